Background: an optimization exercise with open tools, aiming at a short achievable clock period and few clock cycles. Do not read the settings as production practice.
Only simulation tests tie the RTL to the original design; equivalence was not proved.
The runs stand in the order in which they began. Some may have run side by side, so a run need not build on the results above it, and the first need not be the original design.
Some runs may be left out. An edit can pass the tests and still lose a function that they never use.
No activity file was given, so power comes from the tool's default toggle rates.

==> design/flow/design.v <==
`default_nettype none
package axi_pkg;
	typedef logic [4-1:0] axi_id_t;
	typedef logic [3:0] axi_len_t;
	typedef logic [26-1:0] axi_addr_t;
	typedef logic [32-1:0] axi_data_t;
	localparam axi_id_t DCACHE_ID = axi_id_t'(1);
endpackage
`default_nettype wire
`default_nettype none
package cache_pkg;
	localparam int BYTE_BITS   = $clog2(32 / 8);
	localparam int OFFSET_BITS = $clog2(4);
	localparam int INDEX_BITS  = $clog2(16);
	localparam int INDEX_LSB   = BYTE_BITS + OFFSET_BITS;
	localparam int TAG_LSB     = INDEX_LSB + INDEX_BITS;
	localparam int TAG_BITS    = 26 - TAG_LSB;
	typedef enum logic {READ, WRITE} mem_action_t;
	typedef logic [TAG_BITS-1:0]    cache_tag_t;
	typedef logic [INDEX_BITS-1:0]  cache_index_t;
	typedef logic [OFFSET_BITS-1:0] cache_offset_t;
	typedef enum logic [1:0] {STATE_IDLE, STATE_REQUEST, STATE_REFILL, STATE_WRITE} line_state_t;
endpackage
`default_nettype wire
`timescale 1ns/1ps
`default_nettype none
module i_cache (
	input  logic               clk,
	input  logic               i_arst_n,
	input  logic               i_if_req,
	input  axi_pkg::axi_addr_t i_if_addr,
	output logic               o_if_valid,
	output axi_pkg::axi_data_t o_if_data,
	output logic               o_fill_req,
	output axi_pkg::axi_addr_t o_fill_addr,
	input  logic               i_fill_go,
	input  logic               i_beat,
	input  logic               i_last,
	input  axi_pkg::axi_data_t i_rdata
);
	localparam int L = 16;
	localparam int W = 4;
	logic [L-1:0]               lv_q;
	logic [L-1:0][W-1:0]        wv_q;
	cache_pkg::cache_tag_t      tag_q  [L];
	axi_pkg::axi_data_t         data_q [L][W];
	logic                       fill_q;
	cache_pkg::cache_index_t    fill_idx_q;
	cache_pkg::cache_offset_t   beat_q;
	logic                       run_q;
	cache_pkg::cache_tag_t      req_tag;
	cache_pkg::cache_index_t    req_idx;
	cache_pkg::cache_offset_t   req_off;
	logic [L-1:0]               line_eq;
	logic [L-1:0][W-1:0]        fwd_pos;
	logic [L-1:0][W-1:0]        word_ok;
	logic                       present;
	logic                       fwd;
	assign req_tag = i_if_addr[26-1:cache_pkg::TAG_LSB];
	assign req_idx = i_if_addr[cache_pkg::TAG_LSB-1:cache_pkg::INDEX_LSB];
	assign req_off = i_if_addr[cache_pkg::INDEX_LSB-1:cache_pkg::BYTE_BITS];
	always_comb
	begin
		for (int j = 0; j < L; j++)
		begin
			line_eq[j] = lv_q[j] && (tag_q[j] == req_tag);
			for (int w = 0; w < W; w++)
				fwd_pos[j][w] = fill_q && (fill_idx_q == cache_pkg::cache_index_t'(j))
					&& (beat_q == cache_pkg::cache_offset_t'(w));
		end
	end
	assign word_ok    = wv_q | (fwd_pos & {(L*W){i_beat}});
	assign present    = line_eq[req_idx];
	assign fwd        = i_beat && fwd_pos[req_idx][req_off];
	assign o_if_valid = i_if_req && present && word_ok[req_idx][req_off];
	assign o_if_data  = fwd ? i_rdata : data_q[req_idx][req_off];
	assign o_fill_req  = run_q && i_if_req && !present && !fill_q;
	assign o_fill_addr = {i_if_addr[26-1:cache_pkg::INDEX_LSB], cache_pkg::INDEX_LSB'(0)};
	always_ff @(posedge clk or negedge i_arst_n)
	begin
		if (!i_arst_n)
		begin
			run_q  <= 1'b0;
			lv_q   <= '0;
			fill_q <= 1'b0;
			beat_q <= '0;
		end
		else
		begin
			run_q <= 1'b1;
			if (i_fill_go)
			begin
				lv_q[req_idx] <= 1'b1;
				fill_q        <= 1'b1;
				beat_q        <= '0;
			end
			if (i_beat && fill_q)
			begin
				beat_q <= beat_q + 1'b1;
				if (i_last)
					fill_q <= 1'b0;
			end
		end
	end
	always_ff @(posedge clk)
	begin
		if (i_fill_go)
		begin
			tag_q[req_idx] <= req_tag;
			wv_q[req_idx]  <= '0;
			fill_idx_q     <= req_idx;
		end
		if (i_beat && fill_q)
		begin
			data_q[fill_idx_q][beat_q] <= i_rdata;
			wv_q[fill_idx_q][beat_q]   <= 1'b1;
		end
	end
endmodule
`default_nettype wire
`timescale 1ns/1ps
`default_nettype none
module d_cache (
	input  logic                   clk,
	input  logic                   i_arst_n,
	input  logic                   i_dc_req,
	input  cache_pkg::mem_action_t i_dc_action,
	input  axi_pkg::axi_addr_t     i_dc_addr,
	input  axi_pkg::axi_data_t     i_dc_wdata,
	output logic                   o_dc_done,
	output axi_pkg::axi_data_t     o_dc_rdata,
	output logic                   o_fill_req,
	output axi_pkg::axi_addr_t     o_fill_addr,
	input  logic                   i_fill_go,
	input  logic                   i_beat,
	input  logic                   i_last,
	input  axi_pkg::axi_data_t     i_rdata,
	output logic                   o_awvalid,
	output axi_pkg::axi_addr_t     o_awaddr,
	input  logic                   i_awready,
	output logic                   o_wvalid,
	output axi_pkg::axi_data_t     o_wdata,
	input  logic                   i_wready
);
	localparam int L  = 16;
	localparam int W  = 4;
	localparam int WB = 2;
	localparam int WP = $clog2(WB);
	logic [L-1:0]               lv_q;
	logic [L-1:0][W-1:0]        wv_q;
	cache_pkg::cache_tag_t      tag_q  [L];
	axi_pkg::axi_data_t         data_q [L][W];
	logic                       fill_q;
	cache_pkg::cache_index_t    fill_idx_q;
	cache_pkg::cache_offset_t   beat_q;
	logic                       run_q;
	axi_pkg::axi_addr_t         wb_addr_q [WB];
	axi_pkg::axi_data_t         wb_data_q [WB];
	logic [WP:0]                wb_in_q;
	logic [WP:0]                wb_aw_q;
	logic [WP:0]                wb_w_q;
	logic [WP:0]                aw_cnt;
	logic [WP:0]                w_cnt;
	logic                       wb_full;
	logic                       wb_clear;
	cache_pkg::cache_tag_t      req_tag;
	cache_pkg::cache_index_t    req_idx;
	cache_pkg::cache_offset_t   req_off;
	logic                       is_store;
	logic [L-1:0]               line_eq;
	logic [L-1:0][W-1:0]        fwd_pos;
	logic [L-1:0][W-1:0]        word_ok;
	logic                       present;
	logic                       fwd;
	logic                       load_done;
	logic                       store_done;
	assign req_tag  = i_dc_addr[26-1:cache_pkg::TAG_LSB];
	assign req_idx  = i_dc_addr[cache_pkg::TAG_LSB-1:cache_pkg::INDEX_LSB];
	assign req_off  = i_dc_addr[cache_pkg::INDEX_LSB-1:cache_pkg::BYTE_BITS];
	assign is_store = (i_dc_action == cache_pkg::WRITE);
	always_comb
	begin
		for (int j = 0; j < L; j++)
		begin
			line_eq[j] = lv_q[j] && (tag_q[j] == req_tag);
			for (int w = 0; w < W; w++)
				fwd_pos[j][w] = fill_q && (fill_idx_q == cache_pkg::cache_index_t'(j))
					&& (beat_q == cache_pkg::cache_offset_t'(w)) && !wv_q[j][w];
		end
	end
	assign word_ok    = wv_q | (fwd_pos & {(L*W){i_beat}});
	assign present    = line_eq[req_idx];
	assign fwd        = i_beat && fwd_pos[req_idx][req_off];
	assign load_done  = i_dc_req && !is_store && present && word_ok[req_idx][req_off];
	assign store_done = run_q && i_dc_req && is_store && !wb_full;
	assign o_dc_done  = load_done || store_done;
	assign o_dc_rdata = fwd ? i_rdata : data_q[req_idx][req_off];
	assign aw_cnt   = wb_in_q - wb_aw_q;
	assign w_cnt    = wb_in_q - wb_w_q;
	assign wb_full  = (aw_cnt == (WP+1)'(WB)) || (w_cnt == (WP+1)'(WB));
	assign wb_clear = ((aw_cnt == '0) || ((aw_cnt == (WP+1)'(1)) && i_awready))
		&& ((w_cnt == '0) || ((w_cnt == (WP+1)'(1)) && i_wready));
	assign o_fill_req  = run_q && i_dc_req && !is_store && !present && !fill_q && wb_clear;
	assign o_fill_addr = {i_dc_addr[26-1:cache_pkg::INDEX_LSB], cache_pkg::INDEX_LSB'(0)};
	assign o_awvalid = (aw_cnt != '0);
	assign o_awaddr  = wb_addr_q[wb_aw_q[WP-1:0]];
	assign o_wvalid  = (w_cnt != '0);
	assign o_wdata   = wb_data_q[wb_w_q[WP-1:0]];
	always_ff @(posedge clk or negedge i_arst_n)
	begin
		if (!i_arst_n)
		begin
			run_q   <= 1'b0;
			lv_q    <= '0;
			fill_q  <= 1'b0;
			beat_q  <= '0;
			wb_in_q <= '0;
			wb_aw_q <= '0;
			wb_w_q  <= '0;
		end
		else
		begin
			run_q <= 1'b1;
			if (i_fill_go)
			begin
				lv_q[req_idx] <= 1'b1;
				fill_q        <= 1'b1;
				beat_q        <= '0;
			end
			if (i_beat && fill_q)
			begin
				beat_q <= beat_q + 1'b1;
				if (i_last)
					fill_q <= 1'b0;
			end
			if (store_done)
				wb_in_q <= wb_in_q + 1'b1;
			if (o_awvalid && i_awready)
				wb_aw_q <= wb_aw_q + 1'b1;
			if (o_wvalid && i_wready)
				wb_w_q <= wb_w_q + 1'b1;
		end
	end
	always_ff @(posedge clk)
	begin
		if (i_fill_go)
		begin
			tag_q[req_idx] <= req_tag;
			wv_q[req_idx]  <= '0;
			fill_idx_q     <= req_idx;
		end
		if (i_beat && fill_q && !wv_q[fill_idx_q][beat_q])
		begin
			data_q[fill_idx_q][beat_q] <= i_rdata;
			wv_q[fill_idx_q][beat_q]   <= 1'b1;
		end
		if (store_done && present)
		begin
			data_q[req_idx][req_off] <= i_dc_wdata;
			wv_q[req_idx][req_off]   <= 1'b1;
		end
		if (store_done)
		begin
			wb_addr_q[wb_in_q[WP-1:0]] <= i_dc_addr;
			wb_data_q[wb_in_q[WP-1:0]] <= i_dc_wdata;
		end
	end
endmodule
`default_nettype wire
`timescale 1ns/1ps
`default_nettype none
module memory_arbiter (
	input  logic               clk,
	input  logic               i_arst_n,
	input  logic               i_i_req,
	input  axi_pkg::axi_addr_t i_i_addr,
	output logic               o_i_go,
	output logic               o_i_beat,
	output logic               o_i_last,
	input  logic               i_d_req,
	input  axi_pkg::axi_addr_t i_d_addr,
	output logic               o_d_go,
	output logic               o_d_beat,
	output logic               o_d_last,
	input  logic               i_m_awvalid,
	input  axi_pkg::axi_addr_t i_m_awaddr,
	input  logic               i_m_wvalid,
	input  axi_pkg::axi_data_t i_m_wdata,
	output logic               o_arvalid,
	output axi_pkg::axi_id_t   o_arid,
	output axi_pkg::axi_len_t  o_arlen,
	output axi_pkg::axi_addr_t o_araddr,
	input  logic               i_arready,
	output logic               o_rready,
	input  logic               i_rvalid,
	input  logic               i_rlast,
	input  axi_pkg::axi_id_t   i_rid,
	output logic               o_awvalid,
	output axi_pkg::axi_id_t   o_awid,
	output axi_pkg::axi_addr_t o_awaddr,
	output logic               o_wvalid,
	output logic               o_wlast,
	output axi_pkg::axi_data_t o_wdata,
	output logic               o_bready
);
	logic               hold_q;
	logic               hold_d_q;
	axi_pkg::axi_addr_t hold_addr_q;
	logic               sel_d;
	assign sel_d     = hold_q ? hold_d_q : !i_i_req;
	assign o_arvalid = hold_q || i_i_req || i_d_req;
	assign o_araddr  = hold_q ? hold_addr_q : (i_i_req ? i_i_addr : i_d_addr);
	assign o_arid    = axi_pkg::axi_id_t'(sel_d);
	assign o_arlen   = axi_pkg::axi_len_t'(4 - 1);
	assign o_rready  = 1'b1;
	assign o_i_go   = o_arvalid && i_arready && !sel_d;
	assign o_d_go   = o_arvalid && i_arready && sel_d;
	assign o_i_beat = i_rvalid && (i_rid == axi_pkg::axi_id_t'(0));
	assign o_i_last = i_rlast;
	assign o_d_beat = i_rvalid && (i_rid == axi_pkg::DCACHE_ID);
	assign o_d_last = i_rlast;
	always_ff @(posedge clk or negedge i_arst_n)
	begin
		if (!i_arst_n)
			hold_q <= 1'b0;
		else
			hold_q <= o_arvalid && !i_arready;
	end
	always_ff @(posedge clk)
	begin
		if (!hold_q)
		begin
			hold_d_q    <= sel_d;
			hold_addr_q <= o_araddr;
		end
	end
	assign o_awvalid = i_m_awvalid;
	assign o_awid    = axi_pkg::DCACHE_ID;
	assign o_awaddr  = i_m_awaddr;
	assign o_wvalid  = i_m_wvalid;
	assign o_wlast   = 1'b1;
	assign o_wdata   = i_m_wdata;
	assign o_bready  = 1'b1;
endmodule
`default_nettype wire
`timescale 1ns/1ps
`default_nettype none
module mem_subsys_top (
	input  logic                   clk,
	input  logic                   i_arst_n,
	input  logic                   i_if_req,
	input  axi_pkg::axi_addr_t     i_if_addr,
	output logic                   o_if_valid,
	output axi_pkg::axi_data_t     o_if_data,
	input  logic                   i_dc_req,
	input  cache_pkg::mem_action_t i_dc_action,
	input  axi_pkg::axi_addr_t     i_dc_addr,
	input  axi_pkg::axi_data_t     i_dc_wdata,
	output logic                   o_dc_done,
	output axi_pkg::axi_data_t     o_dc_rdata,
	output logic                   o_arvalid,
	output axi_pkg::axi_id_t       o_arid,
	output axi_pkg::axi_len_t      o_arlen,
	output axi_pkg::axi_addr_t     o_araddr,
	input  logic                   i_arready,
	output logic                   o_rready,
	input  logic                   i_rvalid,
	input  logic                   i_rlast,
	input  axi_pkg::axi_id_t       i_rid,
	input  axi_pkg::axi_data_t     i_rdata,
	output logic                   o_awvalid,
	output axi_pkg::axi_id_t       o_awid,
	output axi_pkg::axi_addr_t     o_awaddr,
	input  logic                   i_awready,
	output logic                   o_wvalid,
	output logic                   o_wlast,
	output axi_pkg::axi_data_t     o_wdata,
	input  logic                   i_wready,
	output logic                   o_bready,
	input  logic                   i_bvalid
);
	logic               i_fill_req;
	axi_pkg::axi_addr_t i_fill_addr;
	logic               i_fill_go;
	logic               i_beat;
	logic               i_last;
	logic               d_fill_req;
	axi_pkg::axi_addr_t d_fill_addr;
	logic               d_fill_go;
	logic               d_beat;
	logic               d_last;
	logic               dc_awvalid;
	logic               dc_wvalid;
	axi_pkg::axi_addr_t dc_awaddr;
	axi_pkg::axi_data_t dc_wdata;
	i_cache u_i_cache (
		.clk         (clk),
		.i_arst_n    (i_arst_n),
		.i_if_req    (i_if_req),
		.i_if_addr   (i_if_addr),
		.o_if_valid  (o_if_valid),
		.o_if_data   (o_if_data),
		.o_fill_req  (i_fill_req),
		.o_fill_addr (i_fill_addr),
		.i_fill_go   (i_fill_go),
		.i_beat      (i_beat),
		.i_last      (i_last),
		.i_rdata     (i_rdata)
	);
	d_cache u_d_cache (
		.clk         (clk),
		.i_arst_n    (i_arst_n),
		.i_dc_req    (i_dc_req),
		.i_dc_action (i_dc_action),
		.i_dc_addr   (i_dc_addr),
		.i_dc_wdata  (i_dc_wdata),
		.o_dc_done   (o_dc_done),
		.o_dc_rdata  (o_dc_rdata),
		.o_fill_req  (d_fill_req),
		.o_fill_addr (d_fill_addr),
		.i_fill_go   (d_fill_go),
		.i_beat      (d_beat),
		.i_last      (d_last),
		.i_rdata     (i_rdata),
		.o_awvalid   (dc_awvalid),
		.o_awaddr    (dc_awaddr),
		.i_awready   (i_awready),
		.o_wvalid    (dc_wvalid),
		.o_wdata     (dc_wdata),
		.i_wready    (i_wready)
	);
	memory_arbiter u_memory_arbiter (
		.clk         (clk),
		.i_arst_n    (i_arst_n),
		.i_i_req     (i_fill_req),
		.i_i_addr    (i_fill_addr),
		.o_i_go      (i_fill_go),
		.o_i_beat    (i_beat),
		.o_i_last    (i_last),
		.i_d_req     (d_fill_req),
		.i_d_addr    (d_fill_addr),
		.o_d_go      (d_fill_go),
		.o_d_beat    (d_beat),
		.o_d_last    (d_last),
		.i_m_awvalid (dc_awvalid),
		.i_m_awaddr  (dc_awaddr),
		.i_m_wvalid  (dc_wvalid),
		.i_m_wdata   (dc_wdata),
		.o_arvalid   (o_arvalid),
		.o_arid      (o_arid),
		.o_arlen     (o_arlen),
		.o_araddr    (o_araddr),
		.i_arready   (i_arready),
		.o_rready    (o_rready),
		.i_rvalid    (i_rvalid),
		.i_rlast     (i_rlast),
		.i_rid       (i_rid),
		.o_awvalid   (o_awvalid),
		.o_awid      (o_awid),
		.o_awaddr    (o_awaddr),
		.o_wvalid    (o_wvalid),
		.o_wlast     (o_wlast),
		.o_wdata     (o_wdata),
		.o_bready    (o_bready)
	);
endmodule
`default_nettype wire
==> design/flow/run.sh <==
#!/bin/bash
# synth_recipe.tcl (not shown) runs the flow's synth.tcl, then flattens the netlist and writes it again
# the make line also repeats each setting of config.mk as NAME=value (left out here)
make -C /OpenROAD-flow-scripts/flow DESIGN_CONFIG=/design/flow/config.mk WORK_HOME=/design/flow/orfs CLKGATE_MAP_FILE= SYNTH_SCRIPT=/design/flow/synth_recipe.tcl finish
==> design/flow/config.mk <==
export PLATFORM = sky130hd
export DESIGN_NAME = mem_subsys_top
export DESIGN_NICKNAME = mem_subsys_top
export VERILOG_FILES = /design/flow/design.v
export SDC_FILE = /design/flow/constraint.sdc
export NUM_CORES = 4
export LEC_CHECK = 0
export CAP_MARGIN = 20
export CORE_MARGIN = 2
export CORE_UTILIZATION = 45
export PLACE_DENSITY = 0.6
export SLEW_MARGIN = 20
==> design/flow/constraint.sdc <==
create_clock -name core_clock -period 8.0 [get_ports {clk}]
set_input_delay 1.6000 -clock core_clock [delete_from_list [all_inputs] [get_ports {clk}]]
set_output_delay 1.6000 -clock core_clock [all_outputs]
set_load 0.01 [all_outputs]
==> metrics.md, run 1 <==
| Metric | Value |
|---|---|
| Main synth FF type | edfxtp_1 |
| DP Cell Count | 19.9k |
| FF+latch count, synth | 4,997 |
| Register area | 149,000 sq um |
| Syn Area/Cell | roughly 17 sq um |
| H-tree depth | 6 |
| Critical Path Fanout Max | 33 |
| Post-CTS Setup Bufs | 0 |
| Post-synthesis cell area | around 220,000 sq um |
| Clock skew | between 0.09 and 0.1 ns |
| Switch share | about a quarter |
| EDFF count, synth | just under 5k |
| Sequential cell area fraction in the yosys report | between 60% and 70% |
| Crit path launch type | primary input |
| Flop pwr share | about 49% |
| Pre-CTS setup slack | 0.244 ns |
| Synth async-reset ratio | less than 1% |
| Setup TNS | 0 ns |
| Worst path required time | around 6.4 ns |
| Top delay family on crit path | simple AND/OR/NAND/NOR gates |
| Die W | a little over 700 microns |
| Most common cell after layout, fill and taps aside | edfxtp_1 |
| Final design utilization | about half |
| I/O pin count | about 300 |
| Worst Path Buf+Inv | 3 |
| Pint | about 45 mW |
| First-pass GRT wire length | between 1000 and 1500 mm |
| DRT Wirelength | between 800 and 900 mm |
| Worst-case vdd ir drop | ~230 uV |
| Logic pwr share | between 10% and 20% |
| Post-DP Area | 239,000 sq um |
| Fin Hold WS | 0.455 ns |
| Row cnt | ~260 |
| CTS Buf Count | ~550 |
| Netlist cell types | just over 80 |
| Tightest Pin Transition | 1.39 ns |
| Max-Cap Viols | 0 |
| Crit path capture type | output port |
| Multi-input gate area | just over 70,000 sq um |
| YS warnings | 3 |
| Setup CP Type | primary input to output port |
| Unrepaired setup endpoints after global routing | false |
| Arrival @ worst endpoint | roughly 6.3 ns |
| Psw | ~15 mW |
| Global placer's final weighted congestion | 0.945 |
| Fin crit share | between 90% and 100% |
| Final net count | between 10k and 15k |
| Grt ovf | 0 |
| Clk buf depth | 4 |
| Area Growth Syn to Fin | 14.6% |
| Fill count | 40.0k |
| Root buffer cell | clkbuf_16 |
| Post-route ant nets | 0 |
| Num Clock Sinks | about 5k |
| Vias per cell | ~6.6 |
| Critical Path Source | i_dc_addr[4] |
| GR Util All Layers | approximately 31% |
| Core Footprint | between 400,000 and 500,000 sq um |
| HP Start | u_i_cache.wv_q[44] |
| Initial drt markers | around 21k |
| Die span in y | about 710 microns |
| Most frequent cells in the layout | 4,823 x edfxtp_1, 1,815 x mux2_2, 820 x buf_4 |
| Final hold violation count | 0 |
| FMAX | roughly 0.13 GHz |
| Relative slew slack | roughly 6.0% |
| CP max stage delay | approximately 1.1 ns |
| Lkg Pwr | about 80 nW |
| Pin count of the biggest net entering global routing | just over 100 |
| Final setup margin | roughly 0.11 ns |
| Vias in the first global route | approximately 130k |
| CTS clk-pin slew, worst paths | 0.06 ns |
| Status | no timing/DRC/antenna violations |
| TritonCTS clock tree | built |
| Number of buffer cells added on primary ports | between 200 and 300 |
| Finished Layout Cells | 20.9k |
| Cell Chain, Critical Path | buf_6 > nand2b_2 > nor2_4 > buf_12 > a22o_1 > a221oi_1 > a31oi_1 > nor4_1 > nand3_1 > mux2_2 > clkdlybuf4s50_1 |
| Fin. max-slew vios | 0 |
| Worst-Skew Late Latency | 1.11 ns |
| RR Startpoint | u_d_cache.fill_idx_q[0] |
| PwrDens | 233 nW/um^2 |
| Detailed Routing Iterations Pass 1 | 8 |
| Clock Power Share | 40.7% |
| Post-route cell area | approximately 260,000 sq um |
| Die area | between 500,000 and 600,000 sq um |
| Initial Utilization | a little under half |
| Cells after Synth | roughly 13k |
| Remaining DRCs | 0 |
| Share of cells above drive strength 1 | 34.0% |
| Antenna violations before repair | 87 |
| HPWL Detailed | between 400 and 500 mm |
| Fin crit period | around 7.9 ns |
| Routed length per instance | about 39 microns |
| Total power | roughly 60 mW |
| Finish-stage setup viols | 0 |
| CP max-delay cell | nor4_1 |
| Min-Delay Path Class | flop to flop |
| Via count | between 100k and 150k |
-- power groups by stage --
stage                     Clock (mW)  Sequential (mW)  Combinational, mW
final                           24.3             29.1               6.32
after global placement             0             29.6               6.04
after global routing            25.5             29.1               6.48
after floorplan                    0             29.6               3.10
after detailed placement           0             29.7               6.13
after CTS                       24.5             29.1               6.16
-- flip-flops by register name, summed over array words and instances (netlist names), 2 cells and up --
| signal | cells |
|---|---|
| u_i_cache.fill_idx_q | 4 |
| u_i_cache.data_q | 2048 |
| u_d_cache.wb_aw_q | 2 |
| u_d_cache.lv_q | 16 |
| u_d_cache.data_q | 2048 |
| u_d_cache.tag_q | 288 |
| u_i_cache.wv_q | 64 |
| u_i_cache.lv_q | 16 |
| u_i_cache.tag_q | 288 |
| u_d_cache.wb_data_q | 64 |
| u_memory_arbiter.hold_addr_q | 26 |
| u_d_cache.beat_q | 2 |
| u_d_cache.fill_idx_q | 4 |
| u_d_cache.wb_in_q | 2 |
| u_d_cache.wb_w_q | 2 |
| u_d_cache.wv_q | 64 |
| u_i_cache.beat_q | 2 |
| u_d_cache.wb_addr_q | 52 |
-- path summary, 6_finish.rpt --
kind | end | slack (ns) | cells after the start
setup / recovery | o_dc_rdata[31] | 0.11 | 11
hold / removal | u_i_cache.wv_q[44] | 0.46 | 1
setup reg to reg | u_d_cache.data_q[46][31] | 1.85 | 11
hold reg to reg | u_i_cache.wv_q[44] | 0.46 | 1
max in group asynchronous | u_memory_arbiter.hold_q | 6.67 | 1
min in group asynchronous | u_d_cache.wb_w_q[1] | 0.64 | 1
-- cells by family after synthesis --
| group | count (synthesis) | share of synthesized area, % |
|---|---|---|
| compound gates | 1847 | 5.92 |
| xor+xnor | 602 | 2.36 |
| fa+ha+maj | 26 | 0.146 |
| buf+inv | 1397 | 2.62 |
| flops | 4997 | 66.5 |
| mux | 3029 | 19.1 |
| other cells | 2 | 0.00336 |
| simple gates | 1494 | 3.35 |
-- worst reg2reg max path: stages, from the launching register on --
cell and delay [ns]:
edfxtp_1 0.55, buf_4 0.46, or3b_2 1.00, o22ai_1 0.16, a311oi_1 0.27, o221ai_1 0.26, a21boi_0 0.24, nand2_1 0.19
a31o_2 0.28, nand3_1 0.82, o21ai_4 1.26, buf_4 0.37
-- routing by layer --
layer / vias to the layer above / track usage (%) / share of wire [%]
met5: - / 0.0385 / 0.10
met4: 51 / 16.1 / 6.0
met3: 1914 / 8.29 / 11
met2: 9209 / 47.7 / 45
met1: 72500 / 41.5 / 38
li1: 54700 / - / -
-- synth_stat cells (64+ instances only) --
| library cell | instances | share of area (%) |
|---|---|---|
| a31oi_1 | 112 | 0.31 |
| nand3_1 | 219 | 0.49 |
| mux2_2 | 1815 | 9.1 |
| nor4_1 | 189 | 0.53 |
| nand4_1 | 176 | 0.49 |
| mux2_4 | 310 | 2.1 |
| mux2i_1 | 175 | 0.78 |
| a21oi_1 | 167 | 0.37 |
| mux4_2 | 686 | 6.9 |
| xnor2_1 | 189 | 0.74 |
| nor2_1 | 357 | 0.60 |
| o21ai_0 | 254 | 0.57 |
| clkbuf_1 | 835 | 1.4 |
| a211oi_1 | 70 | 0.24 |
| nor3_1 | 64 | 0.14 |
| buf_2 | 224 | 0.50 |
| o211ai_1 | 72 | 0.24 |
| edfxtp_1 | 4823 | 65 |
| o22ai_1 | 76 | 0.21 |
| nand2_1 | 300 | 0.50 |
| a221oi_1 | 163 | 0.64 |
| a22oi_1 | 568 | 1.9 |
| buf_1 | 220 | 0.37 |
| dfxtp_1 | 128 | 1.1 |
| a22o_1 | 91 | 0.36 |
| xor2_1 | 413 | 1.6 |
-- final cells by class --
class | count | area share, %
sequential | 4997 | 58.0
multi-input combinational | 7013 | 27.8
clock buffer | 698 | 5.71
timing repair buffer | 1189 | 4.27
tap | 6630 | 3.24
clock inverter | 278 | 0.869
inverter | 67 | 0.101
antenna | 47 | 0.0459
-- repair_timing --
action / CTS / global route
hold buffers: 0 / 0
resized for setup: 0 / 2
endpoints found under the setup margin: 0 / 2
Testbench counts, summed over its fixed seeds: cycles 30,875.
==> run 2, diff against run 1 <==
--- a/design/flow/design.v
+++ b/design/flow/design.v
@@ -34,5 +34,7 @@
 	output logic               o_fill_req,
+	output logic               o_fill_may,
 	output axi_pkg::axi_addr_t o_fill_addr,
 	input  logic               i_fill_go,
-	input  logic               i_beat,
+	input  logic               i_rvalid,
+	input  logic               i_head,
 	input  logic               i_last,
@@ -40,4 +42,6 @@
 );
-	localparam int L = 16;
-	localparam int W = 4;
+	localparam int L  = 16;
+	localparam int W  = 4;
+	localparam int LA = 26 - cache_pkg::INDEX_LSB;
+	typedef logic [LA-1:0] line_t;
 	logic [L-1:0]               lv_q;
@@ -46,6 +50,12 @@
 	axi_pkg::axi_data_t         data_q [L][W];
-	logic                       fill_q;
-	cache_pkg::cache_index_t    fill_idx_q;
+	logic [1:0]                 fq_v_q;
+	cache_pkg::cache_index_t    fq_idx_q [2];
 	cache_pkg::cache_offset_t   beat_q;
+	logic                       pop;
 	logic                       run_q;
+	line_t                      lb_line_q;
+	logic                       lb_p_q;
+	logic [W-1:0]               lb_wv_q;
+	axi_pkg::axi_data_t         lb_data_q [W];
+	line_t                      req_line;
 	cache_pkg::cache_tag_t      req_tag;
@@ -53,27 +63,86 @@
 	cache_pkg::cache_offset_t   req_off;
-	logic [L-1:0]               line_eq;
-	logic [L-1:0][W-1:0]        fwd_pos;
-	logic [L-1:0][W-1:0]        word_ok;
+	cache_pkg::cache_index_t    lb_idx;
+	logic                       lb_hit;
+	logic                       lb_fill;
+	logic [W-1:0]               fwd_w;
+	logic [W-1:0]               fwd_pos;
+	logic                       fwd_any;
+	logic                       i_beat;
+	logic [W-1:0]               word_ok;
+	logic                       fill_ok;
 	logic                       present;
-	logic                       fwd;
-	assign req_tag = i_if_addr[26-1:cache_pkg::TAG_LSB];
-	assign req_idx = i_if_addr[cache_pkg::TAG_LSB-1:cache_pkg::INDEX_LSB];
-	assign req_off = i_if_addr[cache_pkg::INDEX_LSB-1:cache_pkg::BYTE_BITS];
+	logic                       reload;
+	logic                       advance;
+	line_t                      sq_line;
+	cache_pkg::cache_index_t    sq_idx;
+	logic                       sq_p;
+	line_t                      nl_line;
+	logic                       nl_p;
+	logic [W-1:0]               nl_wv;
+	axi_pkg::axi_data_t         nl_data [W];
+	assign req_line = i_if_addr[26-1:cache_pkg::INDEX_LSB];
+	assign req_tag  = i_if_addr[26-1:cache_pkg::TAG_LSB];
+	assign req_idx  = i_if_addr[cache_pkg::TAG_LSB-1:cache_pkg::INDEX_LSB];
+	assign req_off  = i_if_addr[cache_pkg::INDEX_LSB-1:cache_pkg::BYTE_BITS];
+	assign lb_idx   = lb_line_q[cache_pkg::INDEX_BITS-1:0];
+	assign lb_hit  = (req_line == lb_line_q);
+	assign lb_fill = lb_p_q && fq_v_q[0] && (fq_idx_q[0] == lb_idx);
+	always_comb
+		for (int w = 0; w < W; w++)
+			fwd_pos[w] = i_head && lb_fill && (beat_q == cache_pkg::cache_offset_t'(w)) && !lb_wv_q[w];
+	assign i_beat  = i_rvalid && i_head;
+	assign fwd_w   = fwd_pos & {W{i_rvalid}};
+	assign fwd_any = |fwd_pos;
+	assign word_ok = lb_wv_q | fwd_w;
+	assign o_if_valid = i_if_req && lb_hit && lb_p_q && word_ok[req_off];
+	assign o_if_data  = (i_rvalid && fwd_any && (req_off == beat_q)) ? i_rdata : lb_data_q[req_off];
+	assign fill_ok     = run_q && !lb_p_q && !fq_v_q[1] && !(fq_v_q[0] && (fq_idx_q[0] == lb_idx));
+	assign o_fill_may  = i_if_req && fill_ok;
+	assign o_fill_req  = o_fill_may && lb_hit;
+	assign o_fill_addr = {lb_line_q, cache_pkg::INDEX_LSB'(0)};
+	assign pop         = i_beat && i_last && fq_v_q[0];
+	assign present = lv_q[req_idx] && (tag_q[req_idx] == req_tag);
+	assign reload  = i_if_req && !lb_hit;
+	assign advance = o_if_valid && (req_off == cache_pkg::cache_offset_t'(W - 1));
+	assign sq_line = lb_line_q + 1'b1;
+	assign sq_idx  = sq_line[cache_pkg::INDEX_BITS-1:0];
+	assign sq_p    = lv_q[sq_idx] && (tag_q[sq_idx] == sq_line[LA-1:cache_pkg::INDEX_BITS]);
 	always_comb
 	begin
-		for (int j = 0; j < L; j++)
+		if (reload)
+		begin
+			nl_line = req_line;
+			nl_p    = present;
+			nl_wv   = wv_q[req_idx];
+			for (int w = 0; w < W; w++)
+				nl_data[w] = data_q[req_idx][w];
+		end
+		else if (advance)
 		begin
-			line_eq[j] = lv_q[j] && (tag_q[j] == req_tag);
+			nl_line = sq_line;
+			nl_p    = sq_p;
+			nl_wv   = wv_q[sq_idx];
 			for (int w = 0; w < W; w++)
-				fwd_pos[j][w] = fill_q && (fill_idx_q == cache_pkg::cache_index_t'(j))
-					&& (beat_q == cache_pkg::cache_offset_t'(w));
+				nl_data[w] = data_q[sq_idx][w];
+		end
+		else
+		begin
+			nl_line = lb_line_q;
+			nl_p    = lb_p_q;
+			nl_wv   = lb_wv_q;
+			for (int w = 0; w < W; w++)
+				nl_data[w] = lb_data_q[w];
+		end
+		if (i_fill_go)
+		begin
+			nl_p  = 1'b1;
+			nl_wv = '0;
+		end
+		if (i_beat && fq_v_q[0] && nl_p && (nl_line[cache_pkg::INDEX_BITS-1:0] == fq_idx_q[0])
+			&& !nl_wv[beat_q])
+		begin
+			nl_wv[beat_q]   = 1'b1;
+			nl_data[beat_q] = i_rdata;
 		end
 	end
-	assign word_ok    = wv_q | (fwd_pos & {(L*W){i_beat}});
-	assign present    = line_eq[req_idx];
-	assign fwd        = i_beat && fwd_pos[req_idx][req_off];
-	assign o_if_valid = i_if_req && present && word_ok[req_idx][req_off];
-	assign o_if_data  = fwd ? i_rdata : data_q[req_idx][req_off];
-	assign o_fill_req  = run_q && i_if_req && !present && !fill_q;
-	assign o_fill_addr = {i_if_addr[26-1:cache_pkg::INDEX_LSB], cache_pkg::INDEX_LSB'(0)};
 	always_ff @(posedge clk or negedge i_arst_n)
@@ -84,4 +153,5 @@
 			lv_q   <= '0;
-			fill_q <= 1'b0;
+			fq_v_q <= '0;
 			beat_q <= '0;
+			lb_p_q <= 1'b0;
 		end
@@ -89,15 +159,12 @@
 		begin
-			run_q <= 1'b1;
+			run_q  <= 1'b1;
+			lb_p_q <= nl_p;
 			if (i_fill_go)
-			begin
-				lv_q[req_idx] <= 1'b1;
-				fill_q        <= 1'b1;
-				beat_q        <= '0;
-			end
-			if (i_beat && fill_q)
-			begin
+				lv_q[lb_idx] <= 1'b1;
+			if (i_beat && fq_v_q[0])
 				beat_q <= beat_q + 1'b1;
-				if (i_last)
-					fill_q <= 1'b0;
-			end
+			if (pop)
+				fq_v_q <= {1'b0, fq_v_q[1] || i_fill_go};
+			else if (i_fill_go)
+				fq_v_q <= {fq_v_q[0], 1'b1};
 		end
@@ -106,12 +173,27 @@
 	begin
+		lb_line_q <= nl_line;
+		lb_wv_q   <= nl_wv;
+		for (int w = 0; w < W; w++)
+			lb_data_q[w] <= nl_data[w];
 		if (i_fill_go)
 		begin
-			tag_q[req_idx] <= req_tag;
-			wv_q[req_idx]  <= '0;
-			fill_idx_q     <= req_idx;
+			tag_q[lb_idx] <= lb_line_q[LA-1:cache_pkg::INDEX_BITS];
+			wv_q[lb_idx]  <= '0;
+		end
+		if (pop)
+		begin
+			fq_idx_q[0] <= fq_v_q[1] ? fq_idx_q[1] : lb_idx;
+			fq_idx_q[1] <= lb_idx;
 		end
-		if (i_beat && fill_q)
+		else if (i_fill_go)
 		begin
-			data_q[fill_idx_q][beat_q] <= i_rdata;
-			wv_q[fill_idx_q][beat_q]   <= 1'b1;
+			if (fq_v_q[0])
+				fq_idx_q[1] <= lb_idx;
+			else
+				fq_idx_q[0] <= lb_idx;
+		end
+		if (i_beat && fq_v_q[0])
+		begin
+			data_q[fq_idx_q[0]][beat_q] <= i_rdata;
+			wv_q[fq_idx_q[0]][beat_q]   <= 1'b1;
 		end
@@ -132,5 +214,7 @@
 	output logic                   o_fill_req,
+	output logic                   o_fill_may,
 	output axi_pkg::axi_addr_t     o_fill_addr,
 	input  logic                   i_fill_go,
-	input  logic                   i_beat,
+	input  logic                   i_rvalid,
+	input  logic                   i_head,
 	input  logic                   i_last,
@@ -146,4 +230,6 @@
 	localparam int W  = 4;
+	localparam int LA = 26 - cache_pkg::INDEX_LSB;
 	localparam int WB = 2;
 	localparam int WP = $clog2(WB);
+	typedef logic [LA-1:0] line_t;
 	logic [L-1:0]               lv_q;
@@ -152,6 +238,11 @@
 	axi_pkg::axi_data_t         data_q [L][W];
-	logic                       fill_q;
-	cache_pkg::cache_index_t    fill_idx_q;
+	logic [1:0]                 fq_v_q;
+	cache_pkg::cache_index_t    fq_idx_q [2];
 	cache_pkg::cache_offset_t   beat_q;
+	logic                       pop;
 	logic                       run_q;
+	line_t                      lb_line_q;
+	logic                       lb_p_q;
+	logic [W-1:0]               lb_wv_q;
+	axi_pkg::axi_data_t         lb_data_q [W];
 	axi_pkg::axi_addr_t         wb_addr_q [WB];
@@ -165,2 +256,3 @@
 	logic                       wb_clear;
+	line_t                      req_line;
 	cache_pkg::cache_tag_t      req_tag;
@@ -168,10 +260,21 @@
 	cache_pkg::cache_offset_t   req_off;
+	cache_pkg::cache_index_t    lb_idx;
 	logic                       is_store;
-	logic [L-1:0]               line_eq;
-	logic [L-1:0][W-1:0]        fwd_pos;
-	logic [L-1:0][W-1:0]        word_ok;
-	logic                       present;
-	logic                       fwd;
+	logic                       lb_hit;
+	logic                       lb_fill;
+	logic [W-1:0]               fwd_w;
+	logic [W-1:0]               fwd_pos;
+	logic                       fwd_any;
+	logic                       i_beat;
+	logic [W-1:0]               word_ok;
+	logic                       fill_ok;
 	logic                       load_done;
 	logic                       store_done;
+	logic                       present;
+	logic                       reload;
+	line_t                      nl_line;
+	logic                       nl_p;
+	logic [W-1:0]               nl_wv;
+	axi_pkg::axi_data_t         nl_data [W];
+	assign req_line = i_dc_addr[26-1:cache_pkg::INDEX_LSB];
 	assign req_tag  = i_dc_addr[26-1:cache_pkg::TAG_LSB];
@@ -179,20 +282,17 @@
 	assign req_off  = i_dc_addr[cache_pkg::INDEX_LSB-1:cache_pkg::BYTE_BITS];
+	assign lb_idx   = lb_line_q[cache_pkg::INDEX_BITS-1:0];
 	assign is_store = (i_dc_action == cache_pkg::WRITE);
+	assign lb_hit  = (req_line == lb_line_q);
+	assign lb_fill = lb_p_q && fq_v_q[0] && (fq_idx_q[0] == lb_idx);
 	always_comb
-	begin
-		for (int j = 0; j < L; j++)
-		begin
-			line_eq[j] = lv_q[j] && (tag_q[j] == req_tag);
-			for (int w = 0; w < W; w++)
-				fwd_pos[j][w] = fill_q && (fill_idx_q == cache_pkg::cache_index_t'(j))
-					&& (beat_q == cache_pkg::cache_offset_t'(w)) && !wv_q[j][w];
-		end
-	end
-	assign word_ok    = wv_q | (fwd_pos & {(L*W){i_beat}});
-	assign present    = line_eq[req_idx];
-	assign fwd        = i_beat && fwd_pos[req_idx][req_off];
-	assign load_done  = i_dc_req && !is_store && present && word_ok[req_idx][req_off];
+		for (int w = 0; w < W; w++)
+			fwd_pos[w] = i_head && lb_fill && (beat_q == cache_pkg::cache_offset_t'(w)) && !lb_wv_q[w];
+	assign i_beat  = i_rvalid && i_head;
+	assign fwd_w   = fwd_pos & {W{i_rvalid}};
+	assign fwd_any = |fwd_pos;
+	assign word_ok = lb_wv_q | fwd_w;
+	assign load_done  = i_dc_req && !is_store && lb_hit && lb_p_q && word_ok[req_off];
 	assign store_done = run_q && i_dc_req && is_store && !wb_full;
 	assign o_dc_done  = load_done || store_done;
-	assign o_dc_rdata = fwd ? i_rdata : data_q[req_idx][req_off];
+	assign o_dc_rdata = (i_rvalid && fwd_any && (req_off == beat_q)) ? i_rdata : lb_data_q[req_off];
 	assign aw_cnt   = wb_in_q - wb_aw_q;
@@ -202,4 +302,8 @@
 		&& ((w_cnt == '0) || ((w_cnt == (WP+1)'(1)) && i_wready));
-	assign o_fill_req  = run_q && i_dc_req && !is_store && !present && !fill_q && wb_clear;
-	assign o_fill_addr = {i_dc_addr[26-1:cache_pkg::INDEX_LSB], cache_pkg::INDEX_LSB'(0)};
+	assign fill_ok     = run_q && !lb_p_q && !fq_v_q[1] && !(fq_v_q[0] && (fq_idx_q[0] == lb_idx))
+		&& wb_clear;
+	assign o_fill_may  = i_dc_req && !is_store && fill_ok;
+	assign o_fill_req  = o_fill_may && lb_hit;
+	assign o_fill_addr = {lb_line_q, cache_pkg::INDEX_LSB'(0)};
+	assign pop         = i_beat && i_last && fq_v_q[0];
 	assign o_awvalid = (aw_cnt != '0);
@@ -208,2 +312,39 @@
 	assign o_wdata   = wb_data_q[wb_w_q[WP-1:0]];
+	assign present = lv_q[req_idx] && (tag_q[req_idx] == req_tag);
+	assign reload  = i_dc_req && !is_store && !lb_hit;
+	always_comb
+	begin
+		if (reload)
+		begin
+			nl_line = req_line;
+			nl_p    = present;
+			nl_wv   = wv_q[req_idx];
+			for (int w = 0; w < W; w++)
+				nl_data[w] = data_q[req_idx][w];
+		end
+		else
+		begin
+			nl_line = lb_line_q;
+			nl_p    = lb_p_q;
+			nl_wv   = lb_wv_q;
+			for (int w = 0; w < W; w++)
+				nl_data[w] = lb_data_q[w];
+		end
+		if (i_fill_go)
+		begin
+			nl_p  = 1'b1;
+			nl_wv = '0;
+		end
+		if (i_beat && fq_v_q[0] && nl_p && (nl_line[cache_pkg::INDEX_BITS-1:0] == fq_idx_q[0])
+			&& !nl_wv[beat_q])
+		begin
+			nl_wv[beat_q]   = 1'b1;
+			nl_data[beat_q] = i_rdata;
+		end
+		if (store_done && lb_hit && lb_p_q)
+		begin
+			nl_wv[req_off]   = 1'b1;
+			nl_data[req_off] = i_dc_wdata;
+		end
+	end
 	always_ff @(posedge clk or negedge i_arst_n)
@@ -214,4 +355,5 @@
 			lv_q    <= '0;
-			fill_q  <= 1'b0;
+			fq_v_q  <= '0;
 			beat_q  <= '0;
+			lb_p_q  <= 1'b0;
 			wb_in_q <= '0;
@@ -222,15 +364,12 @@
 		begin
-			run_q <= 1'b1;
+			run_q  <= 1'b1;
+			lb_p_q <= nl_p;
 			if (i_fill_go)
-			begin
-				lv_q[req_idx] <= 1'b1;
-				fill_q        <= 1'b1;
-				beat_q        <= '0;
-			end
-			if (i_beat && fill_q)
-			begin
+				lv_q[lb_idx] <= 1'b1;
+			if (i_beat && fq_v_q[0])
 				beat_q <= beat_q + 1'b1;
-				if (i_last)
-					fill_q <= 1'b0;
-			end
+			if (pop)
+				fq_v_q <= {1'b0, fq_v_q[1] || i_fill_go};
+			else if (i_fill_go)
+				fq_v_q <= {fq_v_q[0], 1'b1};
 			if (store_done)
@@ -245,12 +384,27 @@
 	begin
+		lb_line_q <= nl_line;
+		lb_wv_q   <= nl_wv;
+		for (int w = 0; w < W; w++)
+			lb_data_q[w] <= nl_data[w];
 		if (i_fill_go)
 		begin
-			tag_q[req_idx] <= req_tag;
-			wv_q[req_idx]  <= '0;
-			fill_idx_q     <= req_idx;
+			tag_q[lb_idx] <= lb_line_q[LA-1:cache_pkg::INDEX_BITS];
+			wv_q[lb_idx]  <= '0;
+		end
+		if (pop)
+		begin
+			fq_idx_q[0] <= fq_v_q[1] ? fq_idx_q[1] : lb_idx;
+			fq_idx_q[1] <= lb_idx;
 		end
-		if (i_beat && fill_q && !wv_q[fill_idx_q][beat_q])
+		else if (i_fill_go)
 		begin
-			data_q[fill_idx_q][beat_q] <= i_rdata;
-			wv_q[fill_idx_q][beat_q]   <= 1'b1;
+			if (fq_v_q[0])
+				fq_idx_q[1] <= lb_idx;
+			else
+				fq_idx_q[0] <= lb_idx;
+		end
+		if (i_beat && fq_v_q[0] && !wv_q[fq_idx_q[0]][beat_q])
+		begin
+			data_q[fq_idx_q[0]][beat_q] <= i_rdata;
+			wv_q[fq_idx_q[0]][beat_q]   <= 1'b1;
 		end
@@ -275,5 +429,6 @@
 	input  logic               i_i_req,
+	input  logic               i_i_may,
 	input  axi_pkg::axi_addr_t i_i_addr,
 	output logic               o_i_go,
-	output logic               o_i_beat,
+	output logic               o_i_head,
 	output logic               o_i_last,
@@ -282,3 +437,3 @@
 	output logic               o_d_go,
-	output logic               o_d_beat,
+	output logic               o_d_head,
 	output logic               o_d_last,
@@ -309,5 +464,12 @@
 	logic               sel_d;
-	assign sel_d     = hold_q ? hold_d_q : !i_i_req;
-	assign o_arvalid = hold_q || i_i_req || i_d_req;
-	assign o_araddr  = hold_q ? hold_addr_q : (i_i_req ? i_i_addr : i_d_addr);
+	localparam int NB = 4;
+	logic [NB-1:0]      ord_q;
+	logic [1:0]         ord_wp_q;
+	logic [1:0]         ord_rp_q;
+	logic [2:0]         ord_n_q;
+	logic               ar_done;
+	logic               r_done;
+	assign sel_d     = hold_q ? hold_d_q : !i_i_may;
+	assign o_arvalid = hold_q || (i_i_may ? i_i_req : i_d_req);
+	assign o_araddr  = hold_q ? hold_addr_q : (i_i_may ? i_i_addr : i_d_addr);
 	assign o_arid    = axi_pkg::axi_id_t'(sel_d);
@@ -317,6 +479,8 @@
 	assign o_d_go   = o_arvalid && i_arready && sel_d;
-	assign o_i_beat = i_rvalid && (i_rid == axi_pkg::axi_id_t'(0));
+	assign o_i_head = (ord_n_q != '0) && !ord_q[ord_rp_q];
+	assign o_d_head = (ord_n_q != '0) && ord_q[ord_rp_q];
 	assign o_i_last = i_rlast;
-	assign o_d_beat = i_rvalid && (i_rid == axi_pkg::DCACHE_ID);
 	assign o_d_last = i_rlast;
+	assign ar_done = o_arvalid && i_arready;
+	assign r_done  = i_rvalid && i_rlast && (ord_n_q != '0);
 	always_ff @(posedge clk or negedge i_arst_n)
@@ -324,5 +488,20 @@
 		if (!i_arst_n)
-			hold_q <= 1'b0;
+		begin
+			hold_q   <= 1'b0;
+			ord_wp_q <= '0;
+			ord_rp_q <= '0;
+			ord_n_q  <= '0;
+		end
 		else
+		begin
 			hold_q <= o_arvalid && !i_arready;
+			if (ar_done)
+				ord_wp_q <= ord_wp_q + 1'b1;
+			if (r_done)
+				ord_rp_q <= ord_rp_q + 1'b1;
+			if (ar_done && !r_done)
+				ord_n_q <= ord_n_q + 1'b1;
+			else if (r_done && !ar_done)
+				ord_n_q <= ord_n_q - 1'b1;
+		end
 	end
@@ -335,2 +514,4 @@
 		end
+		if (ar_done)
+			ord_q[ord_wp_q] <= sel_d;
 	end
@@ -382,5 +563,7 @@
 	logic               i_fill_req;
+	logic               i_fill_may;
+	logic               d_fill_may;
 	axi_pkg::axi_addr_t i_fill_addr;
 	logic               i_fill_go;
-	logic               i_beat;
+	logic               i_head;
 	logic               i_last;
@@ -389,3 +572,3 @@
 	logic               d_fill_go;
-	logic               d_beat;
+	logic               d_head;
 	logic               d_last;
@@ -403,5 +586,7 @@
 		.o_fill_req  (i_fill_req),
+		.o_fill_may  (i_fill_may),
 		.o_fill_addr (i_fill_addr),
 		.i_fill_go   (i_fill_go),
-		.i_beat      (i_beat),
+		.i_rvalid    (i_rvalid),
+		.i_head      (i_head),
 		.i_last      (i_last),
@@ -419,5 +604,7 @@
 		.o_fill_req  (d_fill_req),
+		.o_fill_may  (d_fill_may),
 		.o_fill_addr (d_fill_addr),
 		.i_fill_go   (d_fill_go),
-		.i_beat      (d_beat),
+		.i_rvalid    (i_rvalid),
+		.i_head      (d_head),
 		.i_last      (d_last),
@@ -435,5 +622,6 @@
 		.i_i_req     (i_fill_req),
+		.i_i_may     (i_fill_may),
 		.i_i_addr    (i_fill_addr),
 		.o_i_go      (i_fill_go),
-		.o_i_beat    (i_beat),
+		.o_i_head    (i_head),
 		.o_i_last    (i_last),
@@ -442,3 +630,3 @@
 		.o_d_go      (d_fill_go),
-		.o_d_beat    (d_beat),
+		.o_d_head    (d_head),
 		.o_d_last    (d_last),
--- a/design/flow/config.mk
+++ b/design/flow/config.mk
@@ -11,2 +11,3 @@
 export PLACE_DENSITY = 0.6
+export SETUP_SLACK_MARGIN = 3
 export SLEW_MARGIN = 20
==> run 2 against run 1 <==
Net effect:
- via count grew 11%
- non-clock buffer count shrank 90
- worst hold slack gained 0.0029 ns
- synthesized cell count grew 12%
- clock skew shrank 0.027 ns
- flip-flop and latch count grew 331
- critical endpoint is now o_dc_rdata[14]
- highest routed layer unchanged
==> metrics.md, run 2 <==
| Metric | Value |
|---|---|
| Initial drt markers | 21.7k (was 20.7k) |
| Worst-Skew Late Latency | 1.13 ns (was 1.11 ns) |
| CTS Buf Count | 591 (was 548) |
| Pin count of the biggest net entering global routing | 178 (was 102) |
| Tightest Pin Transition | 1.22 ns (was 1.39 ns) |
| Setup TNS | 0 ns (unchanged) |
| Die area | 573,000 sq um (was 502,000 sq um) |
| Critical Path Fanout Max | 14 (was 33) |
| Cell Chain, Critical Path | buf_2 > buf_12 > ha_4 > buf_12 > a222oi_1 > nand2_1 > o21ai_4 > o21ai_4 > buf_6 > buf_6 (was buf_6 > nand2b_2 > nor2_4 > buf_12 > a22o_1 > a221oi_1 > a31oi_1 > nor4_1 > nand3_1 > mux2_2 > clkdlybuf4s50_1) |
| Remaining DRCs | 0 (unchanged) |
| Fin crit period | 5.56 ns (was 7.89 ns) |
| Row cnt | 276 (was 258) |
| Antenna violations before repair | 82 (was 87) |
| Top delay family on crit path | compound AO/OA/AOI/OAI gates (was simple AND/OR/NAND/NOR gates) |
| Root buffer cell | clkbuf_16 (unchanged) |
| Clk buf depth | 4 (unchanged) |
| End of the critical path | o_dc_rdata[14] (was o_dc_rdata[31]) |
| Max-Cap Viols | 0 (unchanged) |
| Grt ovf | 0 (unchanged) |
| Routed length per instance | 37.1 microns (was 38.6 microns) |
| Main synth FF type | edfxtp_1 (unchanged) |
| YS warnings | 9 (was 3) |
| Reg2Reg Setup Slack | 3.09 ns (was 1.85 ns) |
| Cells after Synth | 15.1k (was 13.4k) |
| Psw | 16.3 mW (was 14.9 mW) |
| Vias in the first global route | 150k (was 135k) |
| Vias per cell | 6.60 (was 6.62) |
| Number of buffer cells added on primary ports | 277 (was 281) |
| I/O pin count | 299 (unchanged) |
| Pint | 49.1 mW (was 44.9 mW) |
| DP Cell Count | 22.0k (was 19.9k) |
| Largest cells by area after synthesis | edfxtp_1 57%, mux4_2 17%, mux2_2 10% (was edfxtp_1 65%, mux2_2 9.1%, mux4_2 6.9%) |
| GR Util All Layers | 29.4% (was 31.3%) |
| EDFF count, synth | 4,871 (was 4,823) |
| H-tree depth | 6 (unchanged) |
| Sequential cell area fraction in the yosys report | 61.0% (was 66.5%) |
| Total power | 65.4 mW (was 59.7 mW) |
| Num Clock Sinks | 5,328 (was 4,997) |
| Via count | 154k (was 138k) |
| CP max stage delay | 0.85 ns (was 1.12 ns) |
| Levels on crit path | 10 (was 11) |
| Synth async-reset ratio | 1.07% (was 0.921%) |
| Share of cells above drive strength 1 | 41.1% (was 34.0%) |
| Detailed Routing Iterations Pass 1 | 9 (was 8) |
| Netlist cell types | 85 (was 82) |
| FMAX | 0.180 GHz (was 0.127 GHz) |
| Final design utilization | 51.6% (was 51.8%) |
| Top cell type's share of synthesized area | 57.3% (was 64.8%) |
| Finish-stage setup viols | 0 (unchanged) |
| Finished Layout Cells | 23.3k (was 20.9k) |
| Worst Path Buf+Inv | 5 (was 3) |
| Most common cell after layout, fill and taps aside | edfxtp_1 (unchanged) |
| Initial Utilization | 45.2% (about the same) |
| HPWL Detailed | 502 mm (was 498 mm) |
| Area Growth Syn to Fin | 14.3% (was 14.6%) |
| First-pass GRT wire length | 1190 mm (was 1100 mm) |
| Lkg Pwr | 96.8 nW (was 81.9 nW) |
| Relative slew slack | 18.9% (was 5.95%) |
| CP max-delay cell | a222oi_1 (was nor4_1) |
| Critical Path Source | i_dc_addr[2] (was i_dc_addr[4]) |
| Logic pwr share | 11.7% (was 10.6%) |
| R2R depth | 13 (was 11) |
| Post-route ant nets | 0 (unchanged) |
| Die W | 757 microns (was 709 microns) |
| Arrival @ worst endpoint | 3.96 ns (was 6.29 ns) |
| CTS clk-pin slew, worst paths | 0.06 ns (about the same) |
| Fin crit share | 69.5% (was 98.7%) |
| Die span in y | 757 microns (was 709 microns) |
| FF+latch count, synth | 5,328 (was 4,997) |
| Worst flop-to-flop path endpoint | u_i_cache.lb_data_q[2][17] (was u_d_cache.data_q[46][31]) |
| HP Start | u_d_cache.lv_q[9] (was u_i_cache.wv_q[44]) |
| Setup CP Type | primary input to output port (unchanged) |
| Unrepaired setup endpoints after global routing | true (was false) |
| Cell taking the most area after synthesis | edfxtp_1 (unchanged) |
| Final hold violation count | 0 (unchanged) |
| Global placer's final weighted congestion | 0.939 (was 0.945) |
| Core Footprint | 565,000 sq um (was 494,000 sq um) |
| Most frequent cells in the layout | 4,871 x edfxtp_1, 2,309 x mux2_2, 1,883 x mux4_2 (was 4,823 x edfxtp_1, 1,815 x mux2_2, 820 x buf_4) |
| Clock Power Share | 40.7% (about the same) |
| Switch share | 25.0% (was 24.9%) |
| Fin Hold WS | 0.458 ns (was 0.455 ns) |
| Min-Delay Path Class | flop to flop (unchanged) |
| Final net count | 15.4k (was 14.0k) |
| Biggest regs | u_d_cache.data_q: 2048 flops, u_i_cache.data_q: 2048 flops (unchanged) |
| Top cells by count, synth | 4,871 x edfxtp_1, 2,323 x mux2_2, 1,883 x mux4_2, 1,046 x clkbuf_1, 713 x mux2i_1 (was 4,823 x edfxtp_1, 1,815 x mux2_2, 835 x clkbuf_1, 686 x mux4_2, 568 x a22oi_1) |
| WHS Path Cells | 1 (unchanged) |
| Worst path required time | 6.40 ns (about the same) |
| Clock skew | 0.0646 ns (was 0.0919 ns) |
| Crit path launch type | primary input (unchanged) |
| Fin. max-slew vios | 0 (unchanged) |
| PwrDens | 224 nW/um^2 (was 233 nW/um^2) |
| Crit path capture type | output port (unchanged) |
| Worst-case vdd ir drop | 222 uV (was 234 uV) |
| Post-synthesis cell area | 255,000 sq um (was 223,000 sq um) |
| Most frequent cell after synthesis | edfxtp_1 (unchanged) |
| Syn Area/Cell | 17.0 sq um (was 16.7 sq um) |
| Flop pwr share | 47.6% (was 48.7%) |
| Hold_buf cts | 0 (unchanged) |
| RR Startpoint | u_i_cache.lb_line_q[1] (was u_d_cache.fill_idx_q[0]) |
| TritonCTS clock tree | built (unchanged) |
| Status | no timing/DRC/antenna violations (unchanged) |
| DRT Wirelength | 862 mm (was 808 mm) |
run 2: worst min path at each step:
stage	endpoint	slack [ns]
floorplan	u_i_cache.fq_idx_q[1][2]	0.40
global placement	u_d_cache.lv_q[9]	0.43
detailed placement	u_d_cache.lv_q[9]	0.44
CTS	u_d_cache.lv_q[9]	0.46
global route	u_d_cache.lv_q[11]	0.48
finish	u_d_cache.lv_q[9]	0.46
run 2: worst reg2reg max path: cells and delay by family (launching register included):
kind | cells | cell delay [ns]
AOI/OAI and AO/OA | 1 | 0.46
xor gates and xnor gates | 1 | 0.16
adders and majority gates | 1 | 0.37
buffers and inverters | 4 | 0.86
DFF | 1 | 0.47
muxes | 3 | 1.58
and+or+nand+nor | 3 | 0.92
run 2: layout make-up:
class,instances,area (sq um)
diodes,29,72.6
inverters,56,262
flip-flops and latches,5328,156000
repair buffers,1099,11300
multi-input cells,8169,96300
clock buffers,806,16200
fillers,45900,273000
clock inverters,272,2520
well taps,7506,9390
run 2: power groups by stage:
stage / Clock [mW] / Combinational, mW / Sequential [mW]
5_1_grt: 28.0 / 8.01 / 31.1
4_1_cts: 26.9 / 7.52 / 31.1
2_1_floorplan: 0 / 4.58 / 31.4
3_3_place_gp: 0 / 7.18 / 31.8
6_report: 26.6 / 7.64 / 31.1
3_5_place_dp: 0 / 7.22 / 31.8
run 2: routing by layer:
layer | global-route usage, % | wire (microns)
met5 | 0 | 148
met4 | 11.7 | 40800
met1 | 40.5 | 337000
met2 | 46.5 | 402000
met3 | 5.37 | 82400
run 2: kinds of logic after synthesis:
logic type      count (synthesis)  synth area share (%)
compound gates               1333                  3.18
xor+xnor                      172                 0.609
fa+ha+maj                      42                 0.209
buf+inv                      1577                  2.45
flops                        5328                  61.0
mux                          4931                  29.7
other cells                     2               0.00294
simple gates                 1674                  2.86
run 2: what timing repair did:
item,4_1_cts,5_1_grt
hold endpoints to repair,0,0
setup endpoints to repair,4257,2190
pin swaps,53,46
cloned,14,6
gates resized for setup,738,182
setup buffers,118,57
run 2: per-stage QoR:
step           setup slack (ns)  cell area [sq um]
2_1_floorplan              2.67             257000
3_3_place_gp              0.389             269000
3_5_place_dp              0.687             269000
5_1_grt                    2.54             292000
4_1_cts                    2.53             291000
6_report                   2.44             292000
Testbench counts for the RTL of run 2, summed over its fixed seeds: cycles 34,997.
==> run 3, diff against run 2 <==
--- a/design/flow/design.v
+++ b/design/flow/design.v
@@ -39,2 +39,3 @@
 	input  logic               i_head,
+	input  logic               i_head_n,
 	input  logic               i_last,
@@ -67,5 +68,10 @@
 	logic [W-1:0]               fwd_w;
-	logic [W-1:0]               fwd_pos;
-	logic                       fwd_any;
 	logic                       i_beat;
+	logic [W-1:0]               fwd_sel;
+	axi_pkg::axi_data_t         word [W];
+	logic [W-1:0]               fwd_q;
+	logic [W-1:0]               fwd_n;
+	logic [1:0]                 n_fq_v;
+	cache_pkg::cache_index_t    n_fq_idx0;
+	cache_pkg::cache_offset_t   n_beat;
 	logic [W-1:0]               word_ok;
@@ -89,11 +95,11 @@
 	assign lb_fill = lb_p_q && fq_v_q[0] && (fq_idx_q[0] == lb_idx);
+	assign i_beat  = i_rvalid && i_head;
+	assign fwd_sel = fwd_q & {W{i_rvalid}};
+	assign fwd_w   = fwd_sel;
 	always_comb
 		for (int w = 0; w < W; w++)
-			fwd_pos[w] = i_head && lb_fill && (beat_q == cache_pkg::cache_offset_t'(w)) && !lb_wv_q[w];
-	assign i_beat  = i_rvalid && i_head;
-	assign fwd_w   = fwd_pos & {W{i_rvalid}};
-	assign fwd_any = |fwd_pos;
+			word[w] = fwd_sel[w] ? i_rdata : lb_data_q[w];
 	assign word_ok = lb_wv_q | fwd_w;
 	assign o_if_valid = i_if_req && lb_hit && lb_p_q && word_ok[req_off];
-	assign o_if_data  = (i_rvalid && fwd_any && (req_off == beat_q)) ? i_rdata : lb_data_q[req_off];
+	assign o_if_data  = word[req_off];
 	assign fill_ok     = run_q && !lb_p_q && !fq_v_q[1] && !(fq_v_q[0] && (fq_idx_q[0] == lb_idx));
@@ -147,2 +153,23 @@
 	end
+	always_comb
+	begin
+		n_beat    = beat_q + cache_pkg::cache_offset_t'(i_beat && fq_v_q[0]);
+		n_fq_v    = fq_v_q;
+		n_fq_idx0 = fq_idx_q[0];
+		if (pop)
+		begin
+			n_fq_v    = {1'b0, fq_v_q[1] || i_fill_go};
+			n_fq_idx0 = fq_v_q[1] ? fq_idx_q[1] : lb_idx;
+		end
+		else if (i_fill_go)
+		begin
+			n_fq_v = {fq_v_q[0], 1'b1};
+			if (!fq_v_q[0])
+				n_fq_idx0 = lb_idx;
+		end
+		for (int w = 0; w < W; w++)
+			fwd_n[w] = i_head_n && nl_p && n_fq_v[0]
+				&& (n_fq_idx0 == nl_line[cache_pkg::INDEX_BITS-1:0])
+				&& (n_beat == cache_pkg::cache_offset_t'(w)) && !nl_wv[w];
+	end
 	always_ff @(posedge clk or negedge i_arst_n)
@@ -156,2 +183,3 @@
 			lb_p_q <= 1'b0;
+			fwd_q  <= '0;
 		end
@@ -161,2 +189,3 @@
 			lb_p_q <= nl_p;
+			fwd_q  <= fwd_n;
 			if (i_fill_go)
@@ -219,2 +248,3 @@
 	input  logic                   i_head,
+	input  logic                   i_head_n,
 	input  logic                   i_last,
@@ -265,5 +295,10 @@
 	logic [W-1:0]               fwd_w;
-	logic [W-1:0]               fwd_pos;
-	logic                       fwd_any;
 	logic                       i_beat;
+	logic [W-1:0]               fwd_sel;
+	axi_pkg::axi_data_t         word [W];
+	logic [W-1:0]               fwd_q;
+	logic [W-1:0]               fwd_n;
+	logic [1:0]                 n_fq_v;
+	cache_pkg::cache_index_t    n_fq_idx0;
+	cache_pkg::cache_offset_t   n_beat;
 	logic [W-1:0]               word_ok;
@@ -286,8 +321,8 @@
 	assign lb_fill = lb_p_q && fq_v_q[0] && (fq_idx_q[0] == lb_idx);
+	assign i_beat  = i_rvalid && i_head;
+	assign fwd_sel = fwd_q & {W{i_rvalid}};
+	assign fwd_w   = fwd_sel;
 	always_comb
 		for (int w = 0; w < W; w++)
-			fwd_pos[w] = i_head && lb_fill && (beat_q == cache_pkg::cache_offset_t'(w)) && !lb_wv_q[w];
-	assign i_beat  = i_rvalid && i_head;
-	assign fwd_w   = fwd_pos & {W{i_rvalid}};
-	assign fwd_any = |fwd_pos;
+			word[w] = fwd_sel[w] ? i_rdata : lb_data_q[w];
 	assign word_ok = lb_wv_q | fwd_w;
@@ -296,3 +331,3 @@
 	assign o_dc_done  = load_done || store_done;
-	assign o_dc_rdata = (i_rvalid && fwd_any && (req_off == beat_q)) ? i_rdata : lb_data_q[req_off];
+	assign o_dc_rdata = word[req_off];
 	assign aw_cnt   = wb_in_q - wb_aw_q;
@@ -349,2 +384,23 @@
 	end
+	always_comb
+	begin
+		n_beat    = beat_q + cache_pkg::cache_offset_t'(i_beat && fq_v_q[0]);
+		n_fq_v    = fq_v_q;
+		n_fq_idx0 = fq_idx_q[0];
+		if (pop)
+		begin
+			n_fq_v    = {1'b0, fq_v_q[1] || i_fill_go};
+			n_fq_idx0 = fq_v_q[1] ? fq_idx_q[1] : lb_idx;
+		end
+		else if (i_fill_go)
+		begin
+			n_fq_v = {fq_v_q[0], 1'b1};
+			if (!fq_v_q[0])
+				n_fq_idx0 = lb_idx;
+		end
+		for (int w = 0; w < W; w++)
+			fwd_n[w] = i_head_n && nl_p && n_fq_v[0]
+				&& (n_fq_idx0 == nl_line[cache_pkg::INDEX_BITS-1:0])
+				&& (n_beat == cache_pkg::cache_offset_t'(w)) && !nl_wv[w];
+	end
 	always_ff @(posedge clk or negedge i_arst_n)
@@ -366,2 +422,3 @@
 			lb_p_q <= nl_p;
+			fwd_q  <= fwd_n;
 			if (i_fill_go)
@@ -433,2 +490,3 @@
 	output logic               o_i_head,
+	output logic               o_i_head_n,
 	output logic               o_i_last,
@@ -438,2 +496,3 @@
 	output logic               o_d_head,
+	output logic               o_d_head_n,
 	output logic               o_d_last,
@@ -471,2 +530,7 @@
 	logic               r_done;
+	logic [NB-1:0]      n_ord;
+	logic [1:0]         n_rp;
+	logic [2:0]         n_n;
+	logic               head_i_q;
+	logic               head_d_q;
 	assign sel_d     = hold_q ? hold_d_q : !i_i_may;
@@ -479,4 +543,4 @@
 	assign o_d_go   = o_arvalid && i_arready && sel_d;
-	assign o_i_head = (ord_n_q != '0) && !ord_q[ord_rp_q];
-	assign o_d_head = (ord_n_q != '0) && ord_q[ord_rp_q];
+	assign o_i_head = head_i_q;
+	assign o_d_head = head_d_q;
 	assign o_i_last = i_rlast;
@@ -485,2 +549,12 @@
 	assign r_done  = i_rvalid && i_rlast && (ord_n_q != '0);
+	always_comb
+	begin
+		n_ord = ord_q;
+		if (ar_done)
+			n_ord[ord_wp_q] = sel_d;
+		n_rp = ord_rp_q + 2'(r_done);
+		n_n  = ord_n_q + 3'(ar_done) - 3'(r_done);
+	end
+	assign o_i_head_n = (n_n != '0) && !n_ord[n_rp];
+	assign o_d_head_n = (n_n != '0) && n_ord[n_rp];
 	always_ff @(posedge clk or negedge i_arst_n)
@@ -493,2 +567,4 @@
 			ord_n_q  <= '0;
+			head_i_q <= 1'b0;
+			head_d_q <= 1'b0;
 		end
@@ -496,3 +572,5 @@
 		begin
-			hold_q <= o_arvalid && !i_arready;
+			hold_q   <= o_arvalid && !i_arready;
+			head_i_q <= o_i_head_n;
+			head_d_q <= o_d_head_n;
 			if (ar_done)
@@ -568,2 +646,3 @@
 	logic               i_head;
+	logic               i_head_n;
 	logic               i_last;
@@ -573,2 +652,3 @@
 	logic               d_head;
+	logic               d_head_n;
 	logic               d_last;
@@ -591,2 +671,3 @@
 		.i_head      (i_head),
+		.i_head_n    (i_head_n),
 		.i_last      (i_last),
@@ -609,2 +690,3 @@
 		.i_head      (d_head),
+		.i_head_n    (d_head_n),
 		.i_last      (d_last),
@@ -626,2 +708,3 @@
 		.o_i_head    (i_head),
+		.o_i_head_n  (i_head_n),
 		.o_i_last    (i_last),
@@ -631,2 +714,3 @@
 		.o_d_head    (d_head),
+		.o_d_head_n  (d_head_n),
 		.o_d_last    (d_last),
==> design/flow/flow/run.sh (new file) <==
#!/bin/bash
# The standard layout, with one change to cell choice: the single-size a222oi cell is left out,
# and the resizer may change a cell's footprint when it sizes gates.
set -euo pipefail
bash standard.sh MATCH_CELL_FOOTPRINT=0 "DONT_USE_CELLS=sky130_fd_sc_hd__lpflow_bleeder_1 sky130_fd_sc_hd__lpflow_clkbufkapwr_1 sky130_fd_sc_hd__lpflow_clkbufkapwr_16 sky130_fd_sc_hd__lpflow_clkbufkapwr_2 sky130_fd_sc_hd__lpflow_clkbufkapwr_4 sky130_fd_sc_hd__lpflow_clkbufkapwr_8 sky130_fd_sc_hd__lpflow_clkinvkapwr_1 sky130_fd_sc_hd__lpflow_clkinvkapwr_16 sky130_fd_sc_hd__lpflow_clkinvkapwr_2 sky130_fd_sc_hd__lpflow_clkinvkapwr_4 sky130_fd_sc_hd__lpflow_clkinvkapwr_8 sky130_fd_sc_hd__lpflow_decapkapwr_12 sky130_fd_sc_hd__lpflow_decapkapwr_3 sky130_fd_sc_hd__lpflow_decapkapwr_4 sky130_fd_sc_hd__lpflow_decapkapwr_6 sky130_fd_sc_hd__lpflow_decapkapwr_8 sky130_fd_sc_hd__lpflow_inputiso0n_1 sky130_fd_sc_hd__lpflow_inputiso0p_1 sky130_fd_sc_hd__lpflow_inputiso1n_1 sky130_fd_sc_hd__lpflow_inputiso1p_1 sky130_fd_sc_hd__lpflow_inputisolatch_1 sky130_fd_sc_hd__lpflow_isobufsrc_1 sky130_fd_sc_hd__lpflow_isobufsrc_16 sky130_fd_sc_hd__lpflow_isobufsrc_2 sky130_fd_sc_hd__lpflow_isobufsrc_4 sky130_fd_sc_hd__lpflow_isobufsrc_8 sky130_fd_sc_hd__lpflow_isobufsrckapwr_16 sky130_fd_sc_hd__lpflow_lsbuf_lh_hl_isowell_tap_1 sky130_fd_sc_hd__lpflow_lsbuf_lh_hl_isowell_tap_2 sky130_fd_sc_hd__lpflow_lsbuf_lh_hl_isowell_tap_4 sky130_fd_sc_hd__lpflow_lsbuf_lh_isowell_4 sky130_fd_sc_hd__lpflow_lsbuf_lh_isowell_tap_1 sky130_fd_sc_hd__lpflow_lsbuf_lh_isowell_tap_2 sky130_fd_sc_hd__lpflow_lsbuf_lh_isowell_tap_4 sky130_fd_sc_hd__probe_p_8 sky130_fd_sc_hd__probec_p_8 sky130_fd_sc_hd__a222oi_1" finish > standard.log 2>&1
==> design/flow/standard.sh (new file) <==
#!/bin/bash
# synth_recipe.tcl (not shown) runs the flow's synth.tcl, then flattens the netlist and writes it again
# the make line also repeats each setting of config.mk as NAME=value (left out here)
make -C /OpenROAD-flow-scripts/flow DESIGN_CONFIG=/design/flow/config.mk WORK_HOME=/design/flow/orfs CLKGATE_MAP_FILE= SYNTH_SCRIPT=/design/flow/synth_recipe.tcl "${@:-finish}"
--- a/design/flow/config.mk
+++ b/design/flow/config.mk
@@ -13 +13,2 @@
 export SLEW_MARGIN = 20
+export TNS_END_PERCENT = 5
removed: design/flow/run.sh
==> run 3 against run 2 <==
Net effect:
- still clean
- sequential share of layout area fell by 1.2 points
- combinational power rose by 12%
- cell count rose by 3.1%
- clock-buffer cell count fell by 7
- clock skew fell by 0.027 ns
- highest routed layer unchanged
==> metrics.md, run 3 <==
| Metric | Value |
|---|---|
| H-tree depth | 6 (unchanged) |
| FMAX | 0.183 GHz (was 0.180 GHz) |
| Post-route ant nets | 0 (unchanged) |
| Vias per cell | 6.74 (was 6.60) |
| TritonCTS clock tree | built (unchanged) |
| Unrepaired setup endpoints after global routing | true (unchanged) |
| Pin count of the biggest net entering global routing | 121 (was 178) |
| Setup TNS | 0 ns (unchanged) |
| Sequential cell area fraction in the yosys report | 60.0% (was 61.0%) |
| Detailed Routing Iterations Pass 1 | 9 (unchanged) |
| Fill count | 46.5k (was 45.9k) |
| Most common cell after layout, fill and taps aside | edfxtp_1 (unchanged) |
| Max-Cap Viols | 0 (unchanged) |
| Initial Utilization | 45.1% (was 45.2%) |
| Cell taking the most area after synthesis | edfxtp_1 (unchanged) |
| Arrival @ worst endpoint | 3.85 ns (was 3.96 ns) |
| R2R depth | 16 (was 13) |
| Share of cells above drive strength 1 | 39.7% (was 41.1%) |
| Multi-input gate area | 101,000 sq um (was 96,300 sq um) |
| Routed length per instance | 38.6 microns (was 37.1 microns) |
| Status | no timing/DRC/antenna violations (unchanged) |
| Relative slew slack | 11.8% (was 18.9%) |
| HPWL Detailed | 539 mm (was 502 mm) |
| Syn Area/Cell | 16.6 sq um (was 17.0 sq um) |
| Hold_buf cts | 0 (unchanged) |
| Biggest regs | u_d_cache.data_q: 2048 flops, u_i_cache.data_q: 2048 flops (unchanged) |
| Initial drt markers | 23.2k (was 21.7k) |
| Worst-case vdd ir drop | 317 uV (was 222 uV) |
| Vias in the first global route | 158k (was 150k) |
| EDFF count, synth | 4,863 (was 4,871) |
| Fin. max-slew vios | 0 (unchanged) |
| Crit path launch type | primary input (unchanged) |
| Top cells by count, synth | 4,863 x edfxtp_1, 1,914 x mux2_2, 1,881 x mux4_2, 1,049 x clkbuf_1, 876 x nand2_1 (was 4,871 x edfxtp_1, 2,323 x mux2_2, 1,883 x mux4_2, 1,046 x clkbuf_1, 713 x mux2i_1) |
| Cells after Synth | 15.6k (was 15.1k) |
| Clk buf depth | 4 (unchanged) |
| RR Startpoint | u_i_cache.lb_line_q[10] (was u_i_cache.lb_line_q[1]) |
| Grt ovf | 0 (unchanged) |
| GR Util All Layers | 31.0% (was 29.4%) |
| Register area | 156,000 sq um (about the same) |
| Most frequent cells in the layout | 4,863 x edfxtp_1, 1,883 x mux2_2, 1,881 x mux4_2 (was 4,871 x edfxtp_1, 2,309 x mux2_2, 1,883 x mux4_2) |
| YS warnings | 11 (was 9) |
| Die W | 764 microns (was 757 microns) |
| I/O pin count | 299 (unchanged) |
| Main synth FF type | edfxtp_1 (unchanged) |
| Fin Hold WS | 0.407 ns (was 0.458 ns) |
| Final hold violation count | 0 (unchanged) |
| Top cell type's share of synthesized area | 56.2% (was 57.3%) |
| Synth async-reset ratio | 1.18% (was 1.07%) |
| DRT Wirelength | 926 mm (was 862 mm) |
| Core Footprint | 576,000 sq um (was 565,000 sq um) |
| Critical Path Fanout Max | 7 (was 14) |
| Tightest Pin Transition | 1.32 ns (was 1.22 ns) |
| Antenna violations before repair | 72 (was 82) |
| Fin crit period | 5.45 ns (was 5.56 ns) |
| Global placer's final weighted congestion | 0.902 (was 0.939) |
| Root buffer cell | clkbuf_16 (unchanged) |
| Fin crit share | 68.2% (was 69.5%) |
| Most frequent cell after synthesis | edfxtp_1 (unchanged) |
| First-pass GRT wire length | 1280 mm (was 1190 mm) |
| Die span in y | 764 microns (was 757 microns) |
| Worst flop-to-flop path endpoint | u_i_cache.lb_data_q[0][19] (was u_i_cache.lb_data_q[2][17]) |
| FF+latch count, synth | 5,338 (was 5,328) |
| Die area | 583,000 sq um (was 573,000 sq um) |
| Post-synthesis cell area | 260,000 sq um (was 255,000 sq um) |
| Min-Delay Path Class | primary input to asynchronous set/reset pin (was flop to flop) |
| Row cnt | 279 (was 276) |
| Area Growth Syn to Fin | 15.1% (was 14.3%) |
| Finish-stage setup viols | 0 (unchanged) |
| Lkg Pwr | 99.2 nW (was 96.8 nW) |
| Final net count | 16.1k (was 15.4k) |
| Num Clock Sinks | 5,338 (was 5,328) |
| PwrDens | 221 nW/um^2 (was 224 nW/um^2) |
| Remaining DRCs | 0 (unchanged) |
| Worst path required time | 6.40 ns (about the same) |
| Setup CP Type | primary input to output port (unchanged) |
| Clock skew | 0.0374 ns (was 0.0646 ns) |
| Number of buffer cells added on primary ports | 277 (unchanged) |
| CTS clk-pin slew, worst paths | 0.05 ns (was 0.06 ns) |
| Reg2Reg Setup Slack | 2.79 ns (was 3.09 ns) |
| Crit path capture type | output port (unchanged) |
| Via count | 162k (was 154k) |
| CTS Buf Count | 580 (was 591) |
| Worst-Skew Late Latency | 1.13 ns (about the same) |
| Netlist cell types | 98 (was 85) |
| Largest cells by area after synthesis | edfxtp_1 56%, mux4_2 16%, mux2_2 8.3% (was edfxtp_1 57%, mux4_2 17%, mux2_2 10%) |
run 3: cell types whose count changed in the layout (fill, tap and decap cells not counted), moves of 54 or more:
cell      previous run  this run
a21oi_1            214        82
a31oi_1              6       122
buf_4              623       684
mux2_1               5       213
mux2_2            2309      1883
mux2_4              21       268
mux2i_1            710       501
nand2_1            548       853
nand2_2             69        15
nand3_1             55       167
nor2_1             547       661
o211ai_1            18        72
o21ai_0            296       159
o22ai_1            398       303
run 3: per-layer routing:
layer  vias up  GRT usage (%)  part of all wire, %
li1      63700              -                    -
met1     86000           41.4                   38
met2      9927           48.5                   46
met3      1947           6.97                   11
met4        16           14.9                  5.7
met5         -              0                0.071
run 3: per-stage QoR:
| stage | power (mW) | utilization (%) | area [sq um] | setup WS [ns] | instances |
|---|---|---|---|---|---|
| 2_1_floorplan | 36.3 | - | 260000 | 2.52 | 15700 |
| 3_3_place_gp | 39.4 | 47.6 | 274000 | 0.793 | 22600 |
| 3_5_place_dp | 39.4 | 47.6 | 274000 | 0.869 | 22600 |
| 4_1_cts | 66.1 | 51.8 | 298000 | 2.68 | 23900 |
| 5_1_grt | 67.6 | 51.9 | 299000 | 2.58 | 24000 |
| 6_report | 66.0 | 51.9 | 299000 | 2.55 | 24000 |
run 3: logic make-up (layout without fill, tap and decap cells):
family	count (synthesis)	after routing	share of synthesized area [%]
AO/OA/AOI/OAI	1419	1422	3.74
XOR/XNOR	161	161	0.543
adder cells (fa/ha/maj)	42	42	0.208
buffers and inverters	1669	2366	2.76
flip-flops	5338	5338	60.0
multiplexers	4751	4751	28.9
other	2	50	0.00289
AND/OR/NAND/NOR	2261	2266	3.89
run 3: critical path: stages:
cell and delay [ns]:
buf_16 0.16, nand2_4 0.08, nand2_4 0.06, buf_6 0.14, clkbuf_16 0.16, buf_4 0.15, o221ai_2 0.37, nor2_1 0.08
nor2_1 0.09, a21oi_1 0.07, a211oi_1 0.41, a31oi_2 0.19, dlymetal6s2s_1 0.27
run 3: repair_timing:
action,4_1_cts,5_1_grt
setup endpoints to repair,5250,2245
gates cloned,38,1
pin swaps,154,6
resized for setup,971,21
setup buffers,207,14
run 3: report_power, final:
group	total (mW)	leakage [nW]	switching (mW)	internal, mW
Clock	26.4	8.90	11.5	14.9
Sequential	31.0	48.0	0.311	30.7
Combinational	8.55	42.3	4.90	3.65
Total	66.0	99.2	16.7	49.3
run 3: cell type report:
| type | count | share of cell area, % |
|---|---|---|
| multi-input combinational | 8657 | 33.9 |
| tap | 7587 | 3.18 |
| sequential | 5338 | 52.2 |
| timing repair buffer | 1241 | 4.56 |
| inverter | 76 | 0.106 |
| clock buffer | 799 | 5.33 |
| antenna | 35 | 0.0293 |
| clock inverter | 250 | 0.765 |
run 3: how the worst max path moves through the flow:
stage                             start  slack, ns                        to  depth (start not counted)
floorplan                  i_dc_addr[5]       2.52     u_i_cache.tag_q[0][0]                          9
global placement           i_if_addr[2]       0.79             o_if_data[29]                         10
detailed placement         i_if_addr[2]       0.87             o_if_data[29]                         10
CTS                 u_d_cache.beat_q[1]       2.68  u_d_cache.data_q[13][30]                          9
global route                   i_rvalid       2.58             o_if_data[11]                         13
finish                         i_rvalid       2.55             o_if_data[11]                         13
Testbench counts for the RTL of run 3, summed over its fixed seeds: cycles 34,997.

[port drivers added, routing unchanged]
How much do the figures lean on ideal ports? The routed layouts below were timed once more, with nothing changed but the port constraints.
Step 1 sets driving cells, clkbuf_16 on the clock port and buf_2 on the other inputs (assumed; they add their load-dependent delay and slew).
Step 2 moves the port delays by t, midway between the first and last clock arrival at a register: inputs arrive t later, outputs are due t later. That takes back most of the time a late clock gives input paths.
Slacks: ideal ports / drivers / drivers and shift; pairs: ideal ports / drivers.
run	t, ns	setup slack, ns	cell pins on the clock port's net
run 1	1.187	0.107 / 0.072 / 0.072	1
run 2	1.228	2.439 / 2.400 / 1.721	1
run 3	1.243	2.546 / 2.430 / 1.523	1
After both steps every run listed still meets setup and hold. The setup slack of run 3, which loses most, moves by -0.116 ns with the drivers and by -1.023 ns with both steps.
